This is an optimization exercise on Yosys and OpenROAD, whose aim is small area, a short achievable clock period and few clock cycles per item, not a production implementation.
Only simulation tests tie the RTL to the original design; equivalence was not proved.
Runs are listed by start time; runs that overlapped did not see each other's results, and the first one shown may already differ from the original design.
Not every run is shown, and edits may drop behaviour that the tests do not exercise.
Power and IR drop assume default switching activity.

[design/flow/run.sh]
#!/bin/bash
# synth_recipe.tcl (not shown) runs the flow's synth.tcl, then flattens the netlist and writes it again
# the make line also repeats each setting of config.mk as NAME=value (left out here)
make -C /OpenROAD-flow-scripts/flow DESIGN_CONFIG=/design/flow/config.mk WORK_HOME=/design/flow/orfs CLKGATE_MAP_FILE= SYNTH_SCRIPT=/design/flow/synth_recipe.tcl finish
[design/flow/config.mk]
export PLATFORM = sky130hd
export DESIGN_NAME = rpn_stack_evaluator
export DESIGN_NICKNAME = rpn_stack_evaluator
export VERILOG_FILES = /design/flow/design.v
export SDC_FILE = /design/flow/constraint.sdc
export NUM_CORES = 4
export LEC_CHECK = 0
export CAP_MARGIN = 40
export CORE_MARGIN = 2
export CORE_UTILIZATION = 40
export SETUP_SLACK_MARGIN = 3.3
export SLEW_MARGIN = 30
export TNS_END_PERCENT = 5
[design/flow/constraint.sdc]
create_clock -name core_clock -period 7.0 [get_ports {clk}]
set_input_delay 1.4000 -clock core_clock [delete_from_list [all_inputs] [get_ports {clk}]]
set_output_delay 1.4000 -clock core_clock [all_outputs]
set_load 0.01 [all_outputs]
[design/flow/design.v]
package rse_pkg;
  localparam int unsigned WORD_W          = 32;
  localparam int unsigned STACK_DEPTH_DEF = 32;
  localparam int unsigned CFG_ADDR_W      = 3;
  localparam int unsigned CFG_DATA_W      = 32;
  localparam logic [2:0] KIND_PUSH_IMM = 3'd0;
  localparam logic [2:0] KIND_PUSH_X   = 3'd1;
  localparam logic [2:0] KIND_ADD      = 3'd2;
  localparam logic [2:0] KIND_SUB      = 3'd3;
  localparam logic [2:0] KIND_MUL      = 3'd4;
  localparam logic [2:0] KIND_DIV      = 3'd5;
  localparam logic [2:0] ST_OK    = 3'd0;
  localparam logic [2:0] ST_UNDER = 3'd1;
  localparam logic [2:0] ST_OVER  = 3'd2;
  localparam logic [2:0] ST_DIVZ  = 3'd3;
  localparam logic [2:0] ST_DEPTH = 3'd4;
  localparam logic REG_X_VALUE = 1'b0;
  typedef struct packed {
    logic [2:0]  kind;
    logic [30:0] immediate;
    logic        last;
  } in_t;
  typedef struct packed {
    logic signed [WORD_W-1:0] value;
    logic [2:0]               status;
  } out_t;
endpackage
module rpn_stack_evaluator #(
  parameter int unsigned STACK_DEPTH = rse_pkg::STACK_DEPTH_DEF
) (
  input  logic                            clk,
  input  logic                            rst_n,
  input  logic                            in_valid,
  output logic                            in_stall,
  input  logic [34:0]                     in_data,
  output logic                            out_valid,
  input  logic                            out_stall,
  output logic [34:0]                     out_data,
  input  logic                            cfg_psel,
  input  logic                            cfg_penable,
  input  logic                            cfg_pwrite,
  input  logic [rse_pkg::CFG_ADDR_W-1:0]  cfg_paddr,
  input  logic [rse_pkg::CFG_DATA_W-1:0]  cfg_pwdata,
  output logic [rse_pkg::CFG_DATA_W-1:0]  cfg_prdata,
  output logic                            cfg_pready
);
  rse_pkg::in_t  in_d;
  assign in_d = rse_pkg::in_t'(in_data);
  localparam int unsigned W   = rse_pkg::WORD_W;
  localparam int unsigned MD  = STACK_DEPTH - 2;           
  localparam int unsigned DW  = $clog2(STACK_DEPTH + 1);
  localparam logic [DW-1:0] FULL = DW'(STACK_DEPTH);
  function automatic logic [2*W-1:0] csa(input logic [W-1:0] a,
                                         input logic [W-1:0] b,
                                         input logic [W-1:0] c);
    logic [W-1:0] s, cy;
    s  = a ^ b ^ c;
    cy = (a & b) | (a & c) | (b & c);
    csa = {cy[W-2:0], 1'b0, s};
  endfunction
  function automatic logic [5:0] lzc32(input logic [31:0] x);
    logic [15:0] v1; logic [15:0] c1;
    logic [7:0]  v2; logic [15:0] c2;
    logic [3:0]  v3; logic [11:0] c3;
    logic [1:0]  v4; logic [7:0]  c4;
    logic        v5; logic [4:0]  c5;
    for (int i = 0; i < 16; i++) begin
      v1[i] = ~x[2*i+1] & ~x[2*i];
      c1[i] = ~x[2*i+1];
    end
    for (int i = 0; i < 8; i++) begin
      v2[i]       = v1[2*i+1] & v1[2*i];
      c2[2*i +: 2] = v1[2*i+1] ? {1'b1, c1[2*i]} : {1'b0, c1[2*i+1]};
    end
    for (int i = 0; i < 4; i++) begin
      v3[i]        = v2[2*i+1] & v2[2*i];
      c3[3*i +: 3] = v2[2*i+1] ? {1'b1, c2[2*(2*i) +: 2]} : {1'b0, c2[2*(2*i+1) +: 2]};
    end
    for (int i = 0; i < 2; i++) begin
      v4[i]        = v3[2*i+1] & v3[2*i];
      c4[4*i +: 4] = v3[2*i+1] ? {1'b1, c3[3*(2*i) +: 3]} : {1'b0, c3[3*(2*i+1) +: 3]};
    end
    v5 = v4[1] & v4[0];
    c5 = v4[1] ? {1'b1, c4[3:0]} : {1'b0, c4[7:4]};
    lzc32 = v5 ? 6'd32 : {1'b0, c5};
  endfunction
  function automatic logic [31:0] padd32(input logic [31:0] a, input logic [31:0] b,
                                         input logic cin);
    logic [31:0] g, p, gg, pp2, gn, pn;
    g  = a & b;
    p  = a ^ b;
    gg = g;
    gg[0] = g[0] | (p[0] & cin);
    pp2 = p;
    for (int l = 0; l < 5; l++) begin
      gn = gg;
      pn = pp2;
      for (int i = 0; i < 32; i++) begin
        if ((i >> l) & 1) begin
          gn[i] = gg[i] | (pp2[i] & gg[((i >> l) << l) - 1]);
          pn[i] = pp2[i] & pp2[((i >> l) << l) - 1];
        end
      end
      gg  = gn;
      pp2 = pn;
    end
    padd32 = p ^ {gg[30:0], cin};
  endfunction
  function automatic logic geq32(input logic [31:0] a, input logic [31:0] b);
    logic [31:0] g1, e1;
    logic [15:0] g2, e2;
    logic [7:0]  g3, e3;
    logic [3:0]  g4, e4;
    logic [1:0]  g5, e5;
    g1 = a & ~b;
    e1 = ~(a ^ b);
    for (int i = 0; i < 16; i++) begin
      g2[i] = g1[2*i+1] | (e1[2*i+1] & g1[2*i]);
      e2[i] = e1[2*i+1] & e1[2*i];
    end
    for (int i = 0; i < 8; i++) begin
      g3[i] = g2[2*i+1] | (e2[2*i+1] & g2[2*i]);
      e3[i] = e2[2*i+1] & e2[2*i];
    end
    for (int i = 0; i < 4; i++) begin
      g4[i] = g3[2*i+1] | (e3[2*i+1] & g3[2*i]);
      e4[i] = e3[2*i+1] & e3[2*i];
    end
    for (int i = 0; i < 2; i++) begin
      g5[i] = g4[2*i+1] | (e4[2*i+1] & g4[2*i]);
      e5[i] = e4[2*i+1] & e4[2*i];
    end
    geq32 = g5[1] | (e5[1] & (g5[0] | e5[0]));
  endfunction
  function automatic logic [W-1:0] absw(input logic [W-1:0] x);
    logic [31:0] o, on;
    o = x;
    for (int l = 0; l < 5; l++) begin
      on = o;
      for (int i = 0; i < 32; i++) begin
        if ((i >> l) & 1) on[i] = o[i] | o[((i >> l) << l) - 1];
      end
      o = on;
    end
    absw = x ^ ({W{x[W-1]}} & {o[30:0], 1'b0});
  endfunction
  function automatic logic [5:0] lzabs(input logic [W-1:0] x);
    logic [W-1:0] y;
    logic         low_ones;
    y = x ^ {W{x[W-1]}};
    low_ones = ((~y[W-2:0]) & y[W-1:1]) == '0;
    lzabs = lzc32(y) - {5'd0, x[W-1] & low_ones};
  endfunction
  logic          st_idle_r, st_mul_r, st_dal_r, st_div_r, st_cls_r;
  logic          st_idle_n, st_mul_n, st_dal_n, st_div_n, st_cls_n;
  logic [2:0]    err_r, err_nxt;
  logic [DW-1:0] depth_r, depth_nxt;
  logic [W-1:0]  tos_r, tos_nxt;
  logic [W-1:0]  nos_r, nos_nxt;
  logic [W-1:0]  s_r, s_nxt;
  logic [W-1:0]  c_r, c_nxt;
  logic [4:0]    cnt_r, cnt_nxt;
  logic [5:0]    lza_r, lzb_r;
  logic          neg_r, neg_nxt;
  logic          last_r, last_nxt;
  logic          md_r;
  logic [11:0]   bth_r, bth_nxt;
  logic          qb_r, qb_nxt;
  logic [W-1:0]  x_value_r;
  logic          out_valid_r, out_valid_nxt;
  logic [34:0]   out_data_r, out_data_nxt;
  logic          cfg_rdy_r;
  logic [W-1:0]  cfg_rd_r;
  logic [W-1:0]  stack_mem [MD];
  logic [W-1:0]  mem_rd;
  logic [MD-1:0] mem_we_r, mem_re_r;
  always_comb begin
    mem_rd = '0;
    for (int i = 0; i < MD; i++) begin
      mem_rd = mem_rd | (stack_mem[i] & {W{mem_re_r[i]}});
    end
  end
  always_ff @(posedge clk) begin
    for (int i = 0; i < MD; i++) begin
      if (mem_we_r[i]) stack_mem[i] <= nos_r;
    end
  end
  logic cfg_wr;
  assign cfg_pready = cfg_rdy_r;
  assign cfg_prdata = cfg_rd_r;
  assign cfg_wr     = cfg_psel && cfg_penable && cfg_pwrite && cfg_rdy_r &&
                      (cfg_paddr[2] == rse_pkg::REG_X_VALUE);
  logic [W-1:0] add_p;        
  logic [W-1:0] sub_m;        
  logic [W-1:0] mul_p;        
  assign add_p = padd32(nos_r, tos_r, 1'b0);
  assign sub_m = padd32(nos_r, ~tos_r, 1'b1);
  assign mul_p = padd32(s_r, c_r, 1'b0);
  logic [W-1:0] push_word;
  assign push_word = (in_d.kind == rse_pkg::KIND_PUSH_IMM) ? {1'b0, in_d.immediate} : x_value_r;
  logic [W-1:0] pp [4];
  logic [3:0]   pp_neg;
  logic [W-1:0] csa_s, csa_c;
  always_comb begin
    logic         one, two, neg;
    logic [W-1:0] base;
    logic [W-1:0] acc_a, acc_b;
    logic [2*W-1:0] r1, r2, r3, r4;
    acc_a = st_mul_r ? s_r : '0;
    acc_b = st_mul_r ? c_r : '0;
    for (int j = 0; j < 4; j++) begin
      {one, two, neg} = bth_r[3*j +: 3];
      base = one ? nos_r : (two ? {nos_r[W-2:0], 1'b0} : '0);
      pp_neg[j] = neg;
      pp[j] = (base << (2*j)) ^ {W{neg}};
    end
    r1 = csa(acc_a, {acc_b[W-1:1], pp_neg[0]}, pp[0]);
    r2 = csa(pp[1], pp[2], pp[3]);
    r3 = csa(r1[W-1:0], {r1[2*W-1:W+1], pp_neg[1]}, r2[W-1:0]);
    r4 = csa(r3[W-1:0], {r3[2*W-1:W+1], pp_neg[3]}, {r2[2*W-1:W+1], pp_neg[2]});
    csa_s = r4[W-1:0];
    csa_c = r4[2*W-1:W];
  end
  logic [6:0]   dshift;
  logic [W-1:0] q_sp, q_cp, div_res;
  logic         q_bit;
  assign dshift  = {1'b0, lzb_r} - {1'b0, lza_r};
  assign q_bit   = geq32(nos_r, tos_r);
  assign q_sp    = {s_r[W-2:0], qb_r};
  assign q_cp    = qb_r ? {s_r[W-2:0], 1'b0} : {c_r[W-2:0], 1'b1};
  assign div_res = q_bit ? (neg_r ? ~{q_sp[W-2:0], 1'b0} : {q_sp[W-2:0], 1'b1})
                         : (neg_r ? ~{q_cp[W-2:0], 1'b1} : {q_sp[W-2:0], 1'b0});
  logic out_free;
  assign out_free  = !out_valid_r || !out_stall;
  assign in_stall  = !st_idle_r;
  assign out_valid = out_valid_r;
  assign out_data  = out_data_r;
  logic acc, ok, k_push, k_op, full, lt2;
  logic a_push, a_over, a_under, a_go, a_add, a_sub, a_mul, a_div, a_multi;
  logic mul_fin, mul_it, dal_z, dal_q0, dal_go, div_fin, div_it, fin, pop;
  logic [2:0]    err_after;
  logic [DW-1:0] depth_after;
  logic          close_req, close_now, res_ok;
  logic [W-1:0]  res;
  assign acc    = st_idle_r && in_valid;
  assign ok     = (err_r == rse_pkg::ST_OK);
  assign k_push = (in_d.kind == rse_pkg::KIND_PUSH_IMM) || (in_d.kind == rse_pkg::KIND_PUSH_X);
  assign k_op   = (in_d.kind == rse_pkg::KIND_ADD) || (in_d.kind == rse_pkg::KIND_SUB) ||
                  (in_d.kind == rse_pkg::KIND_MUL) || (in_d.kind == rse_pkg::KIND_DIV);
  assign full   = (depth_r == FULL);
  assign lt2    = (depth_r < DW'(2));
  assign a_push  = acc && ok && k_push && !full;
  assign a_over  = acc && ok && k_push && full;
  assign a_under = acc && ok && k_op && lt2;
  assign a_go    = acc && ok && k_op && !lt2;
  assign a_add   = a_go && (in_d.kind == rse_pkg::KIND_ADD);
  assign a_sub   = a_go && (in_d.kind == rse_pkg::KIND_SUB);
  assign a_mul   = a_go && (in_d.kind == rse_pkg::KIND_MUL);
  assign a_div   = a_go && (in_d.kind == rse_pkg::KIND_DIV);
  assign a_multi = a_mul || a_div;
  assign mul_fin = st_mul_r && md_r;
  assign mul_it  = st_mul_r && !md_r;
  assign dal_z   = st_dal_r && lzb_r[5];                     
  assign dal_q0  = st_dal_r && !lzb_r[5] && dshift[6];       
  assign dal_go  = st_dal_r && !lzb_r[5] && !dshift[6];
  assign div_fin = st_div_r && (cnt_r == '0);
  assign div_it  = st_div_r && (cnt_r != '0);
  assign fin     = mul_fin || dal_q0 || div_fin;
  assign pop     = a_add || a_sub || fin;
  assign err_after = a_over  ? rse_pkg::ST_OVER :
                     a_under ? rse_pkg::ST_UNDER :
                     dal_z   ? rse_pkg::ST_DIVZ : err_r;
  assign depth_after = a_push ? depth_r + DW'(1) :
                       pop    ? depth_r - DW'(1) : depth_r;
  assign close_req = (acc && in_d.last && !a_multi) || st_cls_r || ((fin || dal_z) && last_r);
  assign close_now = close_req && out_free;
  assign res = ({W{a_push}}  & push_word) |
               ({W{a_add}}   & add_p) |
               ({W{a_sub}}   & sub_m) |
               ({W{mul_fin}} & mul_p) |
               ({W{div_fin}} & div_res) |
               ({W{!(a_push || a_add || a_sub || fin)}} & tos_r);
  assign res_ok = (err_after == rse_pkg::ST_OK) && (depth_after == DW'(1));
  always_comb begin
    logic t_hold, n_hold;
    t_hold = !(a_push || a_add || a_sub || a_mul || mul_it || fin || dal_go || div_it);
    tos_nxt = ({W{t_hold}}            & tos_r) |
              ({W{a_push}}            & push_word) |
              ({W{a_add}}             & add_p) |
              ({W{a_sub}}             & sub_m) |
              ({W{a_mul || mul_it}}   & {{8{tos_r[W-1]}}, tos_r[W-1:8]}) |
              ({W{mul_fin}}           & mul_p) |
              ({W{dal_go}}            & (c_r << dshift[4:0])) |
              ({W{div_it}}            & {1'b0, tos_r[W-1:1]}) |
              ({W{div_fin}}           & div_res);
    n_hold = !(a_push || pop || a_mul || mul_it || dal_go || div_it);
    nos_nxt = ({W{n_hold}}            & nos_r) |
              ({W{a_push}}            & tos_r) |
              ({W{pop}}               & mem_rd) |
              ({W{a_mul || mul_it}}   & {nos_r[W-9:0], 8'd0}) |
              ({W{dal_go}}            & s_r) |
              ({W{div_it}}            & (q_bit ? sub_m : nos_r));
    if (st_div_r)                                  s_nxt = q_sp;
    else if (st_dal_r)                             s_nxt = '0;
    else if (st_idle_r && in_d.kind == rse_pkg::KIND_DIV) s_nxt = absw(nos_r);
    else                                           s_nxt = csa_s;
    if (st_div_r)                                  c_nxt = q_cp;
    else if (st_dal_r)                             c_nxt = '1;
    else if (st_idle_r && in_d.kind == rse_pkg::KIND_DIV) c_nxt = absw(tos_r);
    else                                           c_nxt = csa_c;
    cnt_nxt  = st_dal_r ? dshift[4:0] : cnt_r - 5'd1;
    qb_nxt   = st_div_r && q_bit;
    neg_nxt  = st_idle_r ? (nos_r[W-1] ^ tos_r[W-1]) : neg_r;
    last_nxt = acc ? in_d.last : last_r;
    err_nxt   = close_now ? rse_pkg::ST_OK : err_after;
    depth_nxt = close_now ? '0 : depth_after;
    out_valid_nxt = close_now || (out_valid_r && out_stall);
    if (!close_now)                            out_data_nxt = out_data_r;
    else if (err_after != rse_pkg::ST_OK)      out_data_nxt = {32'd0, err_after};
    else if (depth_after != DW'(1))            out_data_nxt = {32'd0, rse_pkg::ST_DEPTH};
    else                                       out_data_nxt = {res, rse_pkg::ST_OK};
    st_mul_n  = a_mul || mul_it;
    st_dal_n  = a_div;
    st_div_n  = dal_go || div_it;
    st_cls_n  = close_req && !out_free;
    st_idle_n = !(st_mul_n || st_dal_n || st_div_n || st_cls_n);
  end
  always_comb begin
    logic [2:0] t;
    logic [8:0] b9;
    b9 = {tos_nxt[7:0], st_mul_n & tos_r[7]};
    for (int j = 0; j < 4; j++) begin
      t = b9[2*j +: 3];
      bth_nxt[3*j +: 3] = {t[1] ^ t[0], (t == 3'b100) || (t == 3'b011), t[2]};
    end
  end
  always_ff @(posedge clk) begin
    if (!rst_n) begin
      st_idle_r   <= 1'b1;
      st_mul_r    <= 1'b0;
      st_dal_r    <= 1'b0;
      st_div_r    <= 1'b0;
      st_cls_r    <= 1'b0;
      err_r       <= rse_pkg::ST_OK;
      depth_r     <= '0;
      out_valid_r <= 1'b0;
      x_value_r   <= '0;
      cfg_rdy_r   <= 1'b0;
    end else begin
      st_idle_r   <= st_idle_n;
      st_mul_r    <= st_mul_n;
      st_dal_r    <= st_dal_n;
      st_div_r    <= st_div_n;
      st_cls_r    <= st_cls_n;
      err_r       <= err_nxt;
      depth_r     <= depth_nxt;
      out_valid_r <= out_valid_nxt;
      if (cfg_wr) x_value_r <= cfg_pwdata;
      cfg_rdy_r   <= cfg_psel && cfg_penable && !cfg_rdy_r;
    end
  end
  always_ff @(posedge clk) begin
    tos_r      <= tos_nxt;
    nos_r      <= nos_nxt;
    s_r        <= s_nxt;
    c_r        <= c_nxt;
    cnt_r      <= cnt_nxt;
    lza_r      <= lzabs(nos_r);
    lzb_r      <= lzabs(tos_r);
    neg_r      <= neg_nxt;
    last_r     <= last_nxt;
    bth_r      <= bth_nxt;
    qb_r       <= qb_nxt;
    md_r       <= (&tos_r[W-1:7]) | ~(|tos_r[W-1:7]);
    out_data_r <= out_data_nxt;
    cfg_rd_r   <= (cfg_paddr[2] == rse_pkg::REG_X_VALUE) ? x_value_r : '0;
    for (int i = 0; i < MD; i++) mem_we_r[i] <= (depth_nxt == DW'(i + 2));
    for (int i = 0; i < MD; i++) mem_re_r[i] <= (depth_nxt == DW'(i + 3));
  end
endmodule
==> results.sh, run 1 <==
export IMPL_status="no timing/DRC/antenna violations"
export IMPL_crit_cells=12
export IMPL_crit_slowest_cell="fa_2"
export IMPL_fin_crit_sh_pct=53.5
export IMPL_clock_sinks=1263
export IMPL_async_reset_ff_share_pct=0
export IMPL_yosysTopAreaCell="edfxtp_1"
export IMPL_clock_skew_final_ps=59.4
export IMPL_numCtsBuffers=139
export IMPL_yosysUniqueCellTypes=93
export IMPL_switching_share_pct=42.3
export IMPL_final_util_pct=47.4
export IMPL_comb_power_share_pct=47.9
export IMPL_vias=49200
export IMPL_max_stage_delay_ps=570
export IMPL_relSlewSlack_pct=43.5
export IMPL_holdBufCountCts=0
export IMPL_die_w_um=401
export IMPL_start_util_pct=40.4
export IMPL_fp_coreArea_um2=156000
export IMPL_startpoint="lza_r[0]"
export IMPL_cp_start_kind="flop"
export IMPL_reg2reg_depth=12
export IMPL_grt_pass1_vias=47300
export IMPL_crit_required_ps=7600
export IMPL_p_clk_share_pct=21.8
export IMPL_final_max_slew_viol_count=0
export IMPL_setup_ws_ps=3250
export IMPL_wl_um=233000
export IMPL_maxCapViolCount=0
export IMPL_hp_class="reg2reg"
export IMPL_cp_arrival_ps=4350
export IMPL_synth_top_cells_by_count="997 x edfxtp_1, 516 x a22oi_1, 484 x nand2_1"
export IMPL_cpMostUsedCell="mux2i_1"
export IMPL_vias_per_cell=6.38
export IMPL_synth_seq_area_share_pct=55.9
export IMPL_pwr_density_cell_nw_per_um2=454
export IMPL_power_uw=33700
export IMPL_clk_latency_ps=810
export IMPL_antenna_found_initial=8
export IMPL_hold_viol_final=0
export IMPL_detail_route_antenna_nets=0
export IMPL_holdWs_ps=465
export IMPL_fmax_mhz=267
export IMPL_r2r_setup_slack_ps=3250
export IMPL_ys_ff_latch=1263
export IMPL_final_net_count=5869
export IMPL_clockBufferDepth=3
export IMPL_place_congestion=0.988
export IMPL_p_leak_uw=0.0250
export IMPL_finalSetupTns_ps=0
export IMPL_drive_gt1_share_pct=13.9
export IMPL_min_period_ps=3750
export IMPL_path_class="reg2reg"
export IMPL_port_buffers=144
export IMPL_cp_top_family="compound AO/OA/AOI/OAI gates"
export IMPL_cts_root_buf="clkbuf_16"
export IMPL_num_rows=145
export IMPL_syn_area_um2=63100
export IMPL_htreeDepth=4
export IMPL_p_seq_share_pct=30.3
export IMPL_switching_power_uw=14200
export IMPL_grt_ovfl_total=0
export IMPL_wire_per_inst_um=30.2
export IMPL_rsz0062_at_grt="yes"
export IMPL_die_area_um2=161000
export IMPL_endpoint="tos_r[24]"
export IMPL_yosysMostFrequentCell="edfxtp_1"
export IMPL_cts_tree="done"
export IMPL_synth_edf_count=997
export IMPL_syn_area_per_cell_um2=11.7
export IMPL_cp_max_fo=39
export IMPL_synth_fp_nets=5718
export IMPL_cp_num_buf_inv=2
export IMPL_grt_total_usage_pct=28.1
export IMPL_grt_max_degree=81
export IMPL_setup_viol_count_final=0
export IMPL_vdd_ir_drop_max_v=0.000363
export IMPL_worst_setup_path_end_kind="flop"
export IMPL_synthTopCellsByArea="edfxtp_1 47%, dfxtp_1 8.4%, a22oi_1 6.1%, fa_1 4.4%, xnor2_1 2.9%"
export IMPL_r2r_start="lza_r[0]"
export IMPL_post_place_ws_ps=1730
export IMPL_clk_pin_slew_worst_paths_ps=60
export IMPL_syn2layout_area_growth_pct=17.5
export IMPL_r2r_end="tos_r[24]"
export IMPL_tightest_slew_ps=847
export IMPL_drt_first_pass_iters=8
export IMPL_drc=0
export IMPL_synth_top_area_share_pct=47.4
export IMPL_first_iter_violations=6811
export IMPL_yosysWarnings=3
export IMPL_internal_power_uw=19400
export IMPL_cp_cell_sequence="ha_1 > inv_1 > fa_2 > buf_12 > mux2i_1 > mux2i_1 > mux2i_1 > o21ba_2 > o21ai_0 > a21oi_1 > a211oi_1 > nand4b_1"
export IMPL_synth_main_ff_cell="edfxtp_1"
export IMPL_dp_hpwl_um=145000
export IMPL_grt_pass1_wl_um=334000
export IMPL_synth_cells=5386
export IMPL_dieHeight_um=401
export IMPL_ioPinCount=147
-- cells in the final DEF (no fill, tap or decap), types with 64 or more instances in the layout --
cell type,instances
clkbuf_16,142
inv_1,187
a22oi_1,516
xnor2_1,207
o21ai_0,252
nand4_1,100
nand2_1,481
and2_1,73
mux2i_1,106
fa_1,134
buf_4,216
dfxtp_1,188
nor2_1,168
a21oi_1,189
ha_1,95
clkdlybuf4s50_1,141
edfxtp_1,997
nand3_1,132
nor3_1,64
-- metrics by stage --
stage	cell area (µm²)	std cells
after global placement	67500	7377
after CTS	73300	7675
after detailed placement	67800	7385
after floorplan	63300	5386
final	74200	7714
after global routing	74200	7711
-- per-layer routing --
layer	vias up	global-route usage [%]	wire, µm	part of all wire [%]
met3	508	6.35	25000	11
met1	24800	39.4	96000	41
met5	-	0	22	0.0094
li1	20900	-	-	-
met4	4	10.4	9300	4.0
met2	2911	42.6	103000	44
-- how the worst min path moves through the flow --
stage	from	endpoint	slack, ps	cells past startpoint
floorplan	cnt_r[0]	cnt_r[0]	430	1
CTS	x_value_r[4]	cfg_rd_r[4]	470	1
detailed placement	x_value_r[24]	x_value_r[24]	470	2
finish	x_value_r[4]	cfg_rd_r[4]	460	1
global route	x_value_r[4]	cfg_rd_r[4]	480	1
global placement	cnt_r[0]	cnt_r[0]	460	1
-- area by class of cell --
type,count,area [µm²]
Sequential cell,1263,35500
Antenna cell,3,7.51
Clock inverter,81,898
Multi-Input combinational cell,3520,26700
Inverter,199,772
Fill cell,14100,82200
Tap cell,2058,2570
Clock buffer,176,3690
Timing Repair Buffer,414,4100
-- state kept, by name, indices dropped and copies added, names as in the netlist, 12 cells and up --
| signal | flops |
|---|---|
| s_r | 32 |
| nos_r | 32 |
| cfg_rd_r | 32 |
| out_data_r | 35 |
| mem_re_r | 30 |
| bth_r | 12 |
| tos_r | 28 |
| stack_mem | 960 |
| c_r | 32 |
| x_value_r | 32 |
-- kinds of logic after synthesis --
kind of cell	share of synthesized area (%)
compound gates	17.5
simple gates	10.1
flops	55.9
buf+inv	3.60
fa+ha+maj	6.70
xor+xnor	3.42
mux	2.78
-- power groups by stage --
stage               sequential [µW]  clock [µW]  combinational [µW]
floorplan                     10300           0                9360
global placement              10400           0               14100
detailed placement            10300           0               14400
CTS                           10100        7440               15100
global route                  10200        7730               17200
finish                        10200        7360               16100
-- repair_timing --
item                       4_1_cts  5_1_grt
setup buffers                   30       29
resized for setup              138      121
pin swaps                       13       16
gates cloned                     3        2
setup endpoints to repair      169      158
Testbench counts, summed over its fixed seeds: cycles 19,850, programs 960.
==> run 2, diff against run 1 <==
--- a/design/flow/design.v
+++ b/design/flow/design.v
@@ -172,3 +172,4 @@
   logic          cfg_rdy_r;
-  logic [W-1:0]  cfg_rd_r;
+  logic          cfg_hi_r;
+  logic          stall_r;                  
   logic [W-1:0]  stack_mem [MD];
@@ -189,3 +190,3 @@
   assign cfg_pready = cfg_rdy_r;
-  assign cfg_prdata = cfg_rd_r;
+  assign cfg_prdata = cfg_hi_r ? '0 : x_value_r;
   assign cfg_wr     = cfg_psel && cfg_penable && cfg_pwrite && cfg_rdy_r &&
@@ -234,3 +235,3 @@
   assign out_free  = !out_valid_r || !out_stall;
-  assign in_stall  = !st_idle_r;
+  assign in_stall  = stall_r;
   assign out_valid = out_valid_r;
@@ -339,2 +340,3 @@
       st_idle_r   <= 1'b1;
+      stall_r     <= 1'b0;
       st_mul_r    <= 1'b0;
@@ -350,2 +352,3 @@
       st_idle_r   <= st_idle_n;
+      stall_r     <= !st_idle_n;
       st_mul_r    <= st_mul_n;
@@ -375,3 +378,3 @@
     out_data_r <= out_data_nxt;
-    cfg_rd_r   <= (cfg_paddr[2] == rse_pkg::REG_X_VALUE) ? x_value_r : '0;
+    cfg_hi_r   <= cfg_paddr[2];
     for (int i = 0; i < MD; i++) mem_we_r[i] <= (depth_nxt == DW'(i + 2));
--- a/design/flow/config.mk
+++ b/design/flow/config.mk
@@ -10,3 +10,3 @@
 export CORE_UTILIZATION = 40
-export SETUP_SLACK_MARGIN = 3.3
+export SETUP_SLACK_MARGIN = 3.6
 export SLEW_MARGIN = 30
==> results.sh, run 2 <==
export IMPL_port_buffers=144
export IMPL_grt_total_usage_pct=30.3
export IMPL_synth_fp_nets=5553
export IMPL_clock_sinks=1233
export IMPL_cp_start_kind="flop"
export IMPL_vdd_ir_drop_max_v=0.000303
export IMPL_synth_comb_area_leader="compound AO/OA/AOI/OAI gates"
export IMPL_synth_xor_area_share_pct=3.85
export IMPL_maxCapViolCount=0
export IMPL_drc=0
export IMPL_clockBufferDepth=3
export IMPL_synth_top_area_share_pct=48.9
export IMPL_syn_area_per_cell_um2=11.7
export IMPL_antenna_found_initial=11
export IMPL_grt_pass1_wl_um=344000
export IMPL_synth_top_cells_by_count="997 x edfxtp_1, 515 x a22oi_1, 502 x nand2_1"
export IMPL_finalSetupTns_ps=0
export IMPL_min_period_ps=3690
export IMPL_grt_ovfl_total=0
export IMPL_tightest_slew_ps=921
export IMPL_fmax_mhz=271
export IMPL_final_common_cell="edfxtp_1"
export IMPL_place_congestion=1.01
export IMPL_synth_main_ff_cell="edfxtp_1"
export IMPL_largest_register="stack_mem"
export IMPL_rsz0062_at_grt="yes"
export IMPL_clk_pin_slew_worst_paths_ps=60
export IMPL_path_class="reg2reg"
export IMPL_fp_coreArea_um2=152000
export IMPL_setup_viol_count_final=0
export IMPL_wl_um=246000
export IMPL_synthTopCellsByArea="edfxtp_1 49%, dfxtp_1 7.7%, a22oi_1 6.3%, fa_1 4.5%, xnor2_1 3.3%"
export IMPL_first_iter_violations=6499
export IMPL_hp_class="reg2reg"
export IMPL_cp_arrival_ps=4200
export IMPL_vias_per_cell=6.37
export IMPL_p_leak_uw=0.0254
export IMPL_yosysUniqueCellTypes=88
export IMPL_die_w_um=395
export IMPL_start_util_pct=40.3
export IMPL_cp_max_fo=12
export IMPL_async_reset_ff_share_pct=0
export IMPL_postLayoutCellArea_um2=74300
export IMPL_yosysMostFrequentCell="edfxtp_1"
export IMPL_synth_compound_area_share_pct=17.1
export IMPL_syn2layout_area_growth_pct=21.3
export IMPL_ys_ff_latch=1233
export IMPL_cp_cell_sequence="buf_4 > buf_6 > ha_1 > nor2b_1 > o21ai_0 > a21oi_1 > nor3_4 > buf_6 > buf_4 > o31ai_4 > a21boi_1 > o21bai_1 > xnor2_1 > a211oi_2 > a21oi_1"
export IMPL_synth_simple_area_share_pct=9.55
export IMPL_numCtsBuffers=135
export IMPL_detail_route_antenna_nets=0
export IMPL_cp_num_buf_inv=4
export IMPL_cp_top_family="compound AO/OA/AOI/OAI gates"
export IMPL_place_area_um2=66200
export IMPL_drt_first_pass_iters=9
export IMPL_num_rows=143
export IMPL_hold_viol_final=0
export IMPL_largest_register_ffs=960
export IMPL_htreeDepth=4
export IMPL_cts_tree="done"
export IMPL_vias=48700
export IMPL_wire_per_inst_um=32.1
export IMPL_die_area_um2=156000
export IMPL_status="no timing/DRC/antenna violations"
export IMPL_syn_area_um2=61200
export IMPL_synthMuxAreaShare_pct=2.33
export IMPL_worst_setup_path_end_kind="flop"
export IMPL_fin_crit_sh_pct=52.7
export IMPL_drive_gt1_share_pct=17.1
export IMPL_grt_max_degree=66
export IMPL_largestRegisters="stack_mem: 960 flops, out_data_r: 35 flops"
export IMPL_final_net_count=5853
export IMPL_crit_required_ps=7500
export IMPL_synth_edf_count=997
export IMPL_crit_slowest_cell="dfxtp_4"
export IMPL_grt_pass1_vias=47200
export IMPL_max_stage_delay_ps=460
export IMPL_final_cell_mix="997 x edfxtp_1, 513 x a22oi_1, 490 x nand2_1"
export IMPL_clk_latency_ps=800
export IMPL_dp_hpwl_um=148000
export IMPL_fillers=13300
export IMPL_ioPinCount=147
export IMPL_cts_root_buf="clkbuf_16"
export IMPL_pwr_density_cell_nw_per_um2=443
export IMPL_holdBufCountCts=0
export IMPL_synth_seq_area_share_pct=56.6
export IMPL_relSlewSlack_pct=38.1
export IMPL_synth_cells=5221
export IMPL_dieHeight_um=395
export IMPL_synthAdderAreaFrac_pct=6.90
export IMPL_final_max_slew_viol_count=0
export IMPL_clock_skew_final_ps=79.2
export IMPL_yosysTopAreaCell="edfxtp_1"
export IMPL_yosysWarnings=3
==> run 2: changes by cell type after synthesis, moves of 17 or more <==
cell | previous run | this run
a21oi_1 | 202 | 251
a21boi_0 | 41 | 10
dfxtp_1 | 266 | 236
nor2_1 | 180 | 208
nor3_1 | 70 | 46
clkbuf_1 | 329 | 309
and3_1 | 25 | 6
nand2_1 | 484 | 502
xnor2_1 | 211 | 228
==> run 2: per-stage QoR <==
step                util [%]  power, µW  setup slack [ps]  hold slack, ps  std cells
floorplan                  -      18200              3460             435       5221
global placement        43.4      22900              1720             432       7224
detailed placement      43.6      23000              1780             439       7239
CTS                     48.1      31700              3470             440       7599
global route            48.9      34200              3320             466       7654
finish                  48.9      32900              3310             438       7656
==> run 2: cell families (layout without fill, tap and decap cells) <==
family | count (synthesis) | in the layout
fa+ha+maj | 255 | 255
flops | 1233 | 1233
simple gates | 1234 | 1237
mux | 130 | 130
xor+xnor | 269 | 269
other cells | 0 | 2
buf+inv | 581 | 981
compound gates | 1519 | 1519
==> run 2: repair_timing <==
action / in CTS / in global routing
endpoints found under the setup margin: 271 / 204
gates resized for setup: 314 / 138
gates cloned: 17 / 12
setup buffers: 103 / 43
pin swaps: 73 / 43
==> run 2: metal layers <==
metal | GRT usage, % | wire length, µm | vias to the layer above
li1 | - | - | 20400
met1 | 39.7 | 94700 | 24600
met2 | 46.3 | 108000 | 2935
met3 | 7.11 | 26700 | 744
met4 | 16.5 | 16300 | 10
met5 | 0 | 71 | -
==> run 2: cell type report <==
class / count / area [µm²] / share of cell area (%)
timing repair buffer: 547 / 5890 / 7.92
tap: 2030 / 2540 / 3.42
clock inverter: 64 / 683 / 0.919
timing repair inverter: 1 / 8.76 / 0.0118
inverter: 193 / 782 / 1.05
antenna: 2 / 5.00 / 0.00674
clock buffer: 176 / 3570 / 4.81
multi-input combinational: 3410 / 25900 / 34.9
sequential: 1233 / 34900 / 47.0
==> run 2: final timing paths <==
| check | slack [ps] | cells after the start | startpoint | to |
|---|---|---|---|---|
| setup reg to reg | 3310 | 15 | bth_r[9] | out_data_r[26] |
| hold / removal | 440 | 1 | cfg_rdy_r | cfg_rdy_r |
| hold reg to reg | 440 | 1 | cfg_rdy_r | cfg_rdy_r |
| setup / recovery | 3310 | 15 | bth_r[9] | out_data_r[26] |
==> run 2: power breakdown <==
part	total (µW)	switching, µW	internal (µW)	leakage [µW]
clock	6900	3120	3790	0.00205
sequential	9740	665	9080	0.0112
combinational	16300	10100	6160	0.0122
total	32900	13900	19000	0.0254
Testbench counts for the RTL of run 2, summed over its fixed seeds: cycles 19,850, programs 960.
==> run 3, diff against run 2 <==
--- a/design/flow/config.mk
+++ b/design/flow/config.mk
@@ -9,5 +9,5 @@
 export CORE_MARGIN = 2
-export CORE_UTILIZATION = 40
+export CORE_UTILIZATION = 50
 export SETUP_SLACK_MARGIN = 3.6
 export SLEW_MARGIN = 30
-export TNS_END_PERCENT = 5
+export TNS_END_PERCENT = 0
==> results.sh, run 3 <==
export IMPL_status="no timing/DRC/antenna violations"
export IMPL_antenna_found_initial=8
export IMPL_async_reset_ff_share_pct=0
export IMPL_grt_total_usage_pct=36.4
export IMPL_grt_ovfl_total=0
export IMPL_fillers=10000
export IMPL_switching_share_pct=41.3
export IMPL_cp_start_kind="flop"
export IMPL_largest_register_ffs=960
export IMPL_synth_edf_count=997
export IMPL_grt_pass1_wl_um=330000
export IMPL_htreeDepth=4
export IMPL_final_common_cell="edfxtp_1"
export IMPL_drt_first_pass_iters=8
export IMPL_ys_ff_latch=1233
export IMPL_p_leak_uw=0.0248
export IMPL_place_area_um2=65400
export IMPL_worst_setup_path_end_kind="flop"
export IMPL_setup_viol_count_final=0
export IMPL_clock_sinks=1233
export IMPL_cts_root_buf="clkbuf_16"
export IMPL_synth_fp_nets=5553
export IMPL_first_iter_violations=6718
export IMPL_clock_skew_final_ps=30.5
export IMPL_ioPinCount=147
export IMPL_numCtsBuffers=134
export IMPL_die_area_um2=125000
export IMPL_synth_main_ff_cell="edfxtp_1"
export IMPL_crit_required_ps=7530
export IMPL_path_class="reg2reg"
export IMPL_final_cell_mix="997 x edfxtp_1, 514 x a22oi_1, 494 x nand2_1"
export IMPL_largest_register="stack_mem"
export IMPL_grt_max_degree=65
export IMPL_seqCellArea_um2=34900
export IMPL_comb_power_share_pct=46.5
export IMPL_holdBufCountCts=0
export IMPL_maxCapViolCount=0
export IMPL_min_period_ps=3630
export IMPL_syn_area_per_cell_um2=11.7
export IMPL_fmax_mhz=275
export IMPL_drc=0
export IMPL_p_seq_share_pct=31.3
export IMPL_yosysUniqueCellTypes=88
export IMPL_synthTopCellsByArea="edfxtp_1 49%, dfxtp_1 7.7%, a22oi_1 6.3%, fa_1 4.5%, xnor2_1 3.3%"
export IMPL_startpoint="nos_r[0]"
export IMPL_dp_hpwl_um=143000
export IMPL_vdd_ir_drop_max_v=0.000440
export IMPL_detail_route_antenna_nets=0
export IMPL_cts_tree="done"
export IMPL_min_delay_start="cfg_rdy_r"
export IMPL_clockBufferDepth=3
export IMPL_port_buffers=144
export IMPL_p_clk_share_pct=22.2
export IMPL_hold_viol_final=0
export IMPL_fp_coreArea_um2=122000
export IMPL_start_util_pct=50.3
export IMPL_drive_gt1_share_pct=15.4
export IMPL_relSlewSlack_pct=33.0
export IMPL_hp_class="reg2reg"
export IMPL_grt_pass1_vias=46100
export IMPL_yosysWarnings=3
export IMPL_synth_top_cells_by_count="997 x edfxtp_1, 515 x a22oi_1, 502 x nand2_1"
export IMPL_yosysTopAreaCell="edfxtp_1"
export IMPL_yosysMostFrequentCell="edfxtp_1"
export IMPL_switching_power_uw=13000
export IMPL_rsz0062_at_grt="yes"
export IMPL_multiInputGateArea_um2=25700
export IMPL_place_congestion=1.05
export IMPL_synth_seq_area_share_pct=56.6
export IMPL_syn2layout_area_growth_pct=18.3
export IMPL_wl_um=234000
export IMPL_r2r_start="nos_r[0]"
export IMPL_placedCellCount=6808
export IMPL_cp_max_fo=9
export IMPL_dieHeight_um=354
export IMPL_final_max_slew_viol_count=0
export IMPL_final_net_count=5783
export IMPL_vias=48100
export IMPL_largestRegisters="stack_mem: 960 flops, out_data_r: 35 flops"
export IMPL_synth_top_area_share_pct=48.9
export IMPL_cp_arrival_ps=4160
export IMPL_die_w_um=354
export IMPL_synth_cells=5221
export IMPL_final_instance_count_excl_fill=7181
export IMPL_fin_crit_sh_pct=51.9
export IMPL_tightest_slew_ps=995
export IMPL_vias_per_cell=6.70
export IMPL_wire_per_inst_um=32.6
export IMPL_pwr_density_cell_nw_per_um2=435
export IMPL_num_rows=128
export IMPL_clk_latency_ps=810
export IMPL_finalSetupTns_ps=0
export IMPL_r2r_setup_slack_ps=3370
export IMPL_postLayoutCellArea_um2=72400
export IMPL_clk_pin_slew_worst_paths_ps=60
export IMPL_internal_power_uw=18500
export IMPL_syn_area_um2=61200
==> run 3: final timing paths <==
path,cells after the start,to
worst max register to register,14,out_data_r[31]
worst max-delay path,14,out_data_r[31]
worst min-delay path,1,cfg_rdy_r
worst min register to register,1,cfg_rdy_r
==> run 3: logic make-up (layout without fill, tap and decap cells) <==
group                      count (synthesis)  count (layout)  synth area share, %
muxes                                    130             130                 2.33
xor gates and xnor gates                 269             269                 3.85
AOI/OAI and AO/OA                       1519            1519                 17.1
and+or+nand+nor                         1234            1239                 9.55
other                                      0               3                    0
adders and majority gates                255             255                 6.90
DFF                                     1233            1233                 56.6
buffers and inverters                    581             908                 3.62
==> run 3: what timing repair did <==
| item | CTS | global route |
|---|---|---|
| gates cloned | 11 | 5 |
| setup endpoints to repair | 278 | 256 |
| setup buffers | 62 | 52 |
| pin swaps | 33 | 47 |
| endpoints found under the hold margin | 0 | 0 |
| gates resized for setup | 202 | 126 |
==> run 3: critical path: stages (launching register included) <==
cell	delay [ps]
dfxtp_4	370
buf_4	160
ha_1	380
o21ai_0	360
a211oi_2	130
a22oi_2	280
a31o_4	240
a21o_1	180
buf_12	170
buf_8	180
buf_4	130
mux2i_1	60
a221o_1	330
a221oi_2	270
a21oi_2	120
==> run 3: cell type report <==
| class | instances | share of cell area (%) |
|---|---|---|
| flip-flops and latches | 1233 | 48.2 |
| clock inverters | 62 | 0.879 |
| inverters | 193 | 1.05 |
| diodes | 3 | 0.0104 |
| clock buffers | 176 | 5.02 |
| repair buffers | 476 | 6.57 |
| repair inverters | 1 | 0.0121 |
| multi-input cells | 3412 | 35.5 |
| well taps | 1625 | 2.81 |
==> run 3: power groups by stage <==
| stage | Sequential (µW) | Clock [µW] | Combinational [µW] |
|---|---|---|---|
| 6_report | 9850 | 6990 | 14700 |
| 5_1_grt | 9840 | 7340 | 15600 |
| 4_1_cts | 9790 | 7050 | 13400 |
| 3_5_place_dp | 10100 | 0 | 12400 |
| 3_3_place_gp | 10200 | 0 | 12100 |
| 2_1_floorplan | 9940 | 0 | 8220 |
==> run 3: metrics by stage <==
stage	utilization (%)	worst slack, ps	hold slack [ps]	power, µW
detailed placement	53.8	1700	439	22400
global route	59.5	3290	472	32800
floorplan	-	3450	435	18200
CTS	58.6	3400	447	30300
finish	59.5	3370	445	31500
global placement	53.6	1760	430	22300
==> run 3: routing by layer <==
metal  share of wire, %  global-route usage [%]  wire, µm  up-vias
li1                   -                       -         -    20300
met1                 39                    49.4     90600    24100
met2                 45                    55.6    105000     3058
met3                 11                    7.34     25200      664
met4                5.8                    18.8     13600        2
met5             0.0047                       0        11        -
==> run 4, diff against run 3 <==
--- a/design/flow/config.mk
+++ b/design/flow/config.mk
@@ -9,5 +9,5 @@
 export CORE_MARGIN = 2
-export CORE_UTILIZATION = 50
-export SETUP_SLACK_MARGIN = 3.6
+export CORE_UTILIZATION = 45
+export SETUP_SLACK_MARGIN = 3.8
 export SLEW_MARGIN = 30
-export TNS_END_PERCENT = 0
+export TNS_END_PERCENT = 5
==> results.sh, run 4 <==
export IMPL_p_leak_uw=0.0256
export IMPL_largestRegisters="stack_mem: 960 flops, out_data_r: 35 flops"
export IMPL_clk_pin_slew_worst_paths_ps=60
export IMPL_final_net_count=5865
export IMPL_final_util_pct=55.2
export IMPL_synth_top_area_share_pct=48.9
export IMPL_vias=49000
export IMPL_status="no timing/DRC/antenna violations"
export IMPL_port_buffers=144
export IMPL_final_cell_mix="997 x edfxtp_1, 514 x a22oi_1, 492 x nand2_1"
export IMPL_min_delay_path_depth=1
export IMPL_yosysTopAreaCell="edfxtp_1"
export IMPL_maxCapViolCount=0
export IMPL_hold_viol_final=0
export IMPL_wire_per_inst_um=32.8
export IMPL_crit_cells=16
export IMPL_grt_pass1_wl_um=340000
export IMPL_drt_first_pass_iters=10
export IMPL_cp_max_fo=5
export IMPL_fin_crit_sh_pct=53.6
export IMPL_path_class="reg2reg"
export IMPL_first_iter_violations=6657
export IMPL_async_reset_ff_share_pct=0
export IMPL_final_common_cell="edfxtp_1"
export IMPL_fp_coreArea_um2=135000
export IMPL_max_stage_delay_ps=530
export IMPL_cts_tree="done"
export IMPL_synth_main_ff_cell="edfxtp_1"
export IMPL_place_congestion=1.02
export IMPL_synthTopCellsByArea="edfxtp_1 49%, dfxtp_1 7.7%, a22oi_1 6.3%, fa_1 4.5%, xnor2_1 3.3%"
export IMPL_synth_top_cells_by_count="997 x edfxtp_1, 515 x a22oi_1, 502 x nand2_1"
export IMPL_cp_top_family="compound AO/OA/AOI/OAI gates"
export IMPL_largest_register="stack_mem"
export IMPL_min_period_ps=3750
export IMPL_hp_class="reg2reg"
export IMPL_synth_fp_nets=5553
export IMPL_yosysWarnings=3
export IMPL_setup_viol_count_final=0
export IMPL_fmax_mhz=267
export IMPL_numCtsBuffers=137
export IMPL_grt_ovfl_total=0
export IMPL_detail_route_antenna_nets=0
export IMPL_crit_slowest_cell="or4_4"
export IMPL_cp_arrival_ps=4290
export IMPL_clockBufferDepth=3
export IMPL_wl_um=244000
export IMPL_cts_root_buf="clkbuf_16"
export IMPL_cp_num_buf_inv=3
export IMPL_dieHeight_um=373
export IMPL_clk_latency_ps=810
export IMPL_vdd_ir_drop_max_v=0.000354
export IMPL_grt_total_usage_pct=33.6
export IMPL_die_w_um=373
export IMPL_yosysUniqueCellTypes=88
export IMPL_tightest_slew_ps=942
export IMPL_fillers=11400
export IMPL_holdBufCountCts=0
export IMPL_crit_required_ps=7540
export IMPL_worst_setup_path_end_kind="flop"
export IMPL_syn_area_per_cell_um2=11.7
export IMPL_clock_skew_final_ps=39.7
export IMPL_cp_start_kind="flop"
export IMPL_ioPinCount=147
export IMPL_synth_cells=5221
export IMPL_yosysMostFrequentCell="edfxtp_1"
export IMPL_die_area_um2=139000
export IMPL_largest_register_ffs=960
export IMPL_drc=0
export IMPL_vias_per_cell=6.59
export IMPL_synth_edf_count=997
export IMPL_finalSetupTns_ps=0
export IMPL_grt_max_degree=74
export IMPL_dp_hpwl_um=146000
export IMPL_start_util_pct=45.3
export IMPL_pwr_density_cell_nw_per_um2=449
export IMPL_htreeDepth=4
export IMPL_syn2layout_area_growth_pct=21.9
export IMPL_cp_cell_sequence="inv_16 > ha_4 > or4_4 > nor3b_2 > o211a_1 > nor3_2 > buf_6 > buf_6 > fa_1 > nor2_1 > a21oi_2 > o22ai_2 > a21oi_1 > o21ai_1 > a31oi_1 > a21oi_1"
export IMPL_syn_area_um2=61200
export IMPL_synth_seq_area_share_pct=56.6
export IMPL_rsz0062_at_grt="yes"
export IMPL_relSlewSlack_pct=36.8
export IMPL_antenna_found_initial=6
export IMPL_final_max_slew_viol_count=0
export IMPL_num_rows=135
export IMPL_grt_pass1_vias=47300
export IMPL_ys_ff_latch=1233
export IMPL_clock_sinks=1233
export IMPL_drive_gt1_share_pct=18.1
export IMPL_reg2reg_depth=16
run 4: area by class of cell:
| class | count | area, µm² | share of cell area (%) |
|---|---|---|---|
| sequential | 1233 | 34900 | 46.8 |
| multi-input combinational | 3411 | 26200 | 35.1 |
| timing repair buffer | 556 | 6000 | 8.04 |
| clock buffer | 182 | 3720 | 4.99 |
| tap | 1781 | 2230 | 2.99 |
| inverter | 193 | 785 | 1.05 |
| clock inverter | 70 | 761 | 1.02 |
| antenna | 5 | 12.5 | 0.0168 |
| timing repair inverter | 1 | 8.76 | 0.0117 |
run 4: routing by layer:
| metal | GRT usage [%] | vias up | wire, µm |
|---|---|---|---|
| li1 | - | 20500 | - |
| met1 | 44.3 | 24600 | 92200 |
| met2 | 51.9 | 3144 | 108000 |
| met3 | 7.23 | 729 | 27300 |
| met4 | 18.3 | 10 | 16500 |
| met5 | 0 | - | 67 |
run 4: what timing repair did:
action | in CTS | in global routing
setup buffers | 128 | 44
cloned | 16 | 13
pin swaps | 82 | 47
endpoints found under the setup margin | 291 | 276
gates resized for setup | 353 | 159
endpoints found under the hold margin | 0 | 0
run 4: stage by stage:
step / total power (µW) / instances / area [µm²] / hold slack, ps / setup WS, ps
global route: 34800 / 7427 / 74600 / 448 / 3210
floorplan: 18200 / 5221 / 61700 / 435 / 3460
CTS: 32000 / 7364 / 73300 / 437 / 3270
global placement: 22600 / 6949 / 65500 / 438 / 1750
detailed placement: 22800 / 6968 / 65800 / 438 / 1680
finish: 33500 / 7432 / 74600 / 437 / 3250
run 4: final timing paths:
kind	end	from	slack (ps)
max	out_data_r[19]	bth_r[9]	3250
min	cnt_r[0]	cnt_r[0]	440
max reg2reg	out_data_r[19]	bth_r[9]	3250
min reg2reg	cnt_r[0]	cnt_r[0]	440
run 4: logic make-up after synthesis:
kind of cell,count (synthesis),share of synthesized area (%)
adders and majority gates,255,6.90
xor gates and xnor gates,269,3.85
and+or+nand+nor,1234,9.55
buffers and inverters,581,3.62
DFF,1233,56.6
muxes,130,2.33
AOI/OAI and AO/OA,1519,17.1
run 4: where the power goes:
| group | internal (µW) | switching [µW] |
|---|---|---|
| Clock | 4180 | 3060 |
| Sequential | 9080 | 770 |
| Combinational | 6320 | 10100 |
| Total | 19600 | 13900 |
run 4: worst register-to-register path, delay by kind of cell (launching register included):
family                   cells  cell delay (ps)
AND/OR/NAND/NOR              4              820
flip-flops                   1              480
AO/OA/AOI/OAI                7             1150
buffers and inverters        3              320
adder cells (fa/ha/maj)      2              730
==> run 5, diff against run 4 <==
--- a/design/flow/config.mk
+++ b/design/flow/config.mk
@@ -9,5 +9,5 @@
 export CORE_MARGIN = 2
-export CORE_UTILIZATION = 45
-export SETUP_SLACK_MARGIN = 3.8
+export CORE_UTILIZATION = 60
+export SETUP_SLACK_MARGIN = 3.6
 export SLEW_MARGIN = 30
-export TNS_END_PERCENT = 5
+export TNS_END_PERCENT = 0
==> results.sh, run 5 <==
export IMPL_synth_seq_area_share_pct=56.6
export IMPL_final_max_slew_viol_count=0
export IMPL_wl_um=230000
export IMPL_placedCellCount=6562
export IMPL_vias=49200
export IMPL_grt_max_degree=91
export IMPL_rsz0062_at_grt="yes"
export IMPL_postLayoutCellArea_um2=72000
export IMPL_fin_crit_sh_pct=53.2
export IMPL_pwr_density_cell_nw_per_um2=446
export IMPL_cp_max_fo=17
export IMPL_numCtsBuffers=130
export IMPL_hp_class="reg2reg"
export IMPL_drive_gt1_share_pct=15.2
export IMPL_setup_ws_ps=3280
export IMPL_ioPinCount=147
export IMPL_min_delay_start="cfg_rdy_r"
export IMPL_synth_top_cells_by_count="997 x edfxtp_1, 515 x a22oi_1, 502 x nand2_1"
export IMPL_fp_coreArea_um2=101000
export IMPL_vdd_ir_drop_max_v=0.000474
export IMPL_syn2layout_area_growth_pct=17.6
export IMPL_worstHoldEndpoint="cfg_rdy_r"
export IMPL_largest_register="stack_mem"
export IMPL_final_net_count=5780
export IMPL_start_util_pct=60.4
export IMPL_drt_first_pass_iters=9
export IMPL_min_delay_path_depth=1
export IMPL_first_iter_violations=8151
export IMPL_port_buffers=144
export IMPL_die_w_um=323
export IMPL_yosysTopAreaCell="edfxtp_1"
export IMPL_relSlewSlack_pct=36.7
export IMPL_maxCapViolCount=0
export IMPL_antenna_found_initial=13
export IMPL_clock_skew_final_ps=49.9
export IMPL_ys_ff_latch=1233
export IMPL_dieHeight_um=323
export IMPL_synthTopCellsByArea="edfxtp_1 49%, dfxtp_1 7.7%, a22oi_1 6.3%, fa_1 4.5%, xnor2_1 3.3%"
export IMPL_dp_hpwl_um=142000
export IMPL_clock_sinks=1233
export IMPL_p_leak_uw=0.0247
export IMPL_r2r_start="tos_r[20]"
export IMPL_crit_required_ps=7450
export IMPL_cts_tree="done"
export IMPL_setup_viol_count_final=0
export IMPL_holdBufCountCts=0
export IMPL_worst_setup_path_end_kind="flop"
export IMPL_grt_ovfl_total=0
export IMPL_synth_cells=5221
export IMPL_clockBufferDepth=3
export IMPL_cp_arrival_ps=4170
export IMPL_yosysWarnings=3
export IMPL_cp_start_kind="input pin"
export IMPL_synth_fp_nets=5553
export IMPL_grt_total_usage_pct=43.8
export IMPL_final_cell_mix="997 x edfxtp_1, 513 x a22oi_1, 494 x nand2_1"
export IMPL_reg2reg_depth=12
export IMPL_r2r_setup_slack_ps=3310
export IMPL_hold_viol_final=0
export IMPL_yosysUniqueCellTypes=88
export IMPL_detail_route_antenna_nets=0
export IMPL_place_congestion=1.04
export IMPL_syn_area_um2=61200
export IMPL_tightest_slew_ps=942
export IMPL_place_area_um2=65100
export IMPL_htreeDepth=4
export IMPL_post_place_ws_ps=1900
export IMPL_grt_pass1_wl_um=327000
export IMPL_yosysMostFrequentCell="edfxtp_1"
export IMPL_vias_per_cell=7.10
export IMPL_largestRegisters="stack_mem: 960 flops, out_data_r: 35 flops"
export IMPL_status="no timing/DRC/antenna violations"
export IMPL_r2r_end="out_data_r[14]"
export IMPL_fmax_mhz=269
export IMPL_syn_area_per_cell_um2=11.7
export IMPL_finalSetupTns_ps=0
export IMPL_clk_pin_slew_worst_paths_ps=60
export IMPL_synth_top_area_share_pct=48.9
export IMPL_path_class="in2reg"
export IMPL_synth_main_ff_cell="edfxtp_1"
export IMPL_synth_edf_count=997
export IMPL_drc=0
export IMPL_final_instance_count_excl_fill=6928
export IMPL_wire_per_inst_um=33.2
export IMPL_cts_root_buf="clkbuf_16"
export IMPL_async_reset_ff_share_pct=0
export IMPL_clk_latency_ps=790
export IMPL_die_area_um2=105000
export IMPL_grt_pass1_vias=46400
export IMPL_holdWs_ps=438
export IMPL_final_common_cell="edfxtp_1"
export IMPL_fillers=7187
export IMPL_largest_register_ffs=960
export IMPL_num_rows=117
export IMPL_min_period_ps=3720
run 5: worst max path at each step:
stage / endpoint / from
floorplan: out_data_r[23] / in_data[33]
global placement: bth_r[10] / tos_r[23]
detailed placement: out_data_r[22] / tos_r[23]
CTS: out_data_r[19] / bth_r[9]
global route: out_data_r[19] / c_r[0]
finish: out_data_r[14] / in_data[32]
run 5: cells by family after synthesis:
kind of cell,share of synthesized area (%)
AND/OR/NAND/NOR,9.55
flip-flops,56.6
multiplexers,2.33
AO/OA/AOI/OAI,17.1
buffers and inverters,3.62
XOR/XNOR,3.85
adder cells (fa/ha/maj),6.90
run 5: repair_timing:
item | 4_1_cts | 5_1_grt
endpoints found under the hold margin | 0 | 0
resized for setup | 274 | 33
cloned | 13 | 1
setup buffers | 96 | 9
endpoints found under the setup margin | 277 | 247
pin swaps | 54 | 19
run 5: stage by stage:
| stage | total power (µW) | util, % |
|---|---|---|
| detailed placement | 22800 | 64.2 |
| floorplan | 18200 | - |
| CTS | 31200 | 70.7 |
| finish | 32100 | 71.0 |
| global placement | 22600 | 63.9 |
| global route | 33200 | 71.0 |
run 5: power by group:
| group | switching [µW] | internal, µW |
|---|---|---|
| clock network | 3000 | 3830 |
| logic | 9810 | 5720 |
| registers | 665 | 9070 |
run 5: final cells by class:
type,count,area [µm²],share of cell area (%)
antenna,4,10.0,0.0139
clock buffer,173,3520,4.89
clock inverter,67,718,0.997
inverter,193,787,1.09
multi-input combinational,3412,25600,35.6
sequential,1233,34900,48.4
tap,1368,1710,2.38
timing repair buffer,477,4750,6.60
timing repair inverter,1,8.76,0.0122
run 5: layer usage:
metal  part of all wire [%]  global-route usage, %
met1                     36                   58.7
met3                     14                   12.1
met5                  0.040                      0
met4                    7.2                   26.9
met2                     43                   63.6
run 5: critical path, cell delays in order:
cell and delay [ps]:
buf_2 430, buf_4 410, inv_1 420, nand2_1 450, nor2_1 90, a21oi_1 130
o211ai_1 90, a311oi_1 510, a21oi_1 180
==> run 6, diff against run 5 <==
--- a/design/flow/config.mk
+++ b/design/flow/config.mk
@@ -9,4 +9,4 @@
 export CORE_MARGIN = 2
-export CORE_UTILIZATION = 60
-export SETUP_SLACK_MARGIN = 3.6
+export CORE_UTILIZATION = 50
+export SETUP_SLACK_MARGIN = 3.3
 export SLEW_MARGIN = 30
==> results.sh, run 6 <==
export IMPL_yosysTopAreaCell="edfxtp_1"
export IMPL_syn_area_um2=61200
export IMPL_dp_hpwl_um=148000
export IMPL_wire_per_inst_um=32.8
export IMPL_dieHeight_um=354
export IMPL_vdd_ir_drop_max_v=0.000388
export IMPL_p_clk_share_pct=22.1
export IMPL_htreeDepth=4
export IMPL_p_leak_uw=0.0242
export IMPL_synth_cells=5221
export IMPL_hold_viol_final=0
export IMPL_reg2reg_depth=13
export IMPL_detail_route_antenna_nets=0
export IMPL_vias=47500
export IMPL_grt_pass1_wl_um=332000
export IMPL_clock_skew_final_ps=64.6
export IMPL_postLayoutCellArea_um2=70900
export IMPL_grt_max_degree=65
export IMPL_placedCellCount=6827
export IMPL_min_delay_path_depth=1
export IMPL_rsz0062_at_grt="yes"
export IMPL_place_congestion=1.05
export IMPL_synth_main_ff_cell="edfxtp_1"
export IMPL_final_net_count=5714
export IMPL_tightest_slew_ps=962
export IMPL_worstHoldEndpoint="cfg_rdy_r"
export IMPL_synth_edf_count=997
export IMPL_internal_power_uw=17800
export IMPL_syn2layout_area_growth_pct=15.7
export IMPL_final_max_slew_viol_count=0
export IMPL_ioPinCount=147
export IMPL_cp_arrival_ps=4390
export IMPL_clk_latency_ps=810
export IMPL_yosysUniqueCellTypes=88
export IMPL_r2r_end="bth_r[4]"
export IMPL_drive_gt1_share_pct=12.9
export IMPL_clock_sinks=1233
export IMPL_crit_required_ps=7490
export IMPL_max_stage_delay_ps=780
export IMPL_largestRegisters="stack_mem: 960 flops, out_data_r: 35 flops"
export IMPL_yosysMostFrequentCell="edfxtp_1"
export IMPL_pwr_density_cell_nw_per_um2=433
export IMPL_grt_pass1_vias=46400
export IMPL_crit_slowest_cell="or3_1"
export IMPL_start_util_pct=50.3
export IMPL_yosysWarnings=3
export IMPL_synth_top_cells_by_count="997 x edfxtp_1, 515 x a22oi_1, 502 x nand2_1"
export IMPL_status="no timing/DRC/antenna violations"
export IMPL_grt_ovfl_total=0
export IMPL_cts_root_buf="clkbuf_16"
export IMPL_cp_cell_sequence="clkdlybuf4s50_1 > or3_1 > nand2_1 > a21oi_1 > a221oi_1 > o211ai_1 > a311oi_2 > a21oi_1"
export IMPL_numCtsBuffers=134
export IMPL_synthTopCellsByArea="edfxtp_1 49%, dfxtp_1 7.7%, a22oi_1 6.3%, fa_1 4.5%, xnor2_1 3.3%"
export IMPL_die_w_um=354
export IMPL_min_delay_start="cfg_rdy_r"
export IMPL_cp_max_fo=8
export IMPL_antenna_found_initial=14
export IMPL_clk_pin_slew_worst_paths_ps=50
export IMPL_synth_top_area_share_pct=48.9
export IMPL_async_reset_ff_share_pct=0
export IMPL_final_util_pct=58.2
export IMPL_min_period_ps=3900
export IMPL_worst_setup_path_end_kind="flop"
export IMPL_fmax_mhz=257
export IMPL_setup_viol_count_final=0
export IMPL_holdBufCountCts=0
export IMPL_cpMostUsedCell="a21oi_1"
export IMPL_drt_first_pass_iters=7
export IMPL_cts_tree="done"
export IMPL_final_instance_count_excl_fill=7110
export IMPL_largest_register_ffs=960
export IMPL_final_cell_mix="997 x edfxtp_1, 514 x a22oi_1, 498 x nand2_1"
export IMPL_holdWs_ps=438
export IMPL_grt_total_usage_pct=36.7
export IMPL_synth_seq_area_share_pct=56.6
export IMPL_fin_crit_sh_pct=55.7
export IMPL_wl_um=233000
export IMPL_clockBufferDepth=3
export IMPL_cp_num_buf_inv=1
export IMPL_port_buffers=144
export IMPL_first_iter_violations=6265
export IMPL_synth_fp_nets=5553
export IMPL_hp_class="reg2reg"
export IMPL_finalSetupTns_ps=0
export IMPL_switching_power_uw=12900
export IMPL_r2r_setup_slack_ps=3120
export IMPL_place_area_um2=65400
export IMPL_num_rows=128
export IMPL_syn_area_per_cell_um2=11.7
export IMPL_vias_per_cell=6.68
export IMPL_maxCapViolCount=0
export IMPL_final_common_cell="edfxtp_1"
export IMPL_drc=0
export IMPL_r2r_start="nos_r[2]"
export IMPL_path_class="in2reg"
export IMPL_switching_share_pct=42.0
export IMPL_fp_coreArea_um2=122000
export IMPL_ys_ff_latch=1233
export IMPL_largest_register="stack_mem"
export IMPL_cp_top_family="compound AO/OA/AOI/OAI gates"
export IMPL_p_seq_share_pct=32.0
export IMPL_comb_power_share_pct=45.9
export IMPL_relSlewSlack_pct=35.3
export IMPL_cp_start_kind="input pin"
export IMPL_die_area_um2=125000
## run 6: cell counts after synthesis
Identical to the previous run, type by type.
## run 6: worst max path at each step
stage | start | endpoint | slack (ps) | cells after the start
global route | bth_r[0] | out_data_r[12] | 3110 | 13
detailed placement | in_data[33] | out_data_r[27] | 1790 | 10
floorplan | nos_r[9] | bth_r[4] | 3280 | 14
CTS | tos_r[25] | bth_r[7] | 3170 | 14
finish | in_data[33] | out_data_r[14] | 3100 | 8
global placement | in_data[33] | out_data_r[30] | 1690 | 8
## run 6: power by group through the flow
| stage | registers (µW) | clock network (µW) | logic (µW) |
|---|---|---|---|
| 3_5_place_dp | 9920 | 0 | 12900 |
| 5_1_grt | 9840 | 7140 | 15000 |
| 6_report | 9830 | 6790 | 14100 |
| 4_1_cts | 9780 | 6850 | 13500 |
| 2_1_floorplan | 9930 | 0 | 8170 |
| 3_3_place_gp | 9970 | 0 | 12700 |
## run 6: layout make-up
class / instances / area [µm²]
clock buffers: 180 / 3630
repair buffers: 410 / 3870
fillers: 10200 / 50800
well taps: 1625 / 2030
clock inverters: 54 / 495
multi-input cells: 3410 / 25200
inverters: 193 / 728
flip-flops and latches: 1233 / 34900
diodes: 5 / 12.5
## run 6: stage by stage
stage	worst slack, ps	power, µW
after CTS	3170	30200
after floorplan	3280	18100
final	3100	30700
after global placement	1690	22600
after global routing	3110	32000
after detailed placement	1790	22800
## run 6: repair_timing
action                     in CTS  in global routing
gates resized for setup       141                 62
setup buffers                  21                 16
setup endpoints to repair     205                149
pin swaps                      17                 20
gates cloned                    4                  1
## run 6: kinds of logic after synthesis
kind of cell	count (synthesis)	synth area share (%)
XOR/XNOR	269	3.85
flip-flops	1233	56.6
AND/OR/NAND/NOR	1234	9.55
multiplexers	130	2.33
adder cells (fa/ha/maj)	255	6.90
buffers and inverters	581	3.62
AO/OA/AOI/OAI	1519	17.1
## run 6: worst reg2reg max path, cell delays in order, from the launching register on
cell and delay, ps:
dfxtp_2 320, buf_6 370, ha_1 360, o21ai_0 260
a21oi_2 120, a22oi_2 290, a31o_2 290, a21o_2 260
buf_4 220, mux2i_1 110, a221o_1 380, or2_2 340
ha_1 190, mux2_2 260
## run 6: per-layer routing
layer	up-vias	share of wire, %	global-route usage (%)
li1	20100	-	-
met1	23900	38	48.2
met2	2753	45	56.8
met3	647	10	7.39
met4	2	6.8	21.2
met5	-	0.0034	0
==> run 7, diff against run 6 <==
--- a/design/flow/config.mk
+++ b/design/flow/config.mk
@@ -9,4 +9,4 @@
 export CORE_MARGIN = 2
-export CORE_UTILIZATION = 50
-export SETUP_SLACK_MARGIN = 3.3
+export CORE_UTILIZATION = 45
+export SETUP_SLACK_MARGIN = 3.6
 export SLEW_MARGIN = 30
==> results.sh, run 7 <==
export IMPL_first_iter_violations=6760
export IMPL_maxCapViolCount=0
export IMPL_crit_slowest_cell="a2111oi_0"
export IMPL_hp_class="reg2reg"
export IMPL_drc=0
export IMPL_synth_main_ff_cell="edfxtp_1"
export IMPL_cp_arrival_ps=4360
export IMPL_htreeDepth=4
export IMPL_hold_viol_final=0
export IMPL_synth_fp_nets=5553
export IMPL_syn_area_um2=61200
export IMPL_clk_latency_ps=790
export IMPL_drt_first_pass_iters=9
export IMPL_status="no timing/DRC/antenna violations"
export IMPL_die_area_um2=139000
export IMPL_numCtsBuffers=135
export IMPL_cp_cell_sequence="buf_4 > o22ai_1 > a2111oi_0 > a31oi_1 > a2111oi_0 > ha_1 > nand2_1 > or3b_2 > o21ai_0"
export IMPL_synth_edf_count=997
export IMPL_cpMostUsedCell="a2111oi_0"
export IMPL_max_stage_delay_ps=840
export IMPL_synth_cells=5221
export IMPL_cts_root_buf="clkbuf_16"
export IMPL_die_w_um=373
export IMPL_grt_max_degree=70
export IMPL_place_congestion=1.01
export IMPL_fin_crit_sh_pct=53.7
export IMPL_clock_sinks=1233
export IMPL_yosysMostFrequentCell="edfxtp_1"
export IMPL_use_met3_pct=6.40
export IMPL_drive_gt1_share_pct=15.1
export IMPL_grt_use_met2_pct=52.4
export IMPL_clockBufferDepth=3
export IMPL_grt_pass1_vias=46900
export IMPL_fp_coreArea_um2=135000
export IMPL_port_buffers=144
export IMPL_worst_setup_path_end_kind="flop"
export IMPL_synth_top_area_share_pct=48.9
export IMPL_cp_start_kind="flop"
export IMPL_holdBufCountCts=0
export IMPL_relSlewSlack_pct=35.3
export IMPL_finalSetupTns_ps=0
export IMPL_holdWs_ps=445
export IMPL_cts_tree="done"
export IMPL_grt_total_usage_pct=33.6
export IMPL_fmax_mhz=266
export IMPL_crit_required_ps=7600
export IMPL_largest_register_ffs=960
export IMPL_min_period_ps=3760
export IMPL_globalRoute_busiestLayer="met2"
export IMPL_ioPinCount=147
export IMPL_yosysWarnings=3
export IMPL_wl_um=240000
export IMPL_dieHeight_um=373
export IMPL_use_met1_pct=44.3
export IMPL_synth_top_cells_by_count="997 x edfxtp_1, 515 x a22oi_1, 502 x nand2_1"
export IMPL_yosysUniqueCellTypes=88
export IMPL_largestRegisters="stack_mem: 960 flops, out_data_r: 35 flops"
export IMPL_pwr_density_cell_nw_per_um2=444
export IMPL_synth_seq_area_share_pct=56.6
export IMPL_dp_hpwl_um=150000
export IMPL_cp_num_buf_inv=1
export IMPL_fillers=11700
export IMPL_syn_area_per_cell_um2=11.7
export IMPL_rsz0062_at_grt="yes"
export IMPL_final_net_count=5769
export IMPL_final_common_cell="edfxtp_1"
export IMPL_yosysTopAreaCell="edfxtp_1"
export IMPL_grt_pass1_wl_um=340000
export IMPL_vdd_ir_drop_max_v=0.000389
export IMPL_start_util_pct=45.3
export IMPL_tightest_slew_ps=946
export IMPL_synthTopCellsByArea="edfxtp_1 49%, dfxtp_1 7.7%, a22oi_1 6.3%, fa_1 4.5%, xnor2_1 3.3%"
export IMPL_grt_ovfl_total=0
export IMPL_ys_ff_latch=1233
export IMPL_syn2layout_area_growth_pct=18.2
export IMPL_p_leak_uw=0.0247
export IMPL_cp_max_fo=38
export IMPL_final_cell_mix="997 x edfxtp_1, 514 x a22oi_1, 496 x nand2_1"
export IMPL_vias=48300
export IMPL_wire_per_inst_um=32.7
export IMPL_cp_top_family="compound AO/OA/AOI/OAI gates"
export IMPL_path_class="reg2reg"
export IMPL_setup_viol_count_final=0
export IMPL_final_max_slew_viol_count=0
export IMPL_clk_pin_slew_worst_paths_ps=60
export IMPL_clock_skew_final_ps=47.2
export IMPL_async_reset_ff_share_pct=0
export IMPL_detail_route_antenna_nets=0
export IMPL_antenna_found_initial=13
export IMPL_num_rows=135
export IMPL_vias_per_cell=6.59
export IMPL_power_uw=32200
export IMPL_largest_register="stack_mem"
## run 7: cell counts after synthesis
Identical to the previous run, type by type.
## run 7: logic make-up after synthesis
logic type               Yosys count  share of synthesized area [%]
buffers and inverters            581                           3.62
adder cells (fa/ha/maj)          255                           6.90
flip-flops                      1233                           56.6
AND/OR/NAND/NOR                 1234                           9.55
XOR/XNOR                         269                           3.85
AO/OA/AOI/OAI                   1519                           17.1
multiplexers                     130                           2.33
## run 7: per-layer routing
| layer | share of wire (%) | wire length, µm | up-vias |
|---|---|---|---|
| met2 | 45 | 108000 | 2840 |
| met1 | 39 | 93300 | 24500 |
| met5 | 0.025 | 60 | - |
| met4 | 6.2 | 14800 | 8 |
| li1 | - | - | 20300 |
| met3 | 9.6 | 23100 | 669 |
## run 7: layout make-up
class	count	area [µm²]	area share, %
sequential	1233	34900	48.2
multi-input combinational	3410	25600	35.4
timing repair buffer	463	4470	6.17
clock buffer	173	3650	5.04
tap	1781	2230	3.08
clock inverter	75	801	1.11
inverter	193	757	1.05
timing repair inverter	1	8.76	0.0121
antenna	3	7.51	0.0104
## run 7: report_power, final
part	leakage [µW]	internal, µW	total, µW	switching, µW
clock	0.00217	4050	7160	3110
sequential	0.0112	9070	9790	714
combinational	0.0114	5450	15200	9750
## run 7: final timing paths
| check | start | to | slack, ps | cells after the start |
|---|---|---|---|---|
| max | bth_r[0] | lzb_r[5] | 3240 | 9 |
| min | cfg_rdy_r | cfg_rdy_r | 440 | 1 |
| max reg2reg | bth_r[0] | lzb_r[5] | 3240 | 9 |
| min reg2reg | cfg_rdy_r | cfg_rdy_r | 440 | 1 |
## run 7: through the flow
stage	std cells	worst slack [ps]	instance area [µm²]	utilization, %
6_report	7332	3240	72400	53.5
3_5_place_dp	6981	1780	65800	48.6
4_1_cts	7300	3320	71800	53.0
5_1_grt	7329	3220	72400	53.5
3_3_place_gp	6964	1620	65500	48.4
2_1_floorplan	5221	3450	61500	-
## run 7: repair_timing
| item | in CTS | in global routing |
|---|---|---|
| setup endpoints to repair | 268 | 263 |
| cloned | 7 | 1 |
| gates resized for setup | 192 | 75 |
| pin swaps | 44 | 33 |
| setup buffers | 64 | 25 |
## run 7: worst register-to-register path, cell delays in order, from the launching register on
cell	delay [ps]
dfxtp_2	380
buf_4	730
o22ai_1	190
a2111oi_0	540
a31oi_1	200
a2111oi_0	840
ha_1	310
nand2_1	90
or3b_2	210
o21ai_0	100

==> port drivers added, routing unchanged <==
Ports are ideal in the flow. The routed layouts listed here were re-timed in OpenROAD.
Step 1 (the two cells are an assumption about what drives the block):
set clk [get_ports {clk}]
set_driving_cell -lib_cell sky130_fd_sc_hd__clkbuf_16 $clk
set_driving_cell -lib_cell sky130_fd_sc_hd__buf_2 [delete_from_list [all_inputs] $clk]
Step 2 also shifts input and output timing later by t, the mid clock arrival at the registers, as if the neighbouring blocks saw the same clock.
a / b / c = ideal / step 1 / step 2; a / b = the first two.
run	shift t [ns]	setup slack, ns	latest minus earliest clock arrival (ns)	worst data-port slew with drivers (ns)	pins driven straight from the clock port
run 1	0.859	3.252 / 3.252 / 2.469	0.063 / 0.063	0.06	1
run 2	0.850	3.308 / 3.308 / 2.646	0.079 / 0.080	0.08	1
run 3	0.873	3.369 / 3.369 / 2.555	0.033 / 0.033	0.07	1
run 4	0.877	3.250 / 3.250 / 2.612	0.043 / 0.043	0.16	1
run 5	0.843	3.278 / 3.259 / 2.417	0.051 / 0.051	0.09	1
run 6	0.857	3.104 / 3.117 / 2.306	0.065 / 0.065	0.20	1
run 7	0.849	3.238 / 3.238 / 2.478	0.047 / 0.047	0.08	1
After both steps every run listed still meets setup and hold. For run 5, which loses most, drivers alone change the setup slack by -0.019 ns; drivers and shift together by -0.861 ns.
